This is an optimization exercise on Yosys and OpenROAD, whose aim is small area, a short achievable clock period and few clock cycles per item, not a production implementation.
Only simulation tests tie the RTL to the original design; equivalence was not proved.
Order is by start time. A run may have started before the one above it ended, and the first run may already hold edits.
Some runs may be left out. An edit can pass the tests and still lose a function that they never use.

**config.mk**
```make
export PLATFORM = sky130hd
export DESIGN_NAME = polygon_best_fit_normal
export DESIGN_NICKNAME = polygon_best_fit_normal
export VERILOG_FILES = /design/flow/design.v
export SDC_FILE = /design/flow/constraint.sdc
export NUM_CORES = 4
export LEC_CHECK = 0
export CAP_MARGIN = 20
export CORE_MARGIN = 2
export CORE_UTILIZATION = 40
export SLEW_MARGIN = 20
```
**constraint.sdc**
```tcl
create_clock -name core_clock -period 11.0 [get_ports {i_clk}]
set_input_delay 2.2000 -clock core_clock [delete_from_list [all_inputs] [get_ports {i_clk}]]
set_output_delay 2.2000 -clock core_clock [all_outputs]
set_load 0.01 [all_outputs]
```
**design.v**
```verilog
`timescale 1ns / 1ps
package pbfn_pkg;
    localparam int COORD_BITS_DEF   = 24;
    localparam int MAX_VERTICES_DEF = 1024;
    localparam int SUM_W            = 64;
    localparam int NRM_W            = 32;
    localparam int ONE_Q30          = 1 << 30;
    typedef struct packed {
        logic signed [SUM_W-1:0] x;
        logic signed [SUM_W-1:0] y;
        logic signed [SUM_W-1:0] z;
    } t_sum;
endpackage
`timescale 1ns / 1ps
module pbfn_queue (
    input  logic           i_clk,
    input  logic           i_rst_n,
    input  logic           i_wr_valid,
    output logic           o_wr_ready,
    input  pbfn_pkg::t_sum i_wr_data,
    output logic           o_rd_valid,
    input  logic           i_rd_ready,
    output pbfn_pkg::t_sum o_rd_data
);
    pbfn_pkg::t_sum r_mem0;
    pbfn_pkg::t_sum r_mem1;
    logic       r_wp;
    logic       r_rp;
    logic [1:0] r_cnt;
    logic       wr_en;
    logic       rd_en;
    assign o_wr_ready = (r_cnt != 2'd2);
    assign o_rd_valid = (r_cnt != 2'd0);
    assign o_rd_data  = r_rp ? r_mem1 : r_mem0;
    assign wr_en      = i_wr_valid && o_wr_ready;
    assign rd_en      = o_rd_valid && i_rd_ready;
    always_ff @(posedge i_clk) begin
        if (!i_rst_n) begin
            r_wp  <= 1'b0;
            r_rp  <= 1'b0;
            r_cnt <= 2'd0;
        end else begin
            if (wr_en) begin
                if (r_wp) r_mem1 <= i_wr_data;
                else      r_mem0 <= i_wr_data;
                r_wp        <= ~r_wp;
            end
            if (rd_en) r_rp <= ~r_rp;
            r_cnt <= r_cnt + 2'(wr_en) - 2'(rd_en);
        end
    end
endmodule
`timescale 1ns / 1ps
module pbfn_front #(
    parameter int COORD_BITS   = pbfn_pkg::COORD_BITS_DEF,
    parameter int MAX_VERTICES = pbfn_pkg::MAX_VERTICES_DEF
) (
    input  logic           i_clk,
    input  logic           i_rst_n,
    input  logic           i_vtx_valid,
    output logic           o_vtx_ready,
    input  logic signed [COORD_BITS-1:0] i_vtx_x,
    input  logic signed [COORD_BITS-1:0] i_vtx_y,
    input  logic signed [COORD_BITS-1:0] i_vtx_z,
    input  logic           i_vtx_last,
    output logic           o_push_valid,
    input  logic           i_push_ready,
    output pbfn_pkg::t_sum o_push_sums
);
    localparam int EW = COORD_BITS + 1;
    localparam int PW = 2 * EW;
    localparam int CW = $clog2(MAX_VERTICES + 1);
    typedef enum logic [1:0] {F_IDLE, F_MUL, F_ACC, F_PUSH} t_fstate;
    typedef logic signed [COORD_BITS-1:0] t_crd;
    t_fstate             r_state;
    logic                r_have_first;
    logic [CW-1:0]       r_cnt;
    logic                r_fin;
    logic                r_closing;
    t_crd                r_first [3];
    t_crd                r_prev  [3];
    t_crd                r_ep    [3];
    t_crd                r_ec    [3];
    logic signed [PW-1:0] r_prod [3];
    logic signed [pbfn_pkg::SUM_W-1:0] r_sum [3];
    t_crd                cur [3];
    logic [CW-1:0]       n_cnt;
    logic                last_eff;
    logic signed [EW-1:0] s_a [3];
    logic signed [EW-1:0] d_a [3];
    logic signed [pbfn_pkg::SUM_W-1:0] sat [3];
    logic signed [pbfn_pkg::SUM_W:0]   wide [3];
    assign cur[0] = i_vtx_x;
    assign cur[1] = i_vtx_y;
    assign cur[2] = i_vtx_z;
    assign o_vtx_ready  = (r_state == F_IDLE);
    assign o_push_valid = (r_state == F_PUSH);
    assign o_push_sums  = {r_sum[0], r_sum[1], r_sum[2]};
    assign n_cnt    = r_have_first ? r_cnt + 1'b1 : {{(CW-1){1'b0}}, 1'b1};
    assign last_eff = i_vtx_last || (n_cnt == MAX_VERTICES);
    always_comb begin
        s_a[0] = {r_ep[2][COORD_BITS-1], r_ep[2]} + {r_ec[2][COORD_BITS-1], r_ec[2]};
        d_a[0] = {r_ep[1][COORD_BITS-1], r_ep[1]} - {r_ec[1][COORD_BITS-1], r_ec[1]};
        s_a[1] = {r_ep[0][COORD_BITS-1], r_ep[0]} + {r_ec[0][COORD_BITS-1], r_ec[0]};
        d_a[1] = {r_ep[2][COORD_BITS-1], r_ep[2]} - {r_ec[2][COORD_BITS-1], r_ec[2]};
        s_a[2] = {r_ep[1][COORD_BITS-1], r_ep[1]} + {r_ec[1][COORD_BITS-1], r_ec[1]};
        d_a[2] = {r_ep[0][COORD_BITS-1], r_ep[0]} - {r_ec[0][COORD_BITS-1], r_ec[0]};
        for (int i = 0; i < 3; i++) begin
            wide[i] = {r_sum[i][pbfn_pkg::SUM_W-1], r_sum[i]} + {{(pbfn_pkg::SUM_W+1-PW){r_prod[i][PW-1]}}, r_prod[i]};
            if (wide[i][pbfn_pkg::SUM_W] != wide[i][pbfn_pkg::SUM_W-1])
                sat[i] = wide[i][pbfn_pkg::SUM_W] ? {1'b1, {(pbfn_pkg::SUM_W-1){1'b0}}}
                                        : {1'b0, {(pbfn_pkg::SUM_W-1){1'b1}}};
            else
                sat[i] = wide[i][pbfn_pkg::SUM_W-1:0];
        end
    end
    always_ff @(posedge i_clk) begin
        if (!i_rst_n) begin
            r_state      <= F_IDLE;
            r_have_first <= 1'b0;
        end else begin
            unique case (r_state)
                F_IDLE: begin
                    if (i_vtx_valid) begin
                        r_cnt <= n_cnt;
                        for (int i = 0; i < 3; i++) r_prev[i] <= cur[i];
                        if (!r_have_first) begin
                            r_have_first <= 1'b1;
                            for (int i = 0; i < 3; i++) begin
                                r_first[i] <= cur[i];
                                r_sum[i]   <= '0;
                                r_ep[i]    <= cur[i];
                                r_ec[i]    <= cur[i];
                            end
                            r_fin     <= 1'b1;
                            r_closing <= 1'b1;
                            if (last_eff) r_state <= F_MUL;
                        end else begin
                            for (int i = 0; i < 3; i++) begin
                                r_ep[i] <= r_prev[i];
                                r_ec[i] <= cur[i];
                            end
                            r_fin     <= last_eff;
                            r_closing <= 1'b0;
                            r_state   <= F_MUL;
                        end
                    end
                end
                F_MUL: begin
                    for (int i = 0; i < 3; i++) r_prod[i] <= s_a[i] * d_a[i];
                    r_state <= F_ACC;
                end
                F_ACC: begin
                    for (int i = 0; i < 3; i++) r_sum[i] <= sat[i];
                    if (r_fin && !r_closing) begin
                        for (int i = 0; i < 3; i++) begin
                            r_ep[i] <= r_prev[i];
                            r_ec[i] <= r_first[i];
                        end
                        r_closing <= 1'b1;
                        r_state   <= F_MUL;
                    end else if (r_fin) begin
                        r_state <= F_PUSH;
                    end else begin
                        r_state <= F_IDLE;
                    end
                end
                F_PUSH: begin
                    if (i_push_ready) begin
                        r_have_first <= 1'b0;
                        r_state      <= F_IDLE;
                    end
                end
                default: r_state <= F_IDLE;
            endcase
        end
    end
endmodule
`timescale 1ns / 1ps
module pbfn_norm (
    input  logic           i_clk,
    input  logic           i_rst_n,
    input  logic           i_q_valid,
    output logic           o_q_ready,
    input  pbfn_pkg::t_sum i_q_data,
    output logic           o_nrm_valid,
    input  logic           i_nrm_ready,
    output logic signed [pbfn_pkg::NRM_W-1:0] o_nrm_x,
    output logic signed [pbfn_pkg::NRM_W-1:0] o_nrm_y,
    output logic signed [pbfn_pkg::NRM_W-1:0] o_nrm_z,
    output logic           o_nrm_degenerate
);
    typedef enum logic [3:0] {
        B_IDLE, B_MAX, B_SHIFT, B_SQM, B_SQA, B_SQRT, B_DIVL, B_DIV, B_OUT
    } t_bstate;
    t_bstate           r_state;
    logic [pbfn_pkg::SUM_W-1:0]  r_m   [3];
    logic              r_neg [3];
    logic [pbfn_pkg::SUM_W-1:0]  r_max;
    logic [pbfn_pkg::SUM_W-1:0]  r_sq;
    logic [61:0]       r_prod;
    logic [1:0]        r_idx;
    logic [5:0]        r_cnt;
    logic [pbfn_pkg::SUM_W-1:0]  r_rad;
    logic [33:0]       r_rem;
    logic [31:0]       r_root;
    logic [61:0]       r_num;
    logic [31:0]       r_drem;
    logic [60:0]       r_quo;
    logic [pbfn_pkg::NRM_W-1:0]  r_nrm [3];
    logic              r_deg;
    logic              r_ovalid;
    logic signed [pbfn_pkg::SUM_W-1:0] sv [3];
    logic [pbfn_pkg::SUM_W-1:0]  mx01;
    logic [pbfn_pkg::SUM_W-1:0]  mx;
    logic [35:0]       rem_n;
    logic [35:0]       trial;
    logic [32:0]       dr_n;
    logic              qbit;
    logic [61:0]       qf;
    logic [pbfn_pkg::NRM_W-1:0]  q32;
    logic [pbfn_pkg::SUM_W-1:0]  sq_n;
    assign sv[0] = i_q_data.x;
    assign sv[1] = i_q_data.y;
    assign sv[2] = i_q_data.z;
    assign o_q_ready        = (r_state == B_IDLE);
    assign o_nrm_valid     = r_ovalid;
    assign o_nrm_x   = r_nrm[0];
    assign o_nrm_y   = r_nrm[1];
    assign o_nrm_z   = r_nrm[2];
    assign o_nrm_degenerate = r_deg;
    always_comb begin
        mx01  = (r_m[0] > r_m[1]) ? r_m[0] : r_m[1];
        mx    = (mx01 > r_m[2]) ? mx01 : r_m[2];
        rem_n = {r_rem, r_rad[pbfn_pkg::SUM_W-1 -: 2]};
        trial = {2'b00, r_root, 2'b01};
        dr_n  = {r_drem, r_num[61]};
        qbit  = (dr_n >= {1'b0, r_root});
        qf    = {r_quo, qbit};
        q32   = (qf > 62'(pbfn_pkg::ONE_Q30)) ? 32'h4000_0000 : qf[pbfn_pkg::NRM_W-1:0];
        sq_n  = r_sq + {2'b00, r_prod};
    end
    always_ff @(posedge i_clk) begin
        if (!i_rst_n) begin
            r_state  <= B_IDLE;
            r_ovalid <= 1'b0;
        end else begin
            unique case (r_state)
                B_IDLE: begin
                    if (i_q_valid) begin
                        for (int i = 0; i < 3; i++) begin
                            r_neg[i] <= sv[i][pbfn_pkg::SUM_W-1];
                            r_m[i]   <= sv[i][pbfn_pkg::SUM_W-1] ? -sv[i] : sv[i];
                        end
                        r_state <= B_MAX;
                    end
                end
                B_MAX: begin
                    if (mx == '0) begin
                        for (int i = 0; i < 3; i++) r_nrm[i] <= '0;
                        r_deg    <= 1'b1;
                        r_ovalid <= 1'b1;
                        r_state  <= B_OUT;
                    end else begin
                        r_max   <= mx;
                        r_state <= B_SHIFT;
                    end
                end
                B_SHIFT: begin
                    if (r_max[pbfn_pkg::SUM_W-1:31] != '0) begin
                        r_max <= r_max >> 1;
                        for (int i = 0; i < 3; i++) r_m[i] <= r_m[i] >> 1;
                    end else begin
                        r_sq    <= '0;
                        r_idx   <= 2'd0;
                        r_state <= B_SQM;
                    end
                end
                B_SQM: begin
                    r_prod  <= r_m[r_idx][30:0] * r_m[r_idx][30:0];
                    r_state <= B_SQA;
                end
                B_SQA: begin
                    r_sq <= sq_n;
                    if (r_idx == 2'd2) begin
                        r_rad   <= sq_n;
                        r_rem   <= '0;
                        r_root  <= '0;
                        r_cnt   <= '0;
                        r_state <= B_SQRT;
                    end else begin
                        r_idx   <= r_idx + 2'd1;
                        r_state <= B_SQM;
                    end
                end
                B_SQRT: begin
                    if (rem_n >= trial) begin
                        r_rem  <= 34'(rem_n - trial);
                        r_root <= {r_root[30:0], 1'b1};
                    end else begin
                        r_rem  <= rem_n[33:0];
                        r_root <= {r_root[30:0], 1'b0};
                    end
                    r_rad <= r_rad << 2;
                    r_cnt <= r_cnt + 6'd1;
                    if (r_cnt == 6'd31) begin
                        r_idx   <= 2'd0;
                        r_state <= B_DIVL;
                    end
                end
                B_DIVL: begin
                    r_num   <= {1'b0, r_m[r_idx][30:0], 30'd0} + 62'(r_root[31:1]);
                    r_drem  <= '0;
                    r_quo   <= '0;
                    r_cnt   <= '0;
                    r_state <= B_DIV;
                end
                B_DIV: begin
                    r_drem <= qbit ? 32'(dr_n - {1'b0, r_root}) : dr_n[31:0];
                    r_num  <= r_num << 1;
                    r_quo  <= qf[60:0];
                    r_cnt  <= r_cnt + 6'd1;
                    if (r_cnt == 6'd61) begin
                        r_nrm[r_idx] <= r_neg[r_idx] ? -q32 : q32;
                        if (r_idx == 2'd2) begin
                            r_deg    <= 1'b0;
                            r_ovalid <= 1'b1;
                            r_state  <= B_OUT;
                        end else begin
                            r_idx   <= r_idx + 2'd1;
                            r_state <= B_DIVL;
                        end
                    end
                end
                B_OUT: begin
                    if (i_nrm_ready) begin
                        r_ovalid <= 1'b0;
                        r_state  <= B_IDLE;
                    end
                end
                default: r_state <= B_IDLE;
            endcase
        end
    end
endmodule
`timescale 1ns / 1ps
module polygon_best_fit_normal #(
    parameter int COORD_BITS   = pbfn_pkg::COORD_BITS_DEF,
    parameter int MAX_VERTICES = pbfn_pkg::MAX_VERTICES_DEF
) (
    input  logic       i_clk,
    input  logic       i_rst_n,
    input  logic       i_vtx_valid,
    output logic       o_vtx_ready,
    input  logic signed [COORD_BITS-1:0] i_vtx_x,
    input  logic signed [COORD_BITS-1:0] i_vtx_y,
    input  logic signed [COORD_BITS-1:0] i_vtx_z,
    input  logic       i_vtx_last,
    output logic       o_nrm_valid,
    input  logic       i_nrm_ready,
    output logic signed [pbfn_pkg::NRM_W-1:0] o_nrm_x,
    output logic signed [pbfn_pkg::NRM_W-1:0] o_nrm_y,
    output logic signed [pbfn_pkg::NRM_W-1:0] o_nrm_z,
    output logic       o_nrm_degenerate
);
    logic push_valid;
    logic push_ready;
    pbfn_pkg::t_sum push_sums;
    logic pop_valid;
    logic pop_ready;
    pbfn_pkg::t_sum pop_sums;
    pbfn_front #(
        .COORD_BITS   (COORD_BITS),
        .MAX_VERTICES (MAX_VERTICES)
    ) u_front (
        .i_clk        (i_clk),
        .i_rst_n      (i_rst_n),
        .i_vtx_valid  (i_vtx_valid),
        .o_vtx_ready  (o_vtx_ready),
        .i_vtx_x      (i_vtx_x),
        .i_vtx_y      (i_vtx_y),
        .i_vtx_z      (i_vtx_z),
        .i_vtx_last   (i_vtx_last),
        .o_push_valid (push_valid),
        .i_push_ready (push_ready),
        .o_push_sums  (push_sums)
    );
    pbfn_queue u_queue (
        .i_clk      (i_clk),
        .i_rst_n    (i_rst_n),
        .i_wr_valid (push_valid),
        .o_wr_ready (push_ready),
        .i_wr_data  (push_sums),
        .o_rd_valid (pop_valid),
        .i_rd_ready (pop_ready),
        .o_rd_data  (pop_sums)
    );
    pbfn_norm u_norm (
        .i_clk     (i_clk),
        .i_rst_n   (i_rst_n),
        .i_q_valid (pop_valid),
        .o_q_ready (pop_ready),
        .i_q_data  (pop_sums),
        .o_nrm_valid      (o_nrm_valid),
        .i_nrm_ready      (i_nrm_ready),
        .o_nrm_x          (o_nrm_x),
        .o_nrm_y          (o_nrm_y),
        .o_nrm_z          (o_nrm_z),
        .o_nrm_degenerate (o_nrm_degenerate)
    );
endmodule
```
**run.sh**
```bash
#!/bin/bash
# synth_recipe.tcl (not shown) runs the flow's synth.tcl, then flattens the netlist and writes it again
# the make line also repeats each setting of config.mk as NAME=value (left out here)
make -C /OpenROAD-flow-scripts/flow DESIGN_CONFIG=/design/flow/config.mk WORK_HOME=/design/flow/orfs CLKGATE_MAP_FILE= SYNTH_SCRIPT=/design/flow/synth_recipe.tcl finish
```
==> results of run 1 <==
[cell usage in the layout, fill, tap and decap left out, types with 39 or more instances in the layout]
| master | Yosys | final |
|---|---|---|
| nand4_1 | 114 | 114 |
| a22oi_1 | 39 | 39 |
| nor2_1 | 1605 | 1592 |
| o22ai_1 | 48 | 48 |
| a31oi_1 | 84 | 81 |
| inv_1 | 3168 | 3168 |
| nand2b_1 | 190 | 188 |
| o21bai_1 | 110 | 109 |
| nor4_1 | 99 | 98 |
| clkinv_2 | 0 | 42 |
| nor2b_1 | 158 | 157 |
| edfxtp_1 | 1770 | 1770 |
| o21ai_1 | 98 | 97 |
| clkdlybuf4s50_1 | 0 | 174 |
| ha_1 | 1281 | 1276 |
| nand3_1 | 173 | 172 |
| clkinv_1 | 10 | 47 |
| nor3_1 | 208 | 205 |
| o21a_1 | 94 | 92 |
| clkbuf_16 | 0 | 203 |
| or3_1 | 63 | 62 |
| xor2_1 | 326 | 309 |
| o31ai_1 | 50 | 46 |
| xnor2_2 | 0 | 80 |
| and3_1 | 98 | 96 |
| a21o_1 | 409 | 409 |
| a21oi_1 | 809 | 796 |
| buf_4 | 15 | 402 |
| and2_1 | 230 | 229 |
| nand2_1 | 2315 | 2311 |
| fa_1 | 2734 | 2734 |
| a211oi_1 | 64 | 64 |
| o21ai_0 | 790 | 790 |
| xnor2_1 | 618 | 522 |
| mux2i_1 | 246 | 243 |
| mux2_2 | 87 | 87 |
[stage by stage]
step                      setup TNS (ns)  util (%)
after floorplan                        0         -
after global placement                 0     42.58
final                                  0     44.00
after global routing            -0.09063     44.00
after detailed placement               0     42.58
after CTS                              0     43.95
[state kept, by name, indices dropped and copies added (netlist names), 72 cells and up]
name and flops:
u_front.r_first 72, u_front.r_ec 72, u_front.r_ep 72, u_front.r_prod 150, u_front.r_sum 192, u_front.r_prev 72, u_queue.r_mem0 192, u_queue.r_mem1 192
u_norm.r_nrm 96, u_norm.r_m 192
[how the worst max path moves through the flow]
stage	cells after the start	to
detailed placement	36	u_front.r_prod[0][45]
finish	39	u_front.r_prod[0][42]
CTS	37	u_front.r_prod[0][42]
floorplan	2	u_norm.r_m[0][0]
global route	37	u_front.r_prod[1][49]
global placement	36	u_front.r_prod[0][45]
[critical path: cells and delay by family (launching register included)]
family                     cells  cell delay, ns
buffers and inverters          5            0.28
adders and majority gates     10            4.60
xor gates and xnor gates       2            0.44
and+or+nand+nor                5            0.91
DFF                            1            0.41
AOI/OAI and AO/OA             17            3.62
[per-layer routing]
layer / global-route usage (%) / vias to the layer above / routed length [um]
li1: - / 62960 / -
met4: 9.348 / 12 / 27280
met1: 31.23 / 68190 / 242700
met5: 0 / - / 73
met3: 4.313 / 1018 / 43120
met2: 35.29 / 4631 / 244700
[layout make-up]
cell class                 instances  share of cell area, %
multi-input combinational      13630                  59.73
clock inverter                   143                 0.6479
antenna                            5               0.005934
sequential                      1782                  25.32
clock buffer                     228                  2.468
timing repair buffer             588                  2.363
inverter                        3183                  5.666
tap                             6400                  3.797
[logic make-up (layout without fill, tap and decap cells)]
family                     Yosys count  after routing  synth area share [%]
xor gates and xnor gates           944            945                 4.289
buffers and inverters             3917           4142                 7.727
and+or+nand+nor                   5426           5426                 12.46
other                                0              5                     0
adders and majority gates         4015           4015                 36.71
muxes                              335            335                 1.805
AOI/OAI and AO/OA                 2912           2912                 9.312
DFF                               1782           1782                 27.70
[repair_timing]
action	in CTS	in global routing
resized for setup	0	23
hold buffers	0	0
setup endpoints to repair	0	26
==> impl_metrics.json, run 1 <==
{
  "maxSlewViolCount": 0,
  "dp.cells": 25580,
  "dp_hpwl_mm": 443.5,
  "timing.fmax_mhz": 95.21,
  "ant_nets": 0,
  "period_share_pct": 95.48,
  "whs_ns": 0.4528,
  "period_needed_ns": 10.50,
  "die_x_um": 698.2,
  "yosysTopAreaCell": "fa_1",
  "finalWorstSetupSlack_ns": 0.4971,
  "core_um2": 479300,
  "grt_pass1_vias": 140200,
  "drt_iter0_markers": 10480,
  "grt_use_total_pct": 22.71,
  "yosysTopAreaCellShare_pct": 28.39,
  "crit_type": "flip-flop to flip-flop",
  "start_util_pct": 40.22,
  "ys.flop_type": "edfxtp_1",
  "synth.net_count": 23420,
  "syn-instance-count": 19330,
  "fin_nets": 23480,
  "hp-start": "u_front.r_sum[2][63]",
  "hold_depth": 0,
  "via_per_inst": 5.270,
  "netlist_top_cells_count": "inv_1 (3168), fa_1 (2734), nand2_1 (2315)",
  "h-tree-depth": 4,
  "routed_wl_mm": 558.0,
  "grt_overflow": 0,
  "syn_avg_cell_area_um2": 9.971,
  "async_flop_share_pct": 0,
  "dpl-instance-area_um2": 204100,
  "layout-area-overhead-vs-synth_pct": 9.397,
  "end_kind": "flip-flop",
  "die_h_um": 698.2,
  "synth_area_um2": 192800,
  "numCtsBuffers": 201,
  "ys_warn_count": 17,
  "arrival_ns": 11.12,
  "synth_edf_count": 1770,
  "yosysSeqAreaShare_pct": 27.70,
  "antenna_found_initial": 18,
  "worstMarginPinSlew_ns": 1.222,
  "place_congestion": 0.9767,
  "place_ws_ns": 0.2493,
  "startpoint": "u_front.r_ec[2][0]",
  "routedWlPerCell_um": 21.49,
  "multiInputGateArea_um2": 126000,
  "rrSetupSlack_ns": 0.50,
  "max_cap_violations": 0,
  "skew_ns": 0.1011,
  "cp_slowest_cell": "fa_1",
  "grt_pass1_wl_mm": 855.9,
  "report.final.hold_viol_count": 0,
  "path_common_cell": "fa_1",
  "placementRows": 254,
  "grt_max_degree": 273,
  "hold_path_class": "flip-flop to flip-flop",
  "clock_sinks": 1782,
  "worstPathMaxFanout": 7,
  "post-cts-setup-buffers": 0,
  "cp.required_ns": 11.62,
  "clkLatencyLatePin_ns": 0.97,
  "io_pins": 176,
  "min_to": "u_queue.r_mem1[63]",
  "rr_startpoint": "u_front.r_ec[2][0]",
  "clockBufferDepth": 4,
  "setup_viol": 0,
  "status": "timing/DRC/antenna clean",
  "critPathLaunchType": "flip-flop",
  "slew_headroom_pct": 17.96,
  "r2r_cells": 39,
  "fin_cells": 25960,
  "fill_cells": 45840,
  "finalInstanceArea_um2": 210900,
  "cts-root-buf": "clkbuf_16",
  "port_buffers": 175,
  "vias": 136800,
  "ys_types": 114,
  "drc": 0,
  "die-area_um2": 487500,
  "ys_ff_latch": 1782,
  "clk_pin_slew_ns": 0.06,
  "yosys-top-cells-area": "fa_1 (28%), edfxtp_1 (28%), ha_1 (8.3%), inv_1 (6.2%), nand2_1 (4.5%)",
  "synth.most_common_cell": "inv_1",
  "first_pass_iters": 6,
  "slowest_delay_ns": 0.57,
  "r2r_end": "u_front.r_prod[0][42]",
  "regArea_um2": 53400,
  "drive_above_1_share_pct": 5.696,
  "cts_tree": "built"
}
Testbench counts, summed over its fixed seeds: cycles 215,971, polygons 900.
Power of run 1 is not shown: default switching activity piles up to over one toggle a cycle in this logic, so the estimate is an artifact.
==> run 2: too many edits to list; what changed since run 1 <==
design.v: 411 -> 2050 lines; modules unchanged: 0
  pbfn_mul25: new, 662 lines, not shown
  pbfn_sq31: new, 818 lines, shown in part
  pbfn_queue: edited, 38 -> 33 lines
  pbfn_front: edited, 125 -> 124 lines
  pbfn_sq_stage: new, 49 lines
  pbfn_sqrt_stage: new, 86 lines
  pbfn_div_stage: new, 89 lines
  pbfn_norm: edited, 166 -> 106 lines
  polygon_best_fit_normal: edited, 65 -> 70 lines
  code outside the modules changed too, not shown
==> module pbfn_sq31 as of run 2, first 29 of 818 lines <==
module pbfn_sq31 (
    input  logic [30:0] x,
    output logic [61:0] p
);
    wire w0 = (x[0] & x[25]) ^ (x[1] & x[24]);
    wire w1 = (x[0] & x[25]) & (x[1] & x[24]);
    wire w2 = (x[0] & x[26]) ^ (x[1] & x[25]);
    wire w3 = (x[0] & x[26]) & (x[1] & x[25]);
    wire w4 = (x[0] & x[27]) ^ (x[1] & x[26]) ^ (x[2] & x[25]);
    wire w5 = ((x[0] & x[27]) & (x[1] & x[26])) | ((x[2] & x[25]) & ((x[0] & x[27]) ^ (x[1] & x[26])));
    wire w6 = (x[3] & x[24]) ^ (x[4] & x[23]);
    wire w7 = (x[3] & x[24]) & (x[4] & x[23]);
    wire w8 = (x[0] & x[28]) ^ (x[1] & x[27]) ^ (x[2] & x[26]);
    wire w9 = ((x[0] & x[28]) & (x[1] & x[27])) | ((x[2] & x[26]) & ((x[0] & x[28]) ^ (x[1] & x[27])));
    wire w10 = (x[3] & x[25]) ^ (x[4] & x[24]);
    wire w11 = (x[3] & x[25]) & (x[4] & x[24]);
    wire w12 = (x[0] & x[29]) ^ (x[1] & x[28]) ^ (x[2] & x[27]);
    wire w13 = ((x[0] & x[29]) & (x[1] & x[28])) | ((x[2] & x[27]) & ((x[0] & x[29]) ^ (x[1] & x[28])));
    wire w14 = (x[3] & x[26]) ^ (x[4] & x[25]) ^ (x[5] & x[24]);
    wire w15 = ((x[3] & x[26]) & (x[4] & x[25])) | ((x[5] & x[24]) & ((x[3] & x[26]) ^ (x[4] & x[25])));
    wire w16 = (x[6] & x[23]) ^ (x[7] & x[22]);
    wire w17 = (x[6] & x[23]) & (x[7] & x[22]);
    wire w18 = (x[0] & x[30]) ^ (x[1] & x[29]) ^ (x[2] & x[28]);
    wire w19 = ((x[0] & x[30]) & (x[1] & x[29])) | ((x[2] & x[28]) & ((x[0] & x[30]) ^ (x[1] & x[29])));
    wire w20 = (x[3] & x[27]) ^ (x[4] & x[26]) ^ (x[5] & x[25]);
    wire w21 = ((x[3] & x[27]) & (x[4] & x[26])) | ((x[5] & x[25]) & ((x[3] & x[27]) ^ (x[4] & x[26])));
    wire w22 = (x[6] & x[24]) ^ (x[7] & x[23]);
    wire w23 = (x[6] & x[24]) & (x[7] & x[23]);
    wire w24 = (x[1] & x[30]) ^ (x[2] & x[29]) ^ (x[3] & x[28]);
==> module pbfn_queue as of run 2 <==
module pbfn_queue #(
    parameter int W = 97,
    parameter int D = 2
) (
    input  logic         i_clk,
    input  logic         i_rst_n,
    input  logic         i_wr,
    input  logic [W-1:0] i_wr_data,
    output logic         o_rd_valid,
    input  logic         i_rd,
    output logic [W-1:0] o_rd_data
);
    localparam int PW = (D > 1) ? $clog2(D) : 1;
    logic [D-1:0][W-1:0] r_mem;
    logic [PW-1:0] r_wp, r_rp;
    logic [PW:0]   r_cnt;
    assign o_rd_valid = (r_cnt != '0);
    assign o_rd_data  = r_mem[r_rp];
    always_ff @(posedge i_clk) begin
        if (i_wr) r_mem[r_wp] <= i_wr_data;
    end
    always_ff @(posedge i_clk) begin
        if (!i_rst_n) begin
            r_wp  <= '0;
            r_rp  <= '0;
            r_cnt <= '0;
        end else begin
            if (i_wr) r_wp <= (r_wp == PW'(D - 1)) ? '0 : r_wp + 1'b1;
            if (i_rd) r_rp <= (r_rp == PW'(D - 1)) ? '0 : r_rp + 1'b1;
            r_cnt <= r_cnt + (PW+1)'(i_wr) - (PW+1)'(i_rd);
        end
    end
endmodule
==> module pbfn_front as of run 2 <==
module pbfn_front #(
    parameter int COORD_BITS   = pbfn_pkg::COORD_BITS_DEF,
    parameter int MAX_VERTICES = pbfn_pkg::MAX_VERTICES_DEF,
    parameter int QD           = 2
) (
    input  logic                         i_clk,
    input  logic                         i_rst_n,
    input  logic                         i_vtx_valid,
    output logic                         o_vtx_ready,
    input  logic signed [COORD_BITS-1:0] i_vtx_x,
    input  logic signed [COORD_BITS-1:0] i_vtx_y,
    input  logic signed [COORD_BITS-1:0] i_vtx_z,
    input  logic                         i_vtx_last,
    input  logic                         i_pop,
    output logic                         o_push,
    output logic [pbfn_pkg::PLW-1:0]     o_push_data
);
    localparam int CB = COORD_BITS;
    localparam int EW = CB + 1;
    localparam int PW = 2 * EW - 1;    
    localparam int AW = pbfn_pkg::AW;
    localparam int TW = pbfn_pkg::TW;
    localparam int CW = $clog2(MAX_VERTICES);
    localparam int FW = $clog2(QD + 1);
    logic          r_ready;
    logic [FW-1:0] r_free;
    logic          r_have_first;
    logic [CW-1:0] r_vcnt;
    logic          r_pend;
    logic          r_fresh;
    logic [2:0][CB-1:0] r_first;
    logic [2:0][CB-1:0] r_prev;
    logic          hs;
    logic          last_eff;
    logic [2:0][CB-1:0] cur;
    logic [2:0][CB-1:0] c;
    logic          issue;
    logic [FW-1:0] free_n;
    logic [2:0][EW-1:0] e_s;
    logic [2:0][EW-1:0] e_d;
    logic          e_clr;
    logic          e_close;
    logic [2:0][PW-1:0] p_prod;
    logic          p_clr;
    logic          p_close;
    logic [2:0][AW-1:0] r_acc;
    logic          a_close;
    logic [2:0][PW-1:0] prod;
    for (genvar i = 0; i < 3; i++) begin : g_mul
        pbfn_mul25 u_mul (.a (e_s[i]), .b (e_d[i]), .p (prod[i]));
    end
    assign cur[0] = i_vtx_x;
    assign cur[1] = i_vtx_y;
    assign cur[2] = i_vtx_z;
    assign o_vtx_ready = r_ready;
    assign hs          = i_vtx_valid && r_ready;
    assign last_eff    = i_vtx_last || (r_vcnt == CW'(MAX_VERTICES - 1));
    assign issue       = r_pend || (hs && r_have_first);
    assign free_n      = r_free - FW'(hs && last_eff) + FW'(i_pop);
    always_comb begin
        for (int i = 0; i < 3; i++) c[i] = r_pend ? r_first[i] : cur[i];
    end
    always_ff @(posedge i_clk) begin
        e_s[0] <= {r_prev[2][CB-1], r_prev[2]} + {c[2][CB-1], c[2]};
        e_s[1] <= {r_prev[0][CB-1], r_prev[0]} + {c[0][CB-1], c[0]};
        e_s[2] <= {r_prev[1][CB-1], r_prev[1]} + {c[1][CB-1], c[1]};
        e_d[0] <= issue ? {r_prev[1][CB-1], r_prev[1]} - {c[1][CB-1], c[1]} : '0;
        e_d[1] <= issue ? {r_prev[2][CB-1], r_prev[2]} - {c[2][CB-1], c[2]} : '0;
        e_d[2] <= issue ? {r_prev[0][CB-1], r_prev[0]} - {c[0][CB-1], c[0]} : '0;
        if (hs) begin
            for (int i = 0; i < 3; i++) r_prev[i] <= cur[i];
            if (!r_have_first) for (int i = 0; i < 3; i++) r_first[i] <= cur[i];
        end
        p_prod <= prod;
        for (int i = 0; i < 3; i++)
            r_acc[i] <= (p_clr ? '0 : r_acc[i]) + {{(AW-PW){p_prod[i][PW-1]}}, p_prod[i]};
    end
    always_ff @(posedge i_clk) begin
        if (!i_rst_n) begin
            r_ready      <= 1'b1;
            r_free       <= FW'(QD);
            r_have_first <= 1'b0;
            r_vcnt       <= '0;
            r_pend       <= 1'b0;
            r_fresh      <= 1'b1;
            e_clr        <= 1'b0;
            e_close      <= 1'b0;
            p_clr        <= 1'b0;
            p_close      <= 1'b0;
            a_close      <= 1'b0;
        end else begin
            r_free  <= free_n;
            r_ready <= (free_n != '0);
            if (hs) begin
                r_have_first <= !last_eff;
                r_vcnt       <= last_eff ? '0 : r_vcnt + 1'b1;
            end
            r_pend  <= hs && last_eff;
            e_clr   <= issue && r_fresh;
            e_close <= r_pend;
            if (r_pend)     r_fresh <= 1'b1;
            else if (issue) r_fresh <= 1'b0;
            p_clr   <= e_clr;
            p_close <= e_close;
            a_close <= p_close;
        end
    end
    logic [2:0][AW-2:0] mag;
    logic [AW-2:0] mor;
    logic [4:0]    sh;
    logic [2:0][TW-1:0] t;
    always_comb begin
        for (int i = 0; i < 3; i++)
            mag[i] = r_acc[i][AW-1] ? (AW-1)'(-r_acc[i]) : r_acc[i][AW-2:0];
        mor = mag[0] | mag[1] | mag[2];
        sh = '0;
        for (int b = TW; b < AW - 1; b++)
            if (mor[b]) sh = 5'(b - TW + 1);
        for (int i = 0; i < 3; i++) t[i] = TW'(mag[i] >> sh);
    end
    assign o_push      = a_close;
    assign o_push_data = {t[0], t[1], t[2], r_acc[0][AW-1], r_acc[1][AW-1], r_acc[2][AW-1],
                          (mor == '0)};
endmodule
==> module pbfn_sq_stage as of run 2 <==
module pbfn_sq_stage (
    input  logic                     i_clk,
    input  logic                     i_rst_n,
    input  logic                     i_valid,
    output logic                     o_ready,
    input  logic [pbfn_pkg::PLW-1:0] i_pl,
    output logic                     o_valid,
    input  logic                     i_ready,
    output logic [pbfn_pkg::PLW-1:0] o_pl,
    output logic [63:0]              o_sq
);
    localparam int TW = pbfn_pkg::TW;
    logic                     r_full;
    logic [2:0]               r_cnt;
    logic [pbfn_pkg::PLW-1:0] r_pl;
    logic [2*TW-1:0]          r_p;
    logic [63:0]              r_sq;
    logic [TW-1:0]            tsel;
    logic [2*TW-1:0]          sqp;
    pbfn_sq31 u_sqr (.x (tsel), .p (sqp));
    logic                     load;
    logic                     leave;
    assign o_valid = r_full && (r_cnt == 3'd4);
    assign leave   = o_valid && i_ready;
    assign o_ready = !r_full || leave;
    assign load    = i_valid && o_ready;
    assign o_pl    = r_pl;
    assign o_sq    = r_sq;
    always_comb begin
        case (r_cnt)
            3'd0:    tsel = r_pl[pbfn_pkg::PLW-1 -: TW];
            3'd1:    tsel = r_pl[pbfn_pkg::PLW-1-TW -: TW];
            default: tsel = r_pl[pbfn_pkg::PLW-1-2*TW -: TW];
        endcase
    end
    always_ff @(posedge i_clk) begin
        if (load) begin
            r_pl  <= i_pl;
            r_cnt <= '0;
        end else if (r_full && r_cnt != 3'd4) begin
            r_cnt <= r_cnt + 3'd1;
        end
        r_p  <= sqp;
        if (r_cnt != 3'd4) r_sq <= (r_cnt == 3'd1 ? 64'd0 : r_sq) + {2'b00, r_p};
        if (!i_rst_n)   r_full <= 1'b0;
        else if (load)  r_full <= 1'b1;
        else if (leave) r_full <= 1'b0;
    end
endmodule
==> module pbfn_sqrt_stage as of run 2 <==
module pbfn_sqrt_stage #(
    parameter int DONE = 0,    
    parameter int N    = 8,    
    parameter int K    = 2     
) (
    input  logic                     i_clk,
    input  logic                     i_rst_n,
    input  logic                     i_valid,
    output logic                     o_ready,
    input  logic [pbfn_pkg::PLW-1:0] i_pl,
    input  logic [63:0]              i_rad,    
    input  logic [33:0]              i_rem,
    input  logic [31:0]              i_root,
    output logic                     o_valid,
    input  logic                     i_ready,
    output logic [pbfn_pkg::PLW-1:0] o_pl,
    output logic [63:0]              o_rad,
    output logic [33:0]              o_rem,
    output logic [31:0]              o_root
);
    localparam int RADW  = 64 - 2 * DONE;
    localparam int ROOTW = DONE + N;
    localparam int REMW  = (ROOTW + 2 < 34) ? ROOTW + 2 : 34;
    localparam int NC    = (N + K - 1) / K;
    localparam int CNTW  = $clog2(NC + 1);
    logic                     r_full;
    logic [CNTW-1:0]          r_cnt;
    logic [pbfn_pkg::PLW-1:0] r_pl;
    logic [RADW-1:0]          r_rad;
    logic [REMW-1:0]          r_rem;
    logic [ROOTW-1:0]         r_root;
    logic                     load;
    logic                     leave;
    logic [RADW-1:0]          rad_n;
    logic [REMW-1:0]          rem_n;
    logic [ROOTW-1:0]         root_n;
    assign o_valid = r_full && (r_cnt == CNTW'(NC));
    assign leave   = o_valid && i_ready;
    assign o_ready = !r_full || leave;
    assign load    = i_valid && o_ready;
    assign o_pl    = r_pl;
    assign o_rad   = 64'({r_rad, {(64-RADW){1'b0}}});
    assign o_rem   = 34'(r_rem);
    assign o_root  = 32'(r_root);
    always_comb begin
        logic [REMW+2:0] rn, tr, df;
        rn = '0;
        tr = '0;
        df = '0;
        rad_n  = r_rad;
        rem_n  = r_rem;
        root_n = r_root;
        for (int k = 0; k < K; k++) begin
            if (int'(r_cnt) * K + k < N) begin
                rn = (REMW+3)'({rem_n, rad_n[RADW-1 -: 2]});
                tr = (REMW+3)'({root_n, 2'b01});
                df = rn - tr;
                if (!df[REMW+2]) begin
                    rem_n  = REMW'(df);
                    root_n = {root_n[ROOTW-2:0], 1'b1};
                end else begin
                    rem_n  = REMW'(rn);
                    root_n = {root_n[ROOTW-2:0], 1'b0};
                end
                rad_n = rad_n << 2;
            end
        end
    end
    always_ff @(posedge i_clk) begin
        if (load) begin
            r_pl   <= i_pl;
            r_rad  <= i_rad[63 -: RADW];
            r_rem  <= REMW'(i_rem);
            r_root <= ROOTW'(i_root);
            r_cnt  <= '0;
        end else if (r_full && r_cnt != CNTW'(NC)) begin
            r_rad  <= rad_n;
            r_rem  <= rem_n;
            r_root <= root_n;
            r_cnt  <= r_cnt + 1'b1;
        end
        if (!i_rst_n)   r_full <= 1'b0;
        else if (load)  r_full <= 1'b1;
        else if (leave) r_full <= 1'b0;
    end
endmodule
==> module pbfn_div_stage as of run 2 <==
module pbfn_div_stage #(
    parameter int DONE = 0,    
    parameter int N    = 8,    
    parameter int K    = 2     
) (
    input  logic        i_clk,
    input  logic        i_rst_n,
    input  logic        i_valid,
    output logic        o_ready,
    input  logic [31:0] i_len,
    input  logic [2:0][31:0] i_rem,
    input  logic [2:0][30:0] i_q,
    input  logic [6:0]  i_fl,       
    output logic        o_valid,
    input  logic        i_ready,
    output logic [31:0] o_len,
    output logic [2:0][31:0] o_rem,
    output logic [2:0][30:0] o_q,
    output logic [6:0]  o_fl
);
    localparam int QW   = DONE + N;
    localparam int NC   = (N + K - 1) / K;
    localparam int CNTW = $clog2(NC + 1);
    logic            r_full;
    logic [CNTW-1:0] r_cnt;
    logic [31:0]     r_len;
    logic [2:0][31:0] r_rem;
    logic [2:0][QW-1:0] r_q;
    logic [6:0]      r_fl;
    logic            load;
    logic            leave;
    logic [2:0][31:0] rem_n;
    logic [2:0][QW-1:0] q_n;
    assign o_valid = r_full && (r_cnt == CNTW'(NC));
    assign leave   = o_valid && i_ready;
    assign o_ready = !r_full || leave;
    assign load    = i_valid && o_ready;
    assign o_len   = r_len;
    assign o_fl    = r_fl;
    always_comb begin
        for (int i = 0; i < 3; i++) begin
            o_rem[i] = r_rem[i];
            o_q[i]   = 31'(r_q[i]);
        end
    end
    always_comb begin
        logic [32:0] r2;
        logic [33:0] df;
        r2 = '0;
        df = '0;
        for (int i = 0; i < 3; i++) begin
            rem_n[i] = r_rem[i];
            q_n[i]   = r_q[i];
            for (int k = 0; k < K; k++) begin
                if (int'(r_cnt) * K + k < N) begin
                    r2 = {rem_n[i], 1'b0};
                    df = {1'b0, r2} - {2'b00, r_len};
                    if (!df[33]) begin
                        rem_n[i] = df[31:0];
                        q_n[i]   = {q_n[i][QW-2:0], 1'b1};
                    end else begin
                        rem_n[i] = r2[31:0];
                        q_n[i]   = {q_n[i][QW-2:0], 1'b0};
                    end
                end
            end
        end
    end
    always_ff @(posedge i_clk) begin
        if (load) begin
            r_len <= i_len;
            r_fl  <= i_fl;
            for (int i = 0; i < 3; i++) begin
                r_rem[i] <= i_rem[i];
                r_q[i]   <= QW'(i_q[i]);
            end
            r_cnt <= '0;
        end else if (r_full && r_cnt != CNTW'(NC)) begin
            for (int i = 0; i < 3; i++) begin
                r_rem[i] <= rem_n[i];
                r_q[i]   <= q_n[i];
            end
            r_cnt <= r_cnt + 1'b1;
        end
        if (!i_rst_n)   r_full <= 1'b0;
        else if (load)  r_full <= 1'b1;
        else if (leave) r_full <= 1'b0;
    end
endmodule
==> module pbfn_norm as of run 2 <==
module pbfn_norm #(
    parameter int K = 2
) (
    input  logic                     i_clk,
    input  logic                     i_rst_n,
    input  logic                     i_q_valid,
    output logic                     o_q_ready,
    input  logic [pbfn_pkg::PLW-1:0] i_q_data,
    output logic                     o_nrm_valid,
    input  logic                     i_nrm_ready,
    output logic signed [pbfn_pkg::NRM_W-1:0] o_nrm_x,
    output logic signed [pbfn_pkg::NRM_W-1:0] o_nrm_y,
    output logic signed [pbfn_pkg::NRM_W-1:0] o_nrm_z,
    output logic                     o_nrm_degenerate
);
    localparam int TW  = pbfn_pkg::TW;
    localparam int PLW = pbfn_pkg::PLW;
    localparam int NS  = 4;    
    localparam int ND  = 4;    
    logic            sq_v, sq_r;
    logic [PLW-1:0]  sq_pl;
    logic [63:0]     sq_sq;
    pbfn_sq_stage u_sq (
        .i_clk (i_clk), .i_rst_n (i_rst_n),
        .i_valid (i_q_valid), .o_ready (o_q_ready), .i_pl (i_q_data),
        .o_valid (sq_v), .i_ready (sq_r), .o_pl (sq_pl), .o_sq (sq_sq)
    );
    logic [NS:0]            s_v;
    logic [NS:0]            s_r;
    logic [NS:0][PLW-1:0]   s_pl;
    logic [NS:0][63:0]      s_rad;
    logic [NS:0][33:0]      s_rem;
    logic [NS:0][31:0]      s_root;
    assign s_v[0]    = sq_v;
    assign sq_r      = s_r[0];
    assign s_pl[0]   = sq_pl;
    assign s_rad[0]  = sq_sq;
    assign s_rem[0]  = '0;
    assign s_root[0] = '0;
    for (genvar g = 0; g < NS; g++) begin : g_sqrt
        pbfn_sqrt_stage #(.DONE(8 * g), .N(8), .K(K)) u_st (
            .i_clk (i_clk), .i_rst_n (i_rst_n),
            .i_valid (s_v[g]), .o_ready (s_r[g]),
            .i_pl (s_pl[g]), .i_rad (s_rad[g]), .i_rem (s_rem[g]), .i_root (s_root[g]),
            .o_valid (s_v[g+1]), .i_ready (s_r[g+1]),
            .o_pl (s_pl[g+1]), .o_rad (s_rad[g+1]), .o_rem (s_rem[g+1]), .o_root (s_root[g+1])
        );
    end
    logic [ND:0]            d_v;
    logic [ND:0]            d_r;
    logic [ND:0][31:0]      d_len;
    logic [ND:0][2:0][31:0] d_rem;
    logic [ND:0][2:0][30:0] d_q;
    logic [ND:0][6:0]       d_fl;
    logic [2:0][TW-1:0]     tt;
    assign tt[0] = s_pl[NS][PLW-1 -: TW];
    assign tt[1] = s_pl[NS][PLW-1-TW -: TW];
    assign tt[2] = s_pl[NS][PLW-1-2*TW -: TW];
    assign d_v[0]   = s_v[NS];
    assign s_r[NS]  = d_r[0];
    assign d_len[0] = s_root[NS];
    for (genvar i = 0; i < 3; i++) begin : g_din
        assign d_rem[0][i] = {1'b0, tt[i]};
        assign d_q[0][i]   = '0;
    end
    assign d_fl[0] = {({1'b0, tt[0]} == s_root[NS]), ({1'b0, tt[1]} == s_root[NS]),
                      ({1'b0, tt[2]} == s_root[NS]), s_pl[NS][3:0]};
    for (genvar g = 0; g < ND; g++) begin : g_div
        pbfn_div_stage #(.DONE(8 * g), .N((g == ND - 1) ? 7 : 8), .K(K)) u_st (
            .i_clk (i_clk), .i_rst_n (i_rst_n),
            .i_valid (d_v[g]), .o_ready (d_r[g]),
            .i_len (d_len[g]), .i_rem (d_rem[g]), .i_q (d_q[g]), .i_fl (d_fl[g]),
            .o_valid (d_v[g+1]), .i_ready (d_r[g+1]),
            .o_len (d_len[g+1]), .o_rem (d_rem[g+1]), .o_q (d_q[g+1]), .o_fl (d_fl[g+1])
        );
    end
    logic        r_ovalid;
    logic [2:0][31:0] r_nrm;
    logic        r_deg;
    logic [2:0][31:0] qv;
    assign d_r[ND] = !r_ovalid;
    always_comb begin
        logic [30:0] q;
        q = '0;
        for (int i = 0; i < 3; i++) begin
            q = d_fl[ND][6-i] ? 31'h4000_0000 : 31'((32'(d_q[ND][i]) + 32'd1) >> 1);
            if (d_fl[ND][0])         qv[i] = '0;
            else if (d_fl[ND][3-i])  qv[i] = -{1'b0, q};
            else                     qv[i] = {1'b0, q};
        end
    end
    always_ff @(posedge i_clk) begin
        if (d_v[ND] && !r_ovalid) begin
            for (int i = 0; i < 3; i++) r_nrm[i] <= qv[i];
            r_deg <= d_fl[ND][0];
        end
        if (!i_rst_n)                    r_ovalid <= 1'b0;
        else if (d_v[ND] && !r_ovalid)   r_ovalid <= 1'b1;
        else if (i_nrm_ready)            r_ovalid <= 1'b0;
    end
    assign o_nrm_valid      = r_ovalid;
    assign o_nrm_x          = r_nrm[0];
    assign o_nrm_y          = r_nrm[1];
    assign o_nrm_z          = r_nrm[2];
    assign o_nrm_degenerate = r_deg;
endmodule
==> module polygon_best_fit_normal as of run 2 <==
module polygon_best_fit_normal #(
    parameter int COORD_BITS   = pbfn_pkg::COORD_BITS_DEF,
    parameter int MAX_VERTICES = pbfn_pkg::MAX_VERTICES_DEF
) (
    input  logic       i_clk,
    input  logic       i_rst_n,
    input  logic       i_vtx_valid,
    output logic       o_vtx_ready,
    input  logic signed [COORD_BITS-1:0] i_vtx_x,
    input  logic signed [COORD_BITS-1:0] i_vtx_y,
    input  logic signed [COORD_BITS-1:0] i_vtx_z,
    input  logic       i_vtx_last,
    output logic       o_nrm_valid,
    input  logic       i_nrm_ready,
    output logic signed [pbfn_pkg::NRM_W-1:0] o_nrm_x,
    output logic signed [pbfn_pkg::NRM_W-1:0] o_nrm_y,
    output logic signed [pbfn_pkg::NRM_W-1:0] o_nrm_z,
    output logic       o_nrm_degenerate
);
    localparam int QD = 2;
    logic                     push;
    logic [pbfn_pkg::PLW-1:0] push_data;
    logic                     pop_valid;
    logic                     pop_ready;
    logic [pbfn_pkg::PLW-1:0] pop_data;
    logic                     pop;
    assign pop = pop_valid && pop_ready;
    pbfn_front #(
        .COORD_BITS   (COORD_BITS),
        .MAX_VERTICES (MAX_VERTICES),
        .QD           (QD)
    ) u_front (
        .i_clk       (i_clk),
        .i_rst_n     (i_rst_n),
        .i_vtx_valid (i_vtx_valid),
        .o_vtx_ready (o_vtx_ready),
        .i_vtx_x     (i_vtx_x),
        .i_vtx_y     (i_vtx_y),
        .i_vtx_z     (i_vtx_z),
        .i_vtx_last  (i_vtx_last),
        .i_pop       (pop),
        .o_push      (push),
        .o_push_data (push_data)
    );
    pbfn_queue #(
        .W (pbfn_pkg::PLW),
        .D (QD)
    ) u_queue (
        .i_clk      (i_clk),
        .i_rst_n    (i_rst_n),
        .i_wr       (push),
        .i_wr_data  (push_data),
        .o_rd_valid (pop_valid),
        .i_rd       (pop),
        .o_rd_data  (pop_data)
    );
    pbfn_norm u_norm (
        .i_clk            (i_clk),
        .i_rst_n          (i_rst_n),
        .i_q_valid        (pop_valid),
        .o_q_ready        (pop_ready),
        .i_q_data         (pop_data),
        .o_nrm_valid      (o_nrm_valid),
        .i_nrm_ready      (i_nrm_ready),
        .o_nrm_x          (o_nrm_x),
        .o_nrm_y          (o_nrm_y),
        .o_nrm_z          (o_nrm_z),
        .o_nrm_degenerate (o_nrm_degenerate)
    );
endmodule
==> run 2 against run 1 <==
Compared with the run above:
- cell count grew 38%
- still clean
- largest cell class unchanged
- first-iteration DRC count rose by 110%
- critical path depth is 8 lower
- clock skew grew 0.010 ns
- global-route usage rose by 4.2 points
- sequential share of layout area increased by 1.7 points
- core utilization shrank 0.33 points
- flip-flop and latch count increased by 904
- worst hold slack got worse by 0.12 ns
- design area is 28% higher
- routed wire length is 57% higher
- die area increased by 29%
- critical endpoint is now u_norm.g_div[2].u_st.r_rem[77]
==> impl_metrics.json, run 2 <==
{
  "grt_max_degree": 135,
  "layout_commonest_cell": "nand2_1",
  "rrSetupSlack_ns": 0.63,
  "synth.net_count": 30730,
  "max_cap_violations": 0,
  "end_kind": "flip-flop",
  "clk_pin_slew_ns": 0.06,
  "vias": 213700,
  "drc": 0,
  "ant_nets": 0,
  "fin_nets": 30160,
  "tns_ns": 0,
  "grt_use_total_pct": 26.88,
  "die_h_um": 792.5,
  "r2r_cells": 31,
  "clock_sinks": 2686,
  "crit_type": "flip-flop to flip-flop",
  "clockBufferDepth": 4,
  "period_share_pct": 94.31,
  "status": "timing/DRC/antenna clean",
  "post-cts-setup-buffers": 0,
  "yosys-top-cells-area": "edfxtp_1 (23%), fa_1 (9.3%), ha_1 (8.7%), dfxtp_1 (6.1%), xnor2_1 (5.0%)",
  "path_common_cell": "a21o_1",
  "synth_edf_count": 1927,
  "antenna_found_initial": 75,
  "async_flop_share_pct": 0,
  "ys_ff_latch": 2686,
  "port_buffers": 175,
  "netlist_top_cells_count": "nand2_1 (2430), nor2_1 (2345), edfxtp_1 (1927)",
  "r2r_end": "u_norm.g_div[2].u_st.r_rem[77]",
  "die-area_um2": 628100,
  "gr-usage-met1_pct": 36.16,
  "cp_slowest_cell": "a211oi_1",
  "worstPathMaxFanout": 29,
  "arrival_ns": 11.20,
  "h-tree-depth": 5,
  "crit_end": "u_norm.g_div[2].u_st.r_rem[77]",
  "setup_viol": 0,
  "period_needed_ns": 10.37,
  "skew_ns": 0.1112,
  "final_cell_mix": "nand2_1 (2425), nor2_1 (2333), edfxtp_1 (1927), a21oi_1 (1808), ha_1 (1722)",
  "cts_tree": "built",
  "timing.fmax_mhz": 96.39,
  "critPathLaunchType": "flip-flop",
  "cts-hold-fix-buffers": 0,
  "dpl-instance-area_um2": 259500,
  "first_pass_iters": 10,
  "io_pins": 176,
  "slowest_delay_ns": 0.94,
  "drt_iter0_markers": 21670,
  "fill_cells": 60290,
  "synth_area_um2": 248700,
  "routed_wl_mm": 874.4,
  "finalInstanceArea_um2": 270500,
  "rr_startpoint": "u_norm.g_div[2].u_st.r_len[1]",
  "clkLatencyLatePin_ns": 1.05,
  "start_util_pct": 40.15,
  "place_congestion": 0.9775,
  "top_register": "u_norm.g_sqrt.u_st.r_pl",
  "synth.most_common_cell": "nand2_1",
  "drive_above_1_share_pct": 6.139,
  "syn-instance-count": 27780,
  "layout-area-overhead-vs-synth_pct": 8.760,
  "yosysTopAreaCellShare_pct": 23.27,
  "largest_reg_flops": 388,
  "rsz0062_at_grt": "no",
  "routedWlPerCell_um": 24.42,
  "syn_avg_cell_area_um2": 8.952,
  "grt_pass1_wl_mm": 1311,
  "grt_overflow": 0,
  "startpoint": "u_norm.g_div[2].u_st.r_len[1]",
  "report.final.hold_viol_count": 0,
  "ys_types": 103,
  "die_x_um": 792.5,
  "grtUsageMet2_pct": 42.32,
  "grt_pass1_vias": 207100,
  "top_regs": "u_norm.g_sqrt.u_st.r_pl (388), u_norm.g_div.u_st.r_rem (384), u_norm.g_div.u_st.r_q (228)",
  "cts_resized": 0,
  "worstMarginPinSlew_ns": 1.203,
  "yosysSeqAreaShare_pct": 29.38,
  "cp.required_ns": 11.83,
  "placementRows": 289,
  "via_per_inst": 5.970,
  "ys_warn_count": 12,
  "numCtsBuffers": 326,
  "cts-root-buf": "clkbuf_16",
  "yosysTopAreaCell": "edfxtp_1",
  "hold_path_class": "flip-flop to flip-flop",
  "core_um2": 619400,
  "slew_headroom_pct": 19.04,
  "ys.flop_type": "edfxtp_1",
  "busiest_layer": "met2",
  "maxSlewViolCount": 0,
  "grt_use_met3_pct": 4.776,
  "dp_hpwl_mm": 653.5
}
==> run 2: critical path: cells and delay by family (launching register included) <==
family	cells	cell delay, ns
buffers and inverters	3	1.29
DFF	1	0.59
and+or+nand+nor	6	1.28
AOI/OAI and AO/OA	19	6.22
muxes	1	0.16
adders and majority gates	2	0.59
==> run 2: cell families (layout without fill, tap and decap cells) <==
logic type,after synthesis,count (layout),share of synthesized area [%]
compound gates,7612,7612,20.02
xor+xnor,2598,2598,9.150
fa+ha+maj,2875,2875,17.94
buf+inv,3279,2978,4.996
flops,2686,2686,29.38
mux,1005,1005,4.206
other cells,0,28,0
simple gates,7727,7727,14.31
==> run 2: worst min-delay path by stage <==
stage	start	endpoint	slack, ns	cells after the start
3_5_place_dp	u_norm.g_div[0].u_st.r_fl[1]	u_norm.g_div[1].u_st.r_fl[1]	0.40	0
5_1_grt	u_norm.g_sqrt[1].u_st.r_pl[48]	u_norm.g_sqrt[2].u_st.r_pl[48]	0.36	0
3_3_place_gp	u_norm.g_sqrt[2].u_st.r_pl[40]	u_norm.g_sqrt[3].u_st.r_pl[40]	0.40	0
6_report	u_norm.g_sqrt[2].u_st.r_pl[69]	u_norm.g_sqrt[3].u_st.r_pl[69]	0.33	0
4_1_cts	u_norm.g_sqrt[2].u_st.r_pl[69]	u_norm.g_sqrt[3].u_st.r_pl[69]	0.33	0
2_1_floorplan	u_norm.g_sqrt[3].u_st.r_pl[0]	u_norm.g_div[0].u_st.r_fl[0]	0.40	0
==> run 2: layout make-up <==
class	count	area, um2	share of cell area [%]
timing repair buffer	699	5784	2.139
tap	8293	10380	3.836
clock buffer	423	8955	3.311
clock inverter	181	1901	0.7027
antenna	28	70.07	0.02590
inverter	1675	6365	2.353
sequential	2686	73110	27.03
multi-input combinational	21820	163900	60.60
==> run 2: metal layers <==
layer  up-vias  part of all wire [%]
li1      98400                     -
met1    104500                    42
met2      9009                    44
met3      1828                   8.4
met4        30                   5.2
met5         -                 0.037
==> run 2: metrics by stage <==
| stage | worst slack [ns] | util, % | std cells | hold slack, ns |
|---|---|---|---|---|
| finish | 0.6254 | 43.67 | 35800 | 0.3347 |
| global route | 0.4000 | 43.66 | 35780 | 0.3592 |
| CTS | 0.8579 | 43.65 | 35770 | 0.3305 |
| detailed placement | 0.9010 | 41.89 | 35170 | 0.4045 |
| global placement | 0.8398 | 41.89 | 35170 | 0.4010 |
| floorplan | 1.806 | - | 27780 | 0.4003 |
Testbench counts for the RTL of run 2, summed over its fixed seeds: cycles 6,237, polygons 900.
Power of run 2 is left out for the same reason.
==> run 3: too many edits to list; what changed since run 2 <==
design.v: 2050 -> 2197 lines; modules unchanged: 1
  pbfn_mac25: new, 781 lines, shown in part
  pbfn_queue: edited, 33 -> 37 lines
  pbfn_front: edited, 124 -> 116 lines
  pbfn_sq_stage: edited, 49 -> 53 lines
  pbfn_sqrt_stage: edited, 86 -> 83 lines
  pbfn_srt_stage: new, 99 lines
  pbfn_norm: edited, 106 -> 127 lines
  polygon_best_fit_normal: edited, 70 -> 70 lines
  removed: pbfn_mul25, pbfn_div_stage
  code outside the modules changed too, not shown
==> module pbfn_mac25 as of run 3, first 37 of 781 lines <==
module pbfn_mac25 (
    input  logic [24:0] a,
    input  logic [24:0] b,
    input  logic [58:0] c,
    output logic [58:0] p
);
    wire [26:0] bx = {b[24], b, 1'b0};
    wire [25:0] ax = {a[24], a};
    wire [25:0] a2 = {a, 1'b0};
    wire one0 = bx[0] ^ bx[1];
    wire two0 = (bx[2] & ~bx[1] & ~bx[0]) | (~bx[2] & bx[1] & bx[0]);
    wire ng0 = bx[2] & ~(bx[1] & bx[0]);
    wire [25:0] pp0 = ((ax & {26{one0}}) | (a2 & {26{two0}})) ^ {26{ng0}};
    wire one1 = bx[2] ^ bx[3];
    wire two1 = (bx[4] & ~bx[3] & ~bx[2]) | (~bx[4] & bx[3] & bx[2]);
    wire ng1 = bx[4] & ~(bx[3] & bx[2]);
    wire [25:0] pp1 = ((ax & {26{one1}}) | (a2 & {26{two1}})) ^ {26{ng1}};
    wire one2 = bx[4] ^ bx[5];
    wire two2 = (bx[6] & ~bx[5] & ~bx[4]) | (~bx[6] & bx[5] & bx[4]);
    wire ng2 = bx[6] & ~(bx[5] & bx[4]);
    wire [25:0] pp2 = ((ax & {26{one2}}) | (a2 & {26{two2}})) ^ {26{ng2}};
    wire one3 = bx[6] ^ bx[7];
    wire two3 = (bx[8] & ~bx[7] & ~bx[6]) | (~bx[8] & bx[7] & bx[6]);
    wire ng3 = bx[8] & ~(bx[7] & bx[6]);
    wire [25:0] pp3 = ((ax & {26{one3}}) | (a2 & {26{two3}})) ^ {26{ng3}};
    wire one4 = bx[8] ^ bx[9];
    wire two4 = (bx[10] & ~bx[9] & ~bx[8]) | (~bx[10] & bx[9] & bx[8]);
    wire ng4 = bx[10] & ~(bx[9] & bx[8]);
    wire [25:0] pp4 = ((ax & {26{one4}}) | (a2 & {26{two4}})) ^ {26{ng4}};
    wire one5 = bx[10] ^ bx[11];
    wire two5 = (bx[12] & ~bx[11] & ~bx[10]) | (~bx[12] & bx[11] & bx[10]);
    wire ng5 = bx[12] & ~(bx[11] & bx[10]);
    wire [25:0] pp5 = ((ax & {26{one5}}) | (a2 & {26{two5}})) ^ {26{ng5}};
    wire one6 = bx[12] ^ bx[13];
    wire two6 = (bx[14] & ~bx[13] & ~bx[12]) | (~bx[14] & bx[13] & bx[12]);
    wire ng6 = bx[14] & ~(bx[13] & bx[12]);
    wire [25:0] pp6 = ((ax & {26{one6}}) | (a2 & {26{two6}})) ^ {26{ng6}};
==> module pbfn_queue as of run 3 <==
module pbfn_queue #(
    parameter int W = 97,
    parameter int D = 2
) (
    input  logic         i_clk,
    input  logic         i_rst_n,
    input  logic         i_wr,
    input  logic [W-1:0] i_wr_data,
    output logic         o_rd_valid,
    input  logic         i_rd,
    output logic [W-1:0] o_rd_data
);
    logic [D-1:0][W-1:0] r_mem;
    logic [D-1:0]        r_wp, r_rp;
    logic [D-1:0]        r_full;
    assign o_rd_valid = |(r_full & r_rp);
    always_comb begin
        o_rd_data = '0;
        for (int i = 0; i < D; i++)
            if (r_rp[i]) o_rd_data = o_rd_data | r_mem[i];
    end
    always_ff @(posedge i_clk) begin
        for (int i = 0; i < D; i++)
            if (i_wr && r_wp[i]) r_mem[i] <= i_wr_data;
    end
    always_ff @(posedge i_clk) begin
        if (!i_rst_n) begin
            r_wp   <= D'(1);
            r_rp   <= D'(1);
            r_full <= '0;
        end else begin
            if (i_wr) r_wp <= {r_wp[D-2:0], r_wp[D-1]};
            if (i_rd) r_rp <= {r_rp[D-2:0], r_rp[D-1]};
            r_full <= (r_full | (i_wr ? r_wp : '0)) & ~(i_rd ? r_rp : '0);
        end
    end
endmodule
==> module pbfn_front, changes in run 3 <==
@@ -17,7 +17,6 @@
 );
     localparam int CB = COORD_BITS;
     localparam int EW = CB + 1;
-    localparam int PW = 2 * EW - 1;    
     localparam int AW = pbfn_pkg::AW;
     localparam int TW = pbfn_pkg::TW;
     localparam int CW = $clog2(MAX_VERTICES);
@@ -40,14 +39,11 @@
     logic [2:0][EW-1:0] e_d;
     logic          e_clr;
     logic          e_close;
-    logic [2:0][PW-1:0] p_prod;
-    logic          p_clr;
-    logic          p_close;
     logic [2:0][AW-1:0] r_acc;
     logic          a_close;
-    logic [2:0][PW-1:0] prod;
-    for (genvar i = 0; i < 3; i++) begin : g_mul
-        pbfn_mul25 u_mul (.a (e_s[i]), .b (e_d[i]), .p (prod[i]));
+    logic [2:0][AW-1:0] acc_n;
+    for (genvar i = 0; i < 3; i++) begin : g_mac
+        pbfn_mac25 u_mac (.a (e_s[i]), .b (e_d[i]), .c (e_clr ? '0 : r_acc[i]), .p (acc_n[i]));
     end
     assign cur[0] = i_vtx_x;
     assign cur[1] = i_vtx_y;
@@ -71,9 +67,7 @@
             for (int i = 0; i < 3; i++) r_prev[i] <= cur[i];
             if (!r_have_first) for (int i = 0; i < 3; i++) r_first[i] <= cur[i];
         end
-        p_prod <= prod;
-        for (int i = 0; i < 3; i++)
-            r_acc[i] <= (p_clr ? '0 : r_acc[i]) + {{(AW-PW){p_prod[i][PW-1]}}, p_prod[i]};
+        r_acc <= acc_n;
     end
     always_ff @(posedge i_clk) begin
         if (!i_rst_n) begin
@@ -85,8 +79,6 @@
             r_fresh      <= 1'b1;
             e_clr        <= 1'b0;
             e_close      <= 1'b0;
-            p_clr        <= 1'b0;
-            p_close      <= 1'b0;
             a_close      <= 1'b0;
         end else begin
             r_free  <= free_n;
@@ -100,25 +92,25 @@
             e_close <= r_pend;
             if (r_pend)     r_fresh <= 1'b1;
             else if (issue) r_fresh <= 1'b0;
-            p_clr   <= e_clr;
-            p_close <= e_close;
-            a_close <= p_close;
+            a_close <= e_close;
         end
     end
     logic [2:0][AW-2:0] mag;
-    logic [AW-2:0] mor;
-    logic [4:0]    sh;
+    logic [AW-2:0]      mor;
+    logic [5:0]         bl;
+    logic [4:0]         s0;
     logic [2:0][TW-1:0] t;
     always_comb begin
         for (int i = 0; i < 3; i++)
             mag[i] = r_acc[i][AW-1] ? (AW-1)'(-r_acc[i]) : r_acc[i][AW-2:0];
         mor = mag[0] | mag[1] | mag[2];
-        sh = '0;
-        for (int b = TW; b < AW - 1; b++)
-            if (mor[b]) sh = 5'(b - TW + 1);
-        for (int i = 0; i < 3; i++) t[i] = TW'(mag[i] >> sh);
+        bl = '0;
+        for (int b = 0; b < AW - 1; b++)
+            if (mor[b]) bl = 6'(b + 1);
+        s0 = (bl < 6'd31) ? 5'(6'd31 - bl) : 5'd0;
+        for (int i = 0; i < 3; i++) t[i] = TW'({mag[i], {TW{1'b0}}} >> bl);
     end
     assign o_push      = a_close;
     assign o_push_data = {t[0], t[1], t[2], r_acc[0][AW-1], r_acc[1][AW-1], r_acc[2][AW-1],
-                          (mor == '0)};
+                          (mor == '0), s0};
 endmodule
==> module pbfn_sq_stage as of run 3 <==
module pbfn_sq_stage (
    input  logic                     i_clk,
    input  logic                     i_rst_n,
    input  logic                     i_valid,
    output logic                     o_ready,
    input  logic [pbfn_pkg::PLW-1:0] i_pl,
    output logic                     o_valid,
    input  logic                     i_ready,
    output logic [pbfn_pkg::PLW-1:0] o_pl,
    output logic [63:0]              o_sq
);
    localparam int TW  = pbfn_pkg::TW;
    localparam int PLW = pbfn_pkg::PLW;
    logic            r_full;
    logic [1:0]      r_cnt;
    logic [PLW-1:0]  r_pl;
    logic [2*TW-1:0] r_p;
    logic [63:0]     r_sq;
    logic [TW-1:0]   tsel;
    logic [2*TW-1:0] sqp;
    logic [63:0]     sq_n;
    logic            load;
    logic            leave;
    pbfn_sq31 u_sqr (.x (tsel), .p (sqp));
    assign sq_n    = r_sq + {2'b00, r_p};
    assign o_valid = r_full && (r_cnt == 2'd3);
    assign leave   = o_valid && i_ready;
    assign o_ready = !r_full || leave;
    assign load    = i_valid && o_ready;
    assign o_pl    = r_pl;
    assign o_sq    = sq_n;
    always_comb begin
        case (r_cnt)
            2'd0:    tsel = r_pl[PLW-1 -: TW];
            2'd1:    tsel = r_pl[PLW-1-TW -: TW];
            default: tsel = r_pl[PLW-1-2*TW -: TW];
        endcase
    end
    always_ff @(posedge i_clk) begin
        if (load) begin
            r_pl  <= i_pl;
            r_cnt <= '0;
        end else if (r_full && r_cnt != 2'd3) begin
            r_cnt <= r_cnt + 2'd1;
        end
        r_p  <= sqp;
        if (r_cnt == 2'd1) r_sq <= {2'b00, r_p};
        else if (r_cnt == 2'd2) r_sq <= sq_n;
        if (!i_rst_n)   r_full <= 1'b0;
        else if (load)  r_full <= 1'b1;
        else if (leave) r_full <= 1'b0;
    end
endmodule
==> module pbfn_sqrt_stage as of run 3 <==
module pbfn_sqrt_stage #(
    parameter int DONE = 0,    
    parameter int NC   = 6,    
    parameter int K    = 2     
) (
    input  logic                     i_clk,
    input  logic                     i_rst_n,
    input  logic                     i_valid,
    output logic                     o_ready,
    input  logic [pbfn_pkg::PLW-1:0] i_pl,
    input  logic [63:0]              i_rad,    
    input  logic [33:0]              i_rem,
    input  logic [31:0]              i_root,
    output logic                     o_valid,
    input  logic                     i_ready,
    output logic [pbfn_pkg::PLW-1:0] o_pl,
    output logic [63:0]              o_rad,
    output logic [33:0]              o_rem,
    output logic [31:0]              o_root
);
    localparam int N     = NC * K;
    localparam int RADW  = 64 - 2 * DONE;
    localparam int ROOTW = DONE + N;
    localparam int REMW  = (ROOTW + 2 < 34) ? ROOTW + 2 : 34;
    localparam int CNTW  = (NC > 1) ? $clog2(NC) : 1;
    logic                     r_full;
    logic [CNTW-1:0]          r_cnt;
    logic [pbfn_pkg::PLW-1:0] r_pl;
    logic [RADW-1:0]          r_rad;
    logic [REMW-1:0]          r_rem;
    logic [ROOTW-1:0]         r_root;
    logic                     last;
    logic                     load;
    logic                     leave;
    logic [RADW-1:0]          rad_n;
    logic [REMW-1:0]          rem_n;
    logic [ROOTW-1:0]         root_n;
    assign last    = (r_cnt == CNTW'(NC - 1));
    assign o_valid = r_full && last;
    assign leave   = o_valid && i_ready;
    assign o_ready = !r_full || leave;
    assign load    = i_valid && o_ready;
    assign o_pl    = r_pl;
    assign o_rad   = 64'({rad_n, {(64-RADW){1'b0}}});
    assign o_rem   = 34'(rem_n);
    assign o_root  = 32'(root_n);
    always_comb begin
        logic [REMW+2:0] rn, tr, df;
        rad_n  = r_rad;
        rem_n  = r_rem;
        root_n = r_root;
        for (int k = 0; k < K; k++) begin
            rn = (REMW+3)'({rem_n, rad_n[RADW-1 -: 2]});
            tr = (REMW+3)'({root_n, 2'b01});
            df = rn - tr;
            if (!df[REMW+2]) begin
                rem_n  = REMW'(df);
                root_n = {root_n[ROOTW-2:0], 1'b1};
            end else begin
                rem_n  = REMW'(rn);
                root_n = {root_n[ROOTW-2:0], 1'b0};
            end
            rad_n = rad_n << 2;
        end
    end
    always_ff @(posedge i_clk) begin
        if (load) begin
            r_pl   <= i_pl;
            r_rad  <= i_rad[63 -: RADW];
            r_rem  <= REMW'(i_rem);
            r_root <= ROOTW'(i_root);
            r_cnt  <= '0;
        end else if (r_full && !last) begin
            r_rad  <= rad_n;
            r_rem  <= rem_n;
            r_root <= root_n;
            r_cnt  <= r_cnt + 1'b1;
        end
        if (!i_rst_n)   r_full <= 1'b0;
        else if (load)  r_full <= 1'b1;
        else if (leave) r_full <= 1'b0;
    end
endmodule
==> module pbfn_srt_stage as of run 3 <==
module pbfn_srt_stage #(
    parameter int DONE = 0,    
    parameter int NC   = 6,    
    parameter int K    = 3     
) (
    input  logic                 i_clk,
    input  logic                 i_rst_n,
    input  logic                 i_valid,
    output logic                 o_ready,
    input  logic [31:0]          i_d,
    input  logic [2:0][34:0]     i_ws,
    input  logic [2:0][34:0]     i_wc,
    input  logic [2:0][32:0]     i_p,
    input  logic [2:0][32:0]     i_n,
    input  logic [3:0]           i_fl,       
    output logic                 o_valid,
    input  logic                 i_ready,
    output logic [31:0]          o_d,
    output logic [2:0][34:0]     o_ws,
    output logic [2:0][34:0]     o_wc,
    output logic [2:0][32:0]     o_p,
    output logic [2:0][32:0]     o_n,
    output logic [3:0]           o_fl
);
    localparam int N    = NC * K;
    localparam int QW   = DONE + N;
    localparam int CNTW = (NC > 1) ? $clog2(NC) : 1;
    logic               r_full;
    logic [CNTW-1:0]    r_cnt;
    logic [31:0]        r_d;
    logic [2:0][34:0]   r_ws, r_wc;
    logic [2:0][QW-1:0] r_p, r_n;
    logic [3:0]         r_fl;
    logic               last;
    logic               load;
    logic               leave;
    logic [2:0][34:0]   ws_n, wc_n;
    logic [2:0][QW-1:0] p_n, n_n;
    assign last    = (r_cnt == CNTW'(NC - 1));
    assign o_valid = r_full && last;
    assign leave   = o_valid && i_ready;
    assign o_ready = !r_full || leave;
    assign load    = i_valid && o_ready;
    assign o_d     = r_d;
    assign o_fl    = r_fl;
    assign o_ws    = ws_n;
    assign o_wc    = wc_n;
    always_comb begin
        for (int i = 0; i < 3; i++) begin
            o_p[i] = 33'(p_n[i]);
            o_n[i] = 33'(n_n[i]);
        end
    end
    always_comb begin
        logic [34:0] s2, c2, op;
        logic [3:0]  y;
        logic        qp, qn;
        for (int i = 0; i < 3; i++) begin
            ws_n[i] = r_ws[i];
            wc_n[i] = r_wc[i];
            p_n[i]  = r_p[i];
            n_n[i]  = r_n[i];
            for (int k = 0; k < K; k++) begin
                s2 = {ws_n[i][33:0], 1'b0};
                c2 = {wc_n[i][33:0], 1'b0};
                y  = s2[34:31] + c2[34:31];
                qp = !y[3];
                qn = y[3] && (y != 4'hf);
                op = qp ? ~{3'b000, r_d} : qn ? {3'b000, r_d} : '0;
                ws_n[i] = s2 ^ c2 ^ op;
                wc_n[i] = {((s2[33:0] & c2[33:0]) | (s2[33:0] & op[33:0]) | (c2[33:0] & op[33:0])), qp};
                p_n[i]  = {p_n[i][QW-2:0], qp};
                n_n[i]  = {n_n[i][QW-2:0], qn};
            end
        end
    end
    always_ff @(posedge i_clk) begin
        if (load) begin
            r_d  <= i_d;
            r_fl <= i_fl;
            r_ws <= i_ws;
            r_wc <= i_wc;
            for (int i = 0; i < 3; i++) begin
                r_p[i] <= QW'(i_p[i]);
                r_n[i] <= QW'(i_n[i]);
            end
            r_cnt <= '0;
        end else if (r_full && !last) begin
            r_ws  <= ws_n;
            r_wc  <= wc_n;
            r_p   <= p_n;
            r_n   <= n_n;
            r_cnt <= r_cnt + 1'b1;
        end
        if (!i_rst_n)   r_full <= 1'b0;
        else if (load)  r_full <= 1'b1;
        else if (leave) r_full <= 1'b0;
    end
endmodule
==> module pbfn_norm as of run 3 <==
module pbfn_norm (
    input  logic                     i_clk,
    input  logic                     i_rst_n,
    input  logic                     i_q_valid,
    output logic                     o_q_ready,
    input  logic [pbfn_pkg::PLW-1:0] i_q_data,
    output logic                     o_nrm_valid,
    input  logic                     i_nrm_ready,
    output logic signed [pbfn_pkg::NRM_W-1:0] o_nrm_x,
    output logic signed [pbfn_pkg::NRM_W-1:0] o_nrm_y,
    output logic signed [pbfn_pkg::NRM_W-1:0] o_nrm_z,
    output logic                     o_nrm_degenerate
);
    localparam int TW  = pbfn_pkg::TW;
    localparam int PLW = pbfn_pkg::PLW;
    localparam int NS  = 3;    
    localparam int ND  = 2;    
    logic            sq_v, sq_r;
    logic [PLW-1:0]  sq_pl;
    logic [63:0]     sq_sq;
    pbfn_sq_stage u_sq (
        .i_clk (i_clk), .i_rst_n (i_rst_n),
        .i_valid (i_q_valid), .o_ready (o_q_ready), .i_pl (i_q_data),
        .o_valid (sq_v), .i_ready (sq_r), .o_pl (sq_pl), .o_sq (sq_sq)
    );
    logic [NS:0]            s_v;
    logic [NS:0]            s_r;
    logic [NS:0][PLW-1:0]   s_pl;
    logic [NS:0][63:0]      s_rad;
    logic [NS:0][33:0]      s_rem;
    logic [NS:0][31:0]      s_root;
    assign s_v[0]    = sq_v;
    assign sq_r      = s_r[0];
    assign s_pl[0]   = sq_pl;
    assign s_rad[0]  = sq_sq;
    assign s_rem[0]  = '0;
    assign s_root[0] = '0;
    for (genvar g = 0; g < NS; g++) begin : g_sqrt
        pbfn_sqrt_stage #(.DONE(12 * g), .NC((g == NS - 1) ? 4 : 6), .K(2)) u_st (
            .i_clk (i_clk), .i_rst_n (i_rst_n),
            .i_valid (s_v[g]), .o_ready (s_r[g]),
            .i_pl (s_pl[g]), .i_rad (s_rad[g]), .i_rem (s_rem[g]), .i_root (s_root[g]),
            .o_valid (s_v[g+1]), .i_ready (s_r[g+1]),
            .o_pl (s_pl[g+1]), .o_rad (s_rad[g+1]), .o_rem (s_rem[g+1]), .o_root (s_root[g+1])
        );
    end
    logic [ND:0]            d_v;
    logic [ND:0]            d_r;
    logic [ND:0][31:0]      d_d;
    logic [ND:0][2:0][34:0] d_ws;
    logic [ND:0][2:0][34:0] d_wc;
    logic [ND:0][2:0][32:0] d_p;
    logic [ND:0][2:0][32:0] d_n;
    logic [ND:0][3:0]       d_fl;
    logic [2:0][TW-1:0]     tt;
    logic [4:0]             s0;
    logic [31:0]            d0;
    logic                   dsh;
    assign tt[0] = s_pl[NS][PLW-1 -: TW];
    assign tt[1] = s_pl[NS][PLW-1-TW -: TW];
    assign tt[2] = s_pl[NS][PLW-1-2*TW -: TW];
    assign s0    = s_pl[NS][4:0];
    assign d0    = s_root[NS] & ({32{1'b1}} << s0);
    assign dsh   = !d0[31];
    assign d_v[0]  = s_v[NS];
    assign s_r[NS] = d_r[0];
    assign d_d[0]  = dsh ? {d0[30:0], 1'b0} : d0;
    for (genvar i = 0; i < 3; i++) begin : g_din
        assign d_ws[0][i] = dsh ? {3'b000, tt[i], 1'b0} : {4'b0000, tt[i]};
        assign d_wc[0][i] = '0;
        assign d_p[0][i]  = '0;
        assign d_n[0][i]  = '0;
    end
    assign d_fl[0] = s_pl[NS][8:5];
    for (genvar g = 0; g < ND; g++) begin : g_div
        pbfn_srt_stage #(.DONE(18 * g), .NC((g == ND - 1) ? 5 : 6), .K(3)) u_st (
            .i_clk (i_clk), .i_rst_n (i_rst_n),
            .i_valid (d_v[g]), .o_ready (d_r[g]),
            .i_d (d_d[g]), .i_ws (d_ws[g]), .i_wc (d_wc[g]), .i_p (d_p[g]), .i_n (d_n[g]),
            .i_fl (d_fl[g]),
            .o_valid (d_v[g+1]), .i_ready (d_r[g+1]),
            .o_d (d_d[g+1]), .o_ws (d_ws[g+1]), .o_wc (d_wc[g+1]), .o_p (d_p[g+1]),
            .o_n (d_n[g+1]), .o_fl (d_fl[g+1])
        );
    end
    logic                   r_ovalid;
    logic [2:0][31:0]       r_nrm;
    logic                   r_deg;
    logic [2:0][31:0]       qv;
    logic                   ld_out;
    assign d_r[ND] = !r_ovalid;
    assign ld_out  = d_v[ND] && !r_ovalid;
    always_comb begin
        logic [34:0] w;
        logic [35:0] xa, ya, pre;
        logic        c;
        for (int i = 0; i < 3; i++) begin
            w = d_ws[ND][i] + d_wc[ND][i];
            if (d_fl[ND][3-i]) begin
                xa = {3'b000, d_n[ND][i]};
                ya = {3'b000, d_p[ND][i]};
                c  = w[34];
            end else begin
                xa = {3'b000, d_p[ND][i]};
                ya = {3'b000, d_n[ND][i]};
                c  = !w[34];
            end
            pre = xa - ya + 36'd3 + {35'd0, c};
            if (d_fl[ND][0]) qv[i] = '0;
            else             qv[i] = pre[34:3];
        end
    end
    always_ff @(posedge i_clk) begin
        if (ld_out) begin
            r_nrm <= qv;
            r_deg <= d_fl[ND][0];
        end
        if (!i_rst_n)          r_ovalid <= 1'b0;
        else if (ld_out)       r_ovalid <= 1'b1;
        else if (i_nrm_ready)  r_ovalid <= 1'b0;
    end
    assign o_nrm_valid      = r_ovalid;
    assign o_nrm_x          = r_nrm[0];
    assign o_nrm_y          = r_nrm[1];
    assign o_nrm_z          = r_nrm[2];
    assign o_nrm_degenerate = r_deg;
endmodule
==> module polygon_best_fit_normal, changes in run 3 <==
@@ -17,7 +17,7 @@
     output logic signed [pbfn_pkg::NRM_W-1:0] o_nrm_z,
     output logic       o_nrm_degenerate
 );
-    localparam int QD = 2;
+    localparam int QD = 3;
     logic                     push;
     logic [pbfn_pkg::PLW-1:0] push_data;
     logic                     pop_valid;
==> run 3 against run 2 <==
Compared with the run above:
- core utilization rose by 0.47 points
- clock skew fell by 0.023 ns
- critical path depth rose by 20
- synthesized cell count fell by 17%
- die area fell by 13%
- sequential share of layout area rose by 0.89 points
- design area fell by 12%
- first-iteration DRC count fell by 25%
- register-to-register slack got worse by 0.03 ns
- highest routed layer unchanged
==> impl_metrics.json, run 3 <==
{
  "status": "timing/DRC/antenna clean",
  "maxSlewViolCount": 0,
  "cp_top_family": "compound AO/OA/AOI/OAI gates",
  "vias": 170500,
  "cts-hold-fix-buffers": 0,
  "place_congestion": 0.9915,
  "h-tree-depth": 5,
  "die_h_um": 738.9,
  "clockBufferDepth": 4,
  "syn-instance-count": 23120,
  "start_util_pct": 40.21,
  "grt_pass1_wl_mm": 1074,
  "grt_max_degree": 200,
  "period_share_pct": 94.57,
  "first_pass_iters": 10,
  "yosys-top-cells-area": "edfxtp_1 (24%), fa_1 (17%), dfxtp_1 (7.1%), ha_1 (6.1%), nand2_1 (5.3%)",
  "worstMarginPinSlew_ns": 1.289,
  "syn_avg_cell_area_um2": 9.342,
  "numCtsBuffers": 288,
  "ant_nets": 0,
  "multiInputGateArea_um2": 136300,
  "layout_commonest_cell": "nand2_1",
  "dp_hpwl_mm": 527.3,
  "fill_cells": 51900,
  "timing.fmax_mhz": 96.13,
  "ys.flop_type": "edfxtp_1",
  "io_pins": 176,
  "arrival_ns": 11.10,
  "report.final.hold_viol_count": 0,
  "fin_nets": 25730,
  "path_common_cell": "a21o_1",
  "hold_path_class": "flip-flop to flip-flop",
  "grt_pass1_vias": 170300,
  "routed_wl_mm": 711.0,
  "crit_end": "u_norm.r_nrm[60]",
  "ys_types": 125,
  "regArea_um2": 66200,
  "skew_ns": 0.08789,
  "grt_overflow": 0,
  "yosysSeqAreaShare_pct": 30.63,
  "die-area_um2": 545900,
  "yosysTopAreaCell": "edfxtp_1",
  "rr_startpoint": "u_norm.g_div[1].u_st.r_wc[65]",
  "cts-root-buf": "clkbuf_16",
  "port_buffers": 175,
  "worstPathBufferInverterCount": 10,
  "cp_slowest_cell": "fa_1",
  "cts_tree": "built",
  "die_x_um": 738.9,
  "crit_type": "flip-flop to flip-flop",
  "clkLatencyLatePin_ns": 1.00,
  "slowest_delay_ns": 0.58,
  "slew_headroom_pct": 12.93,
  "period_needed_ns": 10.40,
  "ys_ff_latch": 2458,
  "worstPathMaxFanout": 6,
  "synth.net_count": 26090,
  "cp.required_ns": 11.70,
  "yosysTopAreaCellShare_pct": 23.54,
  "antenna_found_initial": 31,
  "placementRows": 269,
  "async_flop_share_pct": 0,
  "routedWlPerCell_um": 23.53,
  "r2r_cells": 51,
  "via_per_inst": 5.641,
  "crit_cells": 51,
  "clock_sinks": 2458,
  "drt_iter0_markers": 16170,
  "setup_viol": 0,
  "ys_warn_count": 9,
  "grt_use_total_pct": 25.35,
  "drc": 0,
  "synth_area_um2": 216000,
  "startpoint": "u_norm.g_div[1].u_st.r_wc[65]",
  "rrSetupSlack_ns": 0.60,
  "critPathLaunchType": "flip-flop",
  "synth.most_common_cell": "nand2_1",
  "netlist_top_cells_count": "nand2_1 (3059), inv_1 (2302), fa_1 (1842)",
  "clk_pin_slew_ns": 0.08,
  "end_kind": "flip-flop",
  "layout-area-overhead-vs-synth_pct": 9.766,
  "max_cap_violations": 0,
  "top_regs": "u_norm.g_sqrt.u_st.r_pl (306), u_queue.r_mem (306), u_norm.g_div.u_st.r_ws (204)",
  "core_um2": 537200,
  "final_cell_mix": "nand2_1 (3050), inv_1 (2291), fa_1 (1835), edfxtp_1 (1693), o21ai_0 (1382)",
  "r2r_end": "u_norm.r_nrm[60]",
  "synth_edf_count": 1693,
  "whs_ns": 0.3959,
  "drive_above_1_share_pct": 7.567
}
run 3: cell count changes in the layout (fill, tap and decap cells not counted), moves of 535 or more:
cell     previous run  this run
ha_1             1722      1049
nand2_1          2425      3050
fa_1             1152      1835
inv_1            1641      2291
a21oi_1          1808      1136
xnor2_1          1414       879
nor2_1           2333      1321
run 3: how the worst min path moves through the flow:
stage                                         startpoint                        endpoint  cells past startpoint
after global placement    u_norm.g_sqrt[0].u_st.r_pl[81]  u_norm.g_sqrt[1].u_st.r_pl[81]                      0
after floorplan            u_norm.g_sqrt[2].u_st.r_pl[5]    u_norm.g_div[0].u_st.r_fl[0]                      0
after detailed placement    u_norm.g_div[0].u_st.r_fl[1]    u_norm.g_div[1].u_st.r_fl[1]                      0
after global routing      u_norm.g_sqrt[0].u_st.r_pl[53]  u_norm.g_sqrt[1].u_st.r_pl[53]                      0
after CTS                            u_norm.u_sq.r_pl[0]   u_norm.g_sqrt[0].u_st.r_pl[0]                      0
final                                u_norm.u_sq.r_pl[0]   u_norm.g_sqrt[0].u_st.r_pl[0]                      0
run 3: final cells by class:
cell class / instances / area share [%]
clock inverter: 142 / 0.6834
tap: 7181 / 3.789
clock buffer: 386 / 3.396
multi-input combinational: 16830 / 57.50
sequential: 2458 / 27.92
antenna: 43 / 0.04538
timing repair buffer: 868 / 2.990
inverter: 2315 / 3.679
run 3: cells by family (layout without fill, tap and decap cells):
family	Yosys count	after routing	share of synthesized area, %
fa+ha+maj	2895	2895	23.17
compound gates	4955	4956	14.68
simple gates	6232	6232	12.85
mux	932	932	4.486
flops	2458	2458	30.63
buf+inv	3838	3711	6.825
other cells	0	43	0
xor+xnor	1811	1811	7.363
run 3: layer usage:
metal / share of wire, % / global-route usage, % / up-vias / wire, um
li1: - / - / 77940 / -
met1: 40 / 32.04 / 83710 / 283500
met2: 47 / 41.91 / 7120 / 333100
met3: 7.3 / 3.964 / 1676 / 52040
met4: 6.0 / 13.30 / 8 / 42400
met5: 0.0073 / 0 / - / 52
run 3: stage by stage:
step                utilization [%]  setup WS (ns)  TNS (ns)  area, um2  std cells
floorplan                         -       0.004534         0     216200      23120
global placement              42.23       -0.02673  -0.03428     226800      29630
detailed placement            42.23       -0.04151  -0.07250     226800      29630
CTS                           44.03        0.02712         0     236500      30160
global route                  44.13      -0.009828  -0.01989     237100      30210
finish                        44.14         0.5973         0     237100      30220
run 3: repair_timing:
action	4_1_cts	5_1_grt
resized for setup	3	69
pin swaps	1	29
setup endpoints to repair	3	36
cloned	0	2
setup buffers	0	15
Testbench counts for the RTL of run 3, summed over its fixed seeds: cycles 5,953, polygons 900.
Power of run 3 is left out for the same reason.
==> run 4, diff against run 3 <==
--- a/config.mk
+++ b/config.mk
@@ -5,7 +5,9 @@
 export SDC_FILE = /design/flow/constraint.sdc
 export NUM_CORES = 4
 export LEC_CHECK = 0
+export ABC_CLOCK_PERIOD_IN_PS = 5500
 export CAP_MARGIN = 20
 export CORE_MARGIN = 2
 export CORE_UTILIZATION = 40
+export SETUP_SLACK_MARGIN = 5
 export SLEW_MARGIN = 20
==> run 4 against run 3 <==
Compared with the run above:
- critical endpoint is now u_norm.r_nrm[30]
- sequential share of layout area fell by 3.4 points
- design area rose by 14%
- die area did not move
- clock skew rose by 0.039 ns
- area after synthesis did not move
- cell count rose by 5.0%
==> impl_metrics.json, run 4 <==
{
  "synth_fa_ha_area_share_pct": 23.17,
  "dp_hpwl_mm": 515.7,
  "start_util_pct": 40.21,
  "place_congestion": 0.9610,
  "synthSimpleGateAreaFrac_pct": 12.85,
  "end_kind": "flip-flop",
  "synth.most_common_cell": "nand2_1",
  "cp.required_ns": 11.70,
  "slowest_delay_ns": 0.60,
  "routedWlPerCell_um": 24.58,
  "layout-area-overhead-vs-synth_pct": 25.54,
  "fill_cells": 48190,
  "busiest_layer": "met2",
  "final_cell_mix": "nand2_1 (2642), inv_1 (2216), edfxtp_1 (1693), fa_1 (1609), buf_4 (1376)",
  "slew_headroom_pct": 18.11,
  "report.final.hold_viol_count": 0,
  "netlist_top_cells_count": "nand2_1 (3059), inv_1 (2302), fa_1 (1842)",
  "yosysSeqAreaShare_pct": 30.63,
  "die-area_um2": 545900,
  "hold_path_class": "flip-flop to flip-flop",
  "arrival_ns": 10.88,
  "worstPathBufferInverterCount": 6,
  "grt_use_met3_pct": 5.950,
  "synth_xor_area_share_pct": 7.363,
  "grt_overflow": 0,
  "cts-hold-fix-buffers": 0,
  "first_pass_iters": 9,
  "path_common_cell": "a21o_1",
  "setup_viol": 0,
  "drive_above_1_share_pct": 24.04,
  "tns_ns": 0,
  "top_regs": "u_norm.g_sqrt.u_st.r_pl (306), u_queue.r_mem (306), u_norm.g_div.u_st.r_ws (204)",
  "status": "timing/DRC/antenna clean",
  "h-tree-depth": 5,
  "placementRows": 269,
  "yosysTopAreaCellShare_pct": 23.54,
  "synth_edf_count": 1693,
  "ys.flop_type": "edfxtp_1",
  "multiInputGateArea_um2": 152400,
  "routed_wl_mm": 779.7,
  "cts-root-buf": "clkbuf_16",
  "timing.fmax_mhz": 98.27,
  "synth_area_um2": 216000,
  "clkLatencyLatePin_ns": 1.03,
  "numCtsBuffers": 296,
  "grt_use_total_pct": 27.20,
  "crit_type": "flip-flop to flip-flop",
  "grtUsageMet2_pct": 43.40,
  "cts_tree": "built",
  "clockBufferDepth": 4,
  "cp_top_family": "adder cells",
  "ys_warn_count": 9,
  "skew_ns": 0.1265,
  "drt_iter0_markers": 19270,
  "synth.mux.area_fraction_pct": 4.486,
  "period_share_pct": 92.51,
  "die_h_um": 738.9,
  "synth.net_count": 26090,
  "syn_avg_cell_area_um2": 9.342,
  "core_um2": 537200,
  "synth_comb_area_leader": "adder cells",
  "ys_types": 125,
  "maxSlewViolCount": 0,
  "yosys-top-cells-area": "edfxtp_1 (24%), fa_1 (17%), dfxtp_1 (7.1%), ha_1 (6.1%), nand2_1 (5.3%)",
  "whs_ns": 0.3671,
  "ys_ff_latch": 2458,
  "antenna_found_initial": 33,
  "worstMarginPinSlew_ns": 1.228,
  "cp_slowest_cell": "fa_2",
  "die_x_um": 738.9,
  "vias": 183000,
  "syn-instance-count": 23120,
  "async_flop_share_pct": 0,
  "via_per_inst": 5.771,
  "clock_sinks": 2458,
  "gr-usage-met1_pct": 34.72,
  "ant_nets": 0,
  "worstPathMaxFanout": 4,
  "grt_pass1_vias": 182700,
  "critPathLaunchType": "flip-flop",
  "port_buffers": 175,
  "period_needed_ns": 10.18,
  "drc": 0,
  "rsz0062_at_grt": "yes",
  "layout_commonest_cell": "nand2_1",
  "yosysTopAreaCell": "edfxtp_1",
  "max_cap_violations": 0,
  "regArea_um2": 66390,
  "grt_pass1_wl_mm": 1150,
  "fin_nets": 27240,
  "synth-compound-area-share_pct": 14.68,
  "grt_max_degree": 162,
  "clk_pin_slew_ns": 0.06,
  "io_pins": 176
}
==> run 4: cell counts after synthesis <==
Identical to the previous run, type by type.
==> run 4: area by class of cell <==
| class | count | share of cell area (%) |
|---|---|---|
| Antenna cell | 19 | 0.01753 |
| Clock buffer | 412 | 3.071 |
| Clock inverter | 131 | 0.5643 |
| Inverter | 2315 | 3.270 |
| Multi-Input combinational cell | 16850 | 56.21 |
| Sequential cell | 2458 | 24.48 |
| Tap cell | 7181 | 3.313 |
| Timing Repair Buffer | 2345 | 9.064 |
| Timing Repair inverter | 2 | 0.005998 |
==> run 4: routing by layer <==
| layer | vias to the layer above | wire, um |
|---|---|---|
| met2 | 9138 | 351000 |
| li1 | 81030 | - |
| met4 | 18 | 48990 |
| met3 | 2583 | 74590 |
| met5 | - | 128 |
| met1 | 90260 | 305000 |
==> run 4: kinds of logic (layout without fill, tap and decap cells) <==
logic type / after synthesis / in the layout
AO/OA/AOI/OAI: 4955 / 4968
XOR/XNOR: 1811 / 1811
adder cells (fa/ha/maj): 2895 / 2895
buffers and inverters: 3838 / 5205
flip-flops: 2458 / 2458
multiplexers: 932 / 932
other: 0 / 19
AND/OR/NAND/NOR: 6232 / 6247
==> run 4: worst paths after layout <==
kind	startpoint	to	slack [ns]	depth (start not counted)
max	u_norm.g_div[1].u_st.r_ws[30]	u_norm.r_nrm[30]	0.82	47
max reg2reg	u_norm.g_div[1].u_st.r_ws[30]	u_norm.r_nrm[30]	0.82	47
min reg2reg	u_norm.g_sqrt[0].u_st.r_pl[46]	u_norm.g_sqrt[1].u_st.r_pl[46]	0.37	0
min	u_norm.g_sqrt[0].u_st.r_pl[46]	u_norm.g_sqrt[1].u_st.r_pl[46]	0.37	0
==> run 4: repair_timing <==
item | in CTS | in global routing
hold endpoints to repair | 0 | 0
setup buffers | 1037 | 462
cloned | 109 | 15
endpoints found under the setup margin | 1110 | 1202
gates resized for setup | 3228 | 1653
pin swaps | 1111 | 1035
==> run 4: stage by stage <==
| stage | setup slack [ns] | cell area, um2 | cells | utilization, % |
|---|---|---|---|---|
| 2_1_floorplan | 0.4698 | 216700 | 23120 | - |
| 3_3_place_gp | 0.3510 | 226400 | 29530 | 42.14 |
| 3_5_place_dp | 0.3254 | 226400 | 29530 | 42.15 |
| 4_1_cts | 0.8597 | 260300 | 31220 | 48.46 |
| 5_1_grt | 0.4224 | 271100 | 31700 | 50.48 |
| 6_report | 0.8235 | 271200 | 31720 | 50.48 |
Power of run 4 is left out for the same reason.
==> run 5: too many edits to list; what changed since run 4 <==
design.v: 2197 -> 2109 lines; modules unchanged: 3
  pbfn_mul25cs: new, 664 lines, not shown
  pbfn_sq31cs: new, 820 lines, shown in part
  pbfn_front: edited, 116 -> 138 lines
  pbfn_sq_stage: edited, 53 -> 54 lines
  pbfn_srt_stage: edited, 99 -> 101 lines
  pbfn_norm: edited, 127 -> 129 lines
  removed: pbfn_mac25, pbfn_sq31
==> module pbfn_sq31cs as of run 5, first 30 of 820 lines <==
module pbfn_sq31cs (
    input  logic [30:0] x,
    output logic [61:0] pa,
    output logic [61:0] pb
);
    wire w0 = (x[0] & x[25]) ^ (x[1] & x[24]);
    wire w1 = (x[0] & x[25]) & (x[1] & x[24]);
    wire w2 = (x[0] & x[26]) ^ (x[1] & x[25]);
    wire w3 = (x[0] & x[26]) & (x[1] & x[25]);
    wire w4 = (x[0] & x[27]) ^ (x[1] & x[26]) ^ (x[2] & x[25]);
    wire w5 = ((x[0] & x[27]) & (x[1] & x[26])) | ((x[2] & x[25]) & ((x[0] & x[27]) ^ (x[1] & x[26])));
    wire w6 = (x[3] & x[24]) ^ (x[4] & x[23]);
    wire w7 = (x[3] & x[24]) & (x[4] & x[23]);
    wire w8 = (x[0] & x[28]) ^ (x[1] & x[27]) ^ (x[2] & x[26]);
    wire w9 = ((x[0] & x[28]) & (x[1] & x[27])) | ((x[2] & x[26]) & ((x[0] & x[28]) ^ (x[1] & x[27])));
    wire w10 = (x[3] & x[25]) ^ (x[4] & x[24]);
    wire w11 = (x[3] & x[25]) & (x[4] & x[24]);
    wire w12 = (x[0] & x[29]) ^ (x[1] & x[28]) ^ (x[2] & x[27]);
    wire w13 = ((x[0] & x[29]) & (x[1] & x[28])) | ((x[2] & x[27]) & ((x[0] & x[29]) ^ (x[1] & x[28])));
    wire w14 = (x[3] & x[26]) ^ (x[4] & x[25]) ^ (x[5] & x[24]);
    wire w15 = ((x[3] & x[26]) & (x[4] & x[25])) | ((x[5] & x[24]) & ((x[3] & x[26]) ^ (x[4] & x[25])));
    wire w16 = (x[6] & x[23]) ^ (x[7] & x[22]);
    wire w17 = (x[6] & x[23]) & (x[7] & x[22]);
    wire w18 = (x[0] & x[30]) ^ (x[1] & x[29]) ^ (x[2] & x[28]);
    wire w19 = ((x[0] & x[30]) & (x[1] & x[29])) | ((x[2] & x[28]) & ((x[0] & x[30]) ^ (x[1] & x[29])));
    wire w20 = (x[3] & x[27]) ^ (x[4] & x[26]) ^ (x[5] & x[25]);
    wire w21 = ((x[3] & x[27]) & (x[4] & x[26])) | ((x[5] & x[25]) & ((x[3] & x[27]) ^ (x[4] & x[26])));
    wire w22 = (x[6] & x[24]) ^ (x[7] & x[23]);
    wire w23 = (x[6] & x[24]) & (x[7] & x[23]);
    wire w24 = (x[1] & x[30]) ^ (x[2] & x[29]) ^ (x[3] & x[28]);
==> module pbfn_front, changes in run 5 <==
@@ -39,11 +39,14 @@
     logic [2:0][EW-1:0] e_d;
     logic          e_clr;
     logic          e_close;
+    logic [2:0][AW-1:0] p_a, p_b;
+    logic          p_clr;
+    logic          p_close;
     logic [2:0][AW-1:0] r_acc;
     logic          a_close;
-    logic [2:0][AW-1:0] acc_n;
-    for (genvar i = 0; i < 3; i++) begin : g_mac
-        pbfn_mac25 u_mac (.a (e_s[i]), .b (e_d[i]), .c (e_clr ? '0 : r_acc[i]), .p (acc_n[i]));
+    logic [2:0][AW-1:0] pa_n, pb_n;
+    for (genvar i = 0; i < 3; i++) begin : g_mul
+        pbfn_mul25cs u_mul (.a (e_s[i]), .b (e_d[i]), .pa (pa_n[i]), .pb (pb_n[i]));
     end
     assign cur[0] = i_vtx_x;
     assign cur[1] = i_vtx_y;
@@ -67,7 +70,10 @@
             for (int i = 0; i < 3; i++) r_prev[i] <= cur[i];
             if (!r_have_first) for (int i = 0; i < 3; i++) r_first[i] <= cur[i];
         end
-        r_acc <= acc_n;
+        p_a <= pa_n;
+        p_b <= pb_n;
+        for (int i = 0; i < 3; i++)
+            r_acc[i] <= (p_clr ? '0 : r_acc[i]) + p_a[i] + p_b[i];
     end
     always_ff @(posedge i_clk) begin
         if (!i_rst_n) begin
@@ -79,7 +85,10 @@
             r_fresh      <= 1'b1;
             e_clr        <= 1'b0;
             e_close      <= 1'b0;
+            p_clr        <= 1'b0;
+            p_close      <= 1'b0;
             a_close      <= 1'b0;
+            m_close      <= 1'b0;
         end else begin
             r_free  <= free_n;
             r_ready <= (free_n != '0);
@@ -92,12 +101,19 @@
             e_close <= r_pend;
             if (r_pend)     r_fresh <= 1'b1;
             else if (issue) r_fresh <= 1'b0;
-            a_close <= e_close;
+            p_clr   <= e_clr;
+            p_close <= e_close;
+            a_close <= p_close;
+            m_close <= a_close;
         end
     end
     logic [2:0][AW-2:0] mag;
     logic [AW-2:0]      mor;
     logic [5:0]         bl;
+    logic               m_close;
+    logic [2:0][AW-2:0] r_mag;
+    logic [5:0]         r_bl;
+    logic [2:0]         r_neg;
     logic [4:0]         s0;
     logic [2:0][TW-1:0] t;
     always_comb begin
@@ -107,10 +123,16 @@
         bl = '0;
         for (int b = 0; b < AW - 1; b++)
             if (mor[b]) bl = 6'(b + 1);
-        s0 = (bl < 6'd31) ? 5'(6'd31 - bl) : 5'd0;
-        for (int i = 0; i < 3; i++) t[i] = TW'({mag[i], {TW{1'b0}}} >> bl);
     end
-    assign o_push      = a_close;
-    assign o_push_data = {t[0], t[1], t[2], r_acc[0][AW-1], r_acc[1][AW-1], r_acc[2][AW-1],
-                          (mor == '0), s0};
+    always_ff @(posedge i_clk) begin
+        r_mag <= mag;
+        r_bl  <= bl;
+        r_neg <= {r_acc[0][AW-1], r_acc[1][AW-1], r_acc[2][AW-1]};
+    end
+    always_comb begin
+        s0 = (r_bl < 6'd31) ? 5'(6'd31 - r_bl) : 5'd0;
+        for (int i = 0; i < 3; i++) t[i] = TW'({r_mag[i], {TW{1'b0}}} >> r_bl);
+    end
+    assign o_push      = m_close;
+    assign o_push_data = {t[0], t[1], t[2], r_neg, (r_bl == '0), s0};
 endmodule
==> module pbfn_sq_stage, changes in run 5 <==
@@ -14,18 +14,18 @@
     logic            r_full;
     logic [1:0]      r_cnt;
     logic [PLW-1:0]  r_pl;
-    logic [2*TW-1:0] r_p;
+    logic [2*TW-1:0] r_pa, r_pb;
     logic [63:0]     r_sq;
     logic [TW-1:0]   tsel;
-    logic [2*TW-1:0] sqp;
+    logic [2*TW-1:0] sqa, sqb;
     logic [63:0]     sq_n;
     logic            load;
     logic            leave;
-    pbfn_sq31 u_sqr (.x (tsel), .p (sqp));
-    assign sq_n    = r_sq + {2'b00, r_p};
+    pbfn_sq31cs u_sqr (.x (tsel), .pa (sqa), .pb (sqb));
+    assign sq_n    = r_sq + {2'b00, r_pa} + {2'b00, r_pb};
     assign o_valid = r_full && (r_cnt == 2'd3);
     assign leave   = o_valid && i_ready;
-    assign o_ready = !r_full || leave;
+    assign o_ready = !r_full;
     assign load    = i_valid && o_ready;
     assign o_pl    = r_pl;
     assign o_sq    = sq_n;
@@ -43,8 +43,9 @@
         end else if (r_full && r_cnt != 2'd3) begin
             r_cnt <= r_cnt + 2'd1;
         end
-        r_p  <= sqp;
-        if (r_cnt == 2'd1) r_sq <= {2'b00, r_p};
+        r_pa <= sqa;
+        r_pb <= sqb;
+        if (r_cnt == 2'd1) r_sq <= {2'b00, r_pa} + {2'b00, r_pb};
         else if (r_cnt == 2'd2) r_sq <= sq_n;
         if (!i_rst_n)   r_full <= 1'b0;
         else if (load)  r_full <= 1'b1;
==> module pbfn_srt_stage, changes in run 5 <==
@@ -1,7 +1,9 @@
 module pbfn_srt_stage #(
     parameter int DONE = 0,    
     parameter int NC   = 6,    
-    parameter int K    = 3     
+    parameter int K    = 2,    
+    parameter int RREG = 0,    
+    parameter int OREG = 0     
 ) (
     input  logic                 i_clk,
     input  logic                 i_rst_n,
@@ -10,21 +12,21 @@
     input  logic [31:0]          i_d,
     input  logic [2:0][34:0]     i_ws,
     input  logic [2:0][34:0]     i_wc,
-    input  logic [2:0][32:0]     i_p,
-    input  logic [2:0][32:0]     i_n,
+    input  logic [2:0][31:0]     i_p,
+    input  logic [2:0][31:0]     i_n,
     input  logic [3:0]           i_fl,       
     output logic                 o_valid,
     input  logic                 i_ready,
     output logic [31:0]          o_d,
     output logic [2:0][34:0]     o_ws,
     output logic [2:0][34:0]     o_wc,
-    output logic [2:0][32:0]     o_p,
-    output logic [2:0][32:0]     o_n,
+    output logic [2:0][31:0]     o_p,
+    output logic [2:0][31:0]     o_n,
     output logic [3:0]           o_fl
 );
     localparam int N    = NC * K;
     localparam int QW   = DONE + N;
-    localparam int CNTW = (NC > 1) ? $clog2(NC) : 1;
+    localparam int CNTW = $clog2(NC + 1);
     logic               r_full;
     logic [CNTW-1:0]    r_cnt;
     logic [31:0]        r_d;
@@ -36,19 +38,19 @@
     logic               leave;
     logic [2:0][34:0]   ws_n, wc_n;
     logic [2:0][QW-1:0] p_n, n_n;
-    assign last    = (r_cnt == CNTW'(NC - 1));
+    assign last    = (r_cnt == CNTW'(OREG ? NC : NC - 1));
     assign o_valid = r_full && last;
     assign leave   = o_valid && i_ready;
-    assign o_ready = !r_full || leave;
+    assign o_ready = RREG ? !r_full : (!r_full || leave);
     assign load    = i_valid && o_ready;
     assign o_d     = r_d;
     assign o_fl    = r_fl;
-    assign o_ws    = ws_n;
-    assign o_wc    = wc_n;
+    assign o_ws    = OREG ? r_ws : ws_n;
+    assign o_wc    = OREG ? r_wc : wc_n;
     always_comb begin
         for (int i = 0; i < 3; i++) begin
-            o_p[i] = 33'(p_n[i]);
-            o_n[i] = 33'(n_n[i]);
+            o_p[i] = 32'(OREG ? r_p[i] : p_n[i]);
+            o_n[i] = 32'(OREG ? r_n[i] : n_n[i]);
         end
     end
     always_comb begin
==> module pbfn_norm, changes in run 5 <==
@@ -13,8 +13,8 @@
 );
     localparam int TW  = pbfn_pkg::TW;
     localparam int PLW = pbfn_pkg::PLW;
-    localparam int NS  = 3;    
-    localparam int ND  = 2;    
+    localparam int NS  = 5;    
+    localparam int ND  = 3;    
     logic            sq_v, sq_r;
     logic [PLW-1:0]  sq_pl;
     logic [63:0]     sq_sq;
@@ -36,7 +36,8 @@
     assign s_rem[0]  = '0;
     assign s_root[0] = '0;
     for (genvar g = 0; g < NS; g++) begin : g_sqrt
-        pbfn_sqrt_stage #(.DONE(12 * g), .NC((g == NS - 1) ? 4 : 6), .K(2)) u_st (
+        pbfn_sqrt_stage #(.DONE((g == 0) ? 0 : 8 + 6 * (g - 1)), .NC((g == 0) ? 4 : 6),
+                          .K((g == 0) ? 2 : 1)) u_st (
             .i_clk (i_clk), .i_rst_n (i_rst_n),
             .i_valid (s_v[g]), .o_ready (s_r[g]),
             .i_pl (s_pl[g]), .i_rad (s_rad[g]), .i_rem (s_rem[g]), .i_root (s_root[g]),
@@ -49,8 +50,8 @@
     logic [ND:0][31:0]      d_d;
     logic [ND:0][2:0][34:0] d_ws;
     logic [ND:0][2:0][34:0] d_wc;
-    logic [ND:0][2:0][32:0] d_p;
-    logic [ND:0][2:0][32:0] d_n;
+    logic [ND:0][2:0][31:0] d_p;
+    logic [ND:0][2:0][31:0] d_n;
     logic [ND:0][3:0]       d_fl;
     logic [2:0][TW-1:0]     tt;
     logic [4:0]             s0;
@@ -73,7 +74,8 @@
     end
     assign d_fl[0] = s_pl[NS][8:5];
     for (genvar g = 0; g < ND; g++) begin : g_div
-        pbfn_srt_stage #(.DONE(18 * g), .NC((g == ND - 1) ? 5 : 6), .K(3)) u_st (
+        pbfn_srt_stage #(.DONE((g == 0) ? 0 : (g == 1) ? 10 : 22), .NC((g == 1) ? 6 : 5), .K(2),
+                         .RREG((g == 0) ? 1 : 0), .OREG((g == ND - 1) ? 1 : 0)) u_st (
             .i_clk (i_clk), .i_rst_n (i_rst_n),
             .i_valid (d_v[g]), .o_ready (d_r[g]),
             .i_d (d_d[g]), .i_ws (d_ws[g]), .i_wc (d_wc[g]), .i_p (d_p[g]), .i_n (d_n[g]),
@@ -92,7 +94,7 @@
     assign ld_out  = d_v[ND] && !r_ovalid;
     always_comb begin
         logic [34:0] w;
-        logic [35:0] xa, ya, pre;
+        logic [34:0] xa, ya, pre;
         logic        c;
         for (int i = 0; i < 3; i++) begin
             w = d_ws[ND][i] + d_wc[ND][i];
@@ -105,9 +107,9 @@
                 ya = {3'b000, d_n[ND][i]};
                 c  = !w[34];
             end
-            pre = xa - ya + 36'd3 + {35'd0, c};
+            pre = xa - ya + 35'd1 + {34'd0, c};
             if (d_fl[ND][0]) qv[i] = '0;
-            else             qv[i] = pre[34:3];
+            else             qv[i] = pre[33:2];
         end
     end
     always_ff @(posedge i_clk) begin
--- a/config.mk
+++ b/config.mk
@@ -5,9 +5,9 @@
 export SDC_FILE = /design/flow/constraint.sdc
 export NUM_CORES = 4
 export LEC_CHECK = 0
-export ABC_CLOCK_PERIOD_IN_PS = 5500
+export ABC_CLOCK_PERIOD_IN_PS = 6000
 export CAP_MARGIN = 20
 export CORE_MARGIN = 2
 export CORE_UTILIZATION = 40
-export SETUP_SLACK_MARGIN = 5
+export SETUP_SLACK_MARGIN = 4.5
 export SLEW_MARGIN = 20
==> run 5 against run 4 <==
Compared with the run above:
- flip-flop and latch count increased by 1215
- worst hold slack got worse by 0.078 ns
- maximum frequency increased by 62%
- critical path type unchanged
- critical endpoint is now u_norm.g_div[0].u_st.r_ws[84]
- largest cell class unchanged
==> impl_metrics.json, run 5 <==
{
  "rr_startpoint": "u_norm.g_div[0].u_st.r_ws[101]",
  "fin_nets": 26720,
  "critPathLaunchType": "flip-flop",
  "io_pins": 176,
  "crit_type": "flip-flop to flip-flop",
  "post-cts-setup-buffers": 0,
  "first_pass_iters": 10,
  "crit_path_cell_trace": "ha_1, a21o_1, a21oi_1, xnor2_2, clkbuf_8, and2_1, buf_6, nand2_1, o21ai_0, fa_1, ha_1, a21o_1, a21oi_1, xnor2_1, xnor2_2, buf_8, inv_1, nand2_1, buf_8, a21oi_1, fa_1, nand2_1, o21ai_0",
  "max_cap_violations": 0,
  "cts-root-buf": "clkbuf_16",
  "ys_warn_count": 12,
  "routedWlPerCell_um": 22.89,
  "worstPathBufferInverterCount": 5,
  "maxSlewViolCount": 0,
  "ys_ff_latch": 3673,
  "clockBufferDepth": 4,
  "largest_reg_flops": 510,
  "final_cell_mix": "nand2_1 (3724), edfxtp_1 (2355), fa_1 (1909), inv_1 (1811), nor2_1 (1453)",
  "clk_pin_slew_ns": 0.06,
  "h-tree-depth": 5,
  "period_share_pct": 56.97,
  "synth.net_count": 27270,
  "via_per_inst": 5.547,
  "startpoint": "u_norm.g_div[0].u_st.r_ws[101]",
  "cts_tree": "built",
  "hold_path_class": "flip-flop to flip-flop",
  "timing.fmax_mhz": 159.6,
  "skew_ns": 0.1298,
  "yosysSeqAreaShare_pct": 39.39,
  "top_regs": "u_norm.g_sqrt.u_st.r_pl (510), u_norm.g_div.u_st.r_ws (309), u_queue.r_mem (306)",
  "numCtsBuffers": 409,
  "placementRows": 288,
  "place_congestion": 0.9587,
  "synth.most_common_cell": "nand2_1",
  "synth_area_um2": 246500,
  "yosys-top-cells-area": "edfxtp_1 (29%), fa_1 (16%), dfxtp_1 (11%), nand2_1 (5.7%), ha_1 (5.2%)",
  "arrival_ns": 6.98,
  "ys_types": 94,
  "cts-hold-fix-buffers": 0,
  "drc": 0,
  "cp_slowest_cell": "fa_1",
  "syn_avg_cell_area_um2": 10.17,
  "hp-start": "u_norm.g_sqrt[1].u_st.r_pl[81]",
  "worstPathMaxFanout": 37,
  "netlist_top_cells_count": "nand2_1 (3732), edfxtp_1 (2355), fa_1 (1909)",
  "slowest_delay_ns": 0.55,
  "die_x_um": 789,
  "clkLatencyLatePin_ns": 1.09,
  "tns_ns": 0,
  "start_util_pct": 40.12,
  "drt_iter0_markers": 16580,
  "port_buffers": 175,
  "layout_commonest_cell": "nand2_1",
  "dp_hpwl_mm": 521.5,
  "grt_use_total_pct": 23.06,
  "yosysTopAreaCell": "edfxtp_1",
  "grt_pass1_wl_mm": 1116,
  "grt_pass1_vias": 179000,
  "antenna_found_initial": 42,
  "top_register": "u_norm.g_sqrt.u_st.r_pl",
  "vias": 178800,
  "cp.required_ns": 11.72,
  "fin_util_pct": 44.13,
  "async_flop_share_pct": 0,
  "setup_viol": 0,
  "worstMarginPinSlew_ns": 1.350,
  "die_h_um": 789,
  "report.final.hold_viol_count": 0,
  "synth_edf_count": 2355,
  "slew_headroom_pct": 9.677,
  "end_kind": "flip-flop",
  "drive_above_1_share_pct": 6.830,
  "ant_nets": 0,
  "yosysTopAreaCellShare_pct": 28.69,
  "layout-area-overhead-vs-synth_pct": 9.984,
  "core_um2": 614400,
  "period_needed_ns": 6.267,
  "rsz0062_at_grt": "no",
  "grt_max_degree": 167,
  "ys.flop_type": "edfxtp_1",
  "clock_sinks": 3673,
  "status": "timing/DRC/antenna clean",
  "syn-instance-count": 24250,
  "cp_top_family": "adder cells",
  "die-area_um2": 622500,
  "routed_wl_mm": 737.5,
  "grt_overflow": 0
}
[run 5: routing by layer]
metal	vias to the layer above	GRT usage, %	wire, um	share of wire [%]
met4	12	11.24	42200	5.7
met5	-	0.06866	139	0.019
met3	1647	3.718	57330	7.8
li1	81690	-	-	-
met1	88060	30.70	306600	42
met2	7359	36.68	331300	45
[run 5: final timing paths]
path / end / slack, ns / cells after the start
worst min register to register: u_norm.g_sqrt[2].u_st.r_pl[81] / 0.29 / 0
worst max register to register: u_norm.g_div[0].u_st.r_ws[84] / 4.73 / 23
worst min-delay path: u_norm.g_sqrt[2].u_st.r_pl[81] / 0.29 / 0
worst max-delay path: u_norm.g_div[0].u_st.r_ws[84] / 4.73 / 23
[run 5: through the flow]
stage | instances | instance area [um2] | hold slack [ns] | setup WS [ns]
after floorplan | 24250 | 246500 | 0.3290 | 4.666
after global placement | 31410 | 256500 | 0.3365 | 4.211
after detailed placement | 31410 | 256600 | 0.3437 | 4.083
after CTS | 32170 | 270800 | 0.2898 | 4.500
after global routing | 32220 | 271100 | 0.2996 | 4.506
final | 32230 | 271100 | 0.2888 | 4.733
[run 5: logic make-up after synthesis]
kind of cell,after synthesis,share of synthesized area [%]
mux,841,4.042
simple gates,6882,12.08
compound gates,4752,12.23
buf+inv,3362,5.126
fa+ha+maj,2940,20.74
flops,3673,39.39
xor+xnor,1798,6.389
[run 5: timing repair]
action,CTS,global route
endpoints found under the setup margin,310,444
resized for setup,13,41
gates cloned,0,0
[run 5: layout make-up]
| cell class | instances | area, um2 |
|---|---|---|
| Clock inverter | 221 | 2933 |
| Inverter | 1844 | 6969 |
| Multi-Input combinational cell | 17210 | 137600 |
| Antenna cell | 53 | 132.6 |
| Timing Repair Buffer | 562 | 4880 |
| Sequential cell | 3673 | 97170 |
| Tap cell | 8120 | 10160 |
| Fill cell | 57950 | 343300 |
| Clock buffer | 542 | 11260 |
Testbench counts for the RTL of run 5, summed over its fixed seeds: cycles 6,090, polygons 900.
Power of run 5 is not shown: the default activity estimate is doubtful for this run.
==> run 6, diff against run 5 <==
--- a/config.mk
+++ b/config.mk
@@ -9,5 +9,5 @@
 export CAP_MARGIN = 20
 export CORE_MARGIN = 2
 export CORE_UTILIZATION = 40
-export SETUP_SLACK_MARGIN = 4.5
+export SETUP_SLACK_MARGIN = 5
 export SLEW_MARGIN = 20
==> run 6 against run 5 <==
Compared with the run above:
- worst hold slack worse by 0.0080 ns
- critical path depth is 1 higher
- still clean
- clock skew is 0.011 ns higher
- sequential share of layout area is 0.10 points lower
- count of clock-buffer cells in the layout is 29 higher
- cell count is 0.16% higher
- global-route usage is 0.12 points lower
- core utilization is 0.13 points higher
==> impl_metrics.json, run 6 <==
{
  "rrSetupSlack_ns": 5.14,
  "period_needed_ns": 5.857,
  "yosysSeqAreaShare_pct": 39.39,
  "dp_hpwl_mm": 518.1,
  "synth.net_count": 27270,
  "yosysTopAreaCell": "edfxtp_1",
  "period_share_pct": 53.24,
  "numCtsBuffers": 413,
  "max_cap_violations": 0,
  "crit_type": "flip-flop to flip-flop",
  "critPathLaunchType": "flip-flop",
  "r2r_cells": 24,
  "clk_pin_slew_ns": 0.06,
  "h-tree-depth": 5,
  "grt_max_degree": 188,
  "ys.flop_type": "edfxtp_1",
  "synth_edf_count": 2355,
  "clockBufferDepth": 4,
  "ant_nets": 0,
  "via_per_inst": 5.537,
  "die-area_um2": 622500,
  "drive_above_1_share_pct": 6.988,
  "arrival_ns": 6.71,
  "syn_avg_cell_area_um2": 10.17,
  "clock_sinks": 3673,
  "crit_end": "u_norm.g_div[2].u_st.r_ws[86]",
  "final_cell_mix": "nand2_1 (3723), edfxtp_1 (2355), fa_1 (1909), inv_1 (1809), nor2_1 (1453)",
  "grt_use_total_pct": 22.93,
  "timing.fmax_mhz": 170.7,
  "layout_commonest_cell": "nand2_1",
  "rr_startpoint": "u_norm.g_div[2].u_st.r_wc[101]",
  "hold_path_class": "flip-flop to flip-flop",
  "routedWlPerCell_um": 22.93,
  "place_congestion": 0.9494,
  "slew_headroom_pct": 12.53,
  "cp.required_ns": 11.85,
  "finalWorstSetupSlack_ns": 5.143,
  "grt_pass1_wl_mm": 1111,
  "vias": 178700,
  "yosys-top-cells-area": "edfxtp_1 (29%), fa_1 (16%), dfxtp_1 (11%), nand2_1 (5.7%), ha_1 (5.2%)",
  "netlist_top_cells_count": "nand2_1 (3732), edfxtp_1 (2355), fa_1 (1909)",
  "layout-area-overhead-vs-synth_pct": 10.30,
  "ys_warn_count": 12,
  "cts-root-buf": "clkbuf_16",
  "largest_reg_flops": 510,
  "syn-instance-count": 24250,
  "drc": 0,
  "placementRows": 288,
  "ys_ff_latch": 3673,
  "clkLatencyLatePin_ns": 1.10,
  "synth_area_um2": 246500,
  "die_x_um": 789,
  "worstPathMaxFanout": 19,
  "status": "timing/DRC/antenna clean",
  "port_buffers": 175,
  "end_kind": "flip-flop",
  "top_regs": "u_norm.g_sqrt.u_st.r_pl (510), u_norm.g_div.u_st.r_ws (309), u_queue.r_mem (306)",
  "setup_viol": 0,
  "async_flop_share_pct": 0,
  "routed_wl_mm": 740.1,
  "grt_pass1_vias": 179500,
  "skew_ns": 0.1409,
  "core_um2": 614400,
  "yosysTopAreaCellShare_pct": 28.69,
  "startpoint": "u_norm.g_div[2].u_st.r_wc[101]",
  "cts_tree": "built",
  "ys_types": 94,
  "io_pins": 176,
  "r2r_end": "u_norm.g_div[2].u_st.r_ws[86]",
  "finalInstanceArea_um2": 271900,
  "worstMarginPinSlew_ns": 1.305,
  "grt_overflow": 0,
  "first_pass_iters": 7,
  "start_util_pct": 40.12,
  "dpl-instance-area_um2": 256400,
  "antenna_found_initial": 42,
  "drt_iter0_markers": 16430,
  "place_ws_ns": 3.924,
  "fin_nets": 26740,
  "die_h_um": 789,
  "synth.most_common_cell": "nand2_1",
  "cts-hold-fix-buffers": 0,
  "whs_ns": 0.2808,
  "rsz0062_at_grt": "yes",
  "maxSlewViolCount": 0,
  "report.final.hold_viol_count": 0,
  "tns_ns": 0,
  "top_register": "u_norm.g_sqrt.u_st.r_pl"
}
-- run 6: cell count changes in the layout (fill, tap and decap cells not counted), sizes merged --
cell	before	now
clkinv	154	129
buf	385	396
bufinv	46	42
inv	1852	1859
diode	53	73
clkinvlp	13	16
clkbuf	545	583
-- run 6: how the worst min path moves through the flow --
stage,from,end,slack [ns],depth (start not counted)
6_report,u_norm.g_sqrt[3].u_st.r_pl[78],u_norm.g_sqrt[4].u_st.r_pl[78],0.28,0
5_1_grt,u_norm.g_sqrt[3].u_st.r_pl[42],u_norm.g_sqrt[4].u_st.r_pl[42],0.28,0
4_1_cts,u_norm.g_sqrt[3].u_st.r_pl[78],u_norm.g_sqrt[4].u_st.r_pl[78],0.27,0
3_5_place_dp,u_norm.u_sq.r_pl[0],u_norm.g_sqrt[0].u_st.r_pl[0],0.40,0
3_3_place_gp,u_norm.g_sqrt[0].u_st.r_pl[41],u_norm.g_sqrt[1].u_st.r_pl[41],0.40,0
2_1_floorplan,u_front.r_acc[117],u_front.r_neg[1],0.33,0
-- run 6: what timing repair did --
| item | CTS | global route |
|---|---|---|
| setup buffers | 1 | 16 |
| resized for setup | 67 | 87 |
| setup endpoints to repair | 516 | 497 |
| pin swaps | 1 | 6 |
| gates cloned | 0 | 12 |
| endpoints found under the hold margin | 0 | 0 |
-- run 6: final cells by class --
type / instances / area (um2)
inverters: 1844 / 6982
clock inverters: 202 / 2624
well taps: 8120 / 10160
diodes: 73 / 182.7
clock buffers: 571 / 11640
fillers: 57640 / 342500
repair buffers: 582 / 5340
flip-flops and latches: 3673 / 97170
multi-input cells: 17210 / 137800
-- run 6: per-stage QoR --
| stage | util (%) | std cells |
|---|---|---|
| after global routing | 44.25 | 32270 |
| after floorplan | - | 24250 |
| after CTS | 44.10 | 32180 |
| after global placement | 41.74 | 31400 |
| final | 44.25 | 32280 |
| after detailed placement | 41.74 | 31400 |
-- run 6: critical path, stage by stage (launching register included) --
cell	delay, ns
edfxtp_1	0.45
ha_1	0.35
a21o_1	0.20
a21oi_2	0.23
xor2_4	0.21
buf_12	0.22
nand2b_4	0.24
buf_12	0.19
a21oi_1	0.11
fa_1	0.60
ha_1	0.25
a21o_1	0.19
a21oi_2	0.20
xnor2_1	0.13
xnor2_2	0.24
clkbuf_16	0.24
inv_1	0.12
a31oi_4	0.18
buf_12	0.16
buf_8	0.27
nand2_1	0.08
o21ai_0	0.16
fa_1	0.47
nand2_1	0.08
nand2_1	0.06
-- run 6: cell families after synthesis --
| family | share of synthesized area (%) |
|---|---|
| XOR/XNOR | 6.389 |
| multiplexers | 4.042 |
| AO/OA/AOI/OAI | 12.23 |
| flip-flops | 39.39 |
| buffers and inverters | 5.126 |
| AND/OR/NAND/NOR | 12.08 |
| adder cells (fa/ha/maj) | 20.74 |
-- run 6: layer usage --
| layer | vias up | GRT usage [%] | part of all wire [%] |
|---|---|---|---|
| met3 | 1620 | 3.834 | 8.1 |
| met5 | - | 0 | 0.0057 |
| met4 | 6 | 11.29 | 5.7 |
| met1 | 88000 | 30.13 | 41 |
| met2 | 7306 | 36.81 | 45 |
| li1 | 81790 | - | - |
Power of run 6 is not shown: the default activity estimate is doubtful for this run.
==> run 7, diff against run 6 <==
--- a/config.mk
+++ b/config.mk
@@ -8,6 +8,6 @@
 export ABC_CLOCK_PERIOD_IN_PS = 6000
 export CAP_MARGIN = 20
 export CORE_MARGIN = 2
-export CORE_UTILIZATION = 40
+export CORE_UTILIZATION = 55
 export SETUP_SLACK_MARGIN = 5
-export SLEW_MARGIN = 20
+export SLEW_MARGIN = 30
==> run 7 against run 6 <==
Compared with the run above:
- register-to-register slack better by 0.05 ns
- count of clock-buffer cells in the layout is 39 lower
- synthesized cell count unchanged
- worst hold slack improved by 0.12 ns
- global-route usage increased by 9.0 points
- design area down 1.2%
- die area shrank 27%
- area after synthesis is the same
- cell count down 7.0%
- highest routed layer unchanged
==> impl_metrics.json, run 7 <==
{
  "min_to": "u_norm.g_sqrt[4].u_st.r_pl[0]",
  "syn-instance-count": 24250,
  "worstMarginPinSlew_ns": 1.126,
  "routedWlPerCell_um": 24.43,
  "drt_iter0_markers": 16290,
  "synthSimpleGateAreaFrac_pct": 12.08,
  "top_regs": "u_norm.g_sqrt.u_st.r_pl (510), u_norm.g_div.u_st.r_ws (309), u_queue.r_mem (306)",
  "synth_fa_ha_area_share_pct": 20.74,
  "ys.flop_type": "edfxtp_1",
  "yosysTopAreaCellShare_pct": 28.69,
  "ys_warn_count": 12,
  "maxSlewViolCount": 0,
  "die_h_um": 673.5,
  "final_cell_mix": "nand2_1 (3721), edfxtp_1 (2355), fa_1 (1908), inv_1 (1810), nor2_1 (1451)",
  "drc": 0,
  "core_um2": 445700,
  "rr_startpoint": "u_norm.u_sq.r_cnt[0]",
  "hold_path_class": "flip-flop to flip-flop",
  "synth.mux.area_fraction_pct": 4.042,
  "slew_headroom_pct": 24.44,
  "r2r_cells": 15,
  "multiInputGateArea_um2": 138000,
  "period_needed_ns": 5.805,
  "cts-root-buf": "clkbuf_16",
  "netlist_top_cells_count": "nand2_1 (3732), edfxtp_1 (2355), fa_1 (1909)",
  "cts-hold-fix-buffers": 0,
  "layout-area-overhead-vs-synth_pct": 8.970,
  "layout_commonest_cell": "nand2_1",
  "cp.required_ns": 11.85,
  "async_flop_share_pct": 0,
  "io_pins": 176,
  "end_kind": "flip-flop",
  "die_x_um": 673.5,
  "status": "timing/DRC/antenna clean",
  "synth.most_common_cell": "nand2_1",
  "ys_types": 94,
  "first_pass_iters": 9,
  "grt_use_total_pct": 31.97,
  "grt_pass1_wl_mm": 1109,
  "grt_overflow": 0,
  "critPathLaunchType": "flip-flop",
  "fin_nets": 26730,
  "place_congestion": 0.9435,
  "yosysTopAreaCell": "edfxtp_1",
  "worstPathMaxFanout": 32,
  "arrival_ns": 6.66,
  "report.final.hold_viol_count": 0,
  "yosys-top-cells-area": "edfxtp_1 (29%), fa_1 (16%), dfxtp_1 (11%), nand2_1 (5.7%), ha_1 (5.2%)",
  "grt_max_degree": 167,
  "placementRows": 245,
  "tns_ns": 0,
  "synth_edf_count": 2355,
  "clk_pin_slew_ns": 0.06,
  "crit_type": "flip-flop to flip-flop",
  "antenna_found_initial": 30,
  "max_cap_violations": 0,
  "ant_nets": 0,
  "synth_area_um2": 246500,
  "grt_pass1_vias": 177800,
  "via_per_inst": 5.912,
  "cp_top_family": "adder cells",
  "h-tree-depth": 5,
  "rrSetupSlack_ns": 5.19,
  "synth-compound-area-share_pct": 12.23,
  "largest_reg_flops": 510,
  "yosysSeqAreaShare_pct": 39.39,
  "rsz0062_at_grt": "yes",
  "clockBufferDepth": 4,
  "setup_viol": 0,
  "vias": 177500,
  "r2r_end": "u_norm.u_sq.r_pa[32]",
  "top_register": "u_norm.g_sqrt.u_st.r_pl",
  "synth_xor_area_share_pct": 6.389,
  "hp-start": "u_norm.g_sqrt[3].u_st.r_pl[0]",
  "ys_ff_latch": 3673,
  "crit_path_cell_trace": "inv_1, ha_4, a22oi_2, nand2_2, clkinv_1, buf_4, nor2_1, fa_1, inv_1, fa_1, fa_1, fa_1, inv_1, fa_1, fa_1",
  "syn_avg_cell_area_um2": 10.17,
  "slowest_delay_ns": 0.56,
  "fill_cells": 37740,
  "timing.fmax_mhz": 172.3,
  "drive_above_1_share_pct": 6.949,
  "worstPathBufferInverterCount": 5,
  "clkLatencyLatePin_ns": 1.05,
  "synth_comb_area_leader": "adder cells",
  "skew_ns": 0.1110,
  "dp_hpwl_mm": 529.0,
  "die-area_um2": 453500,
  "path_common_cell": "fa_1",
  "clock_sinks": 3673,
  "regArea_um2": 97170,
  "numCtsBuffers": 411,
  "routed_wl_mm": 733.5,
  "start_util_pct": 55.30,
  "period_share_pct": 52.77,
  "port_buffers": 175,
  "hold_depth": 0,
  "cts_tree": "built",
  "cp_slowest_cell": "fa_1",
  "synth.net_count": 27270
}
-- run 7: cell counts after synthesis --
Identical to the previous run, type by type.
-- run 7: cell families after synthesis --
kind of cell,after synthesis
buffers and inverters,3362
multiplexers,841
adder cells (fa/ha/maj),2940
flip-flops,3673
XOR/XNOR,1798
AND/OR/NAND/NOR,6882
AO/OA/AOI/OAI,4752
-- run 7: how the worst max path moves through the flow --
stage / startpoint / to / slack (ns) / cells after the start
global route: u_norm.g_div[2].u_st.r_wc[66] / u_norm.g_div[2].u_st.r_ws[54] / 4.96 / 23
floorplan: u_norm.g_div[2].u_st.r_cnt[1] / u_norm.g_div[2].u_st.r_n[0] / 5.04 / 8
global placement: u_norm.g_div[2].u_st.r_wc[31] / u_norm.g_div[2].u_st.r_ws[3] / 4.00 / 23
detailed placement: u_norm.u_sq.r_cnt[0] / u_norm.u_sq.r_pa[29] / 4.02 / 16
CTS: u_norm.g_div[0].u_st.r_ws[66] / u_norm.g_div[0].u_st.r_ws[66] / 5.00 / 23
finish: u_norm.u_sq.r_cnt[0] / u_norm.u_sq.r_pa[32] / 5.19 / 15
-- run 7: final cells by class --
| cell class | count | area share [%] |
|---|---|---|
| Antenna cell | 37 | 0.03447 |
| Clock buffer | 532 | 4.171 |
| Clock inverter | 232 | 0.9172 |
| Multi-Input combinational cell | 17210 | 51.39 |
| Tap cell | 5928 | 2.761 |
| Timing Repair inverter | 1 | 0.001863 |
| Inverter | 1844 | 2.605 |
| Sequential cell | 3673 | 36.18 |
| Timing Repair Buffer | 565 | 1.942 |
-- run 7: what timing repair did --
item | CTS | global route
cloned | 2 | 3
gates resized for setup | 50 | 96
pin swaps | 0 | 2
endpoints found under the setup margin | 600 | 667
setup buffers | 1 | 6
-- run 7: metal layers --
layer / part of all wire, % / global-route usage [%] / vias to the layer above
met4: 5.3 / 15.02 / 2
met1: 41 / 42.71 / 87540
met3: 7.4 / 4.980 / 1391
met5: 0.0019 / 0.03189 / -
li1: - / - / 81710
met2: 46 / 51.35 / 6892
-- run 7: through the flow --
step | hold slack, ns | std cells | utilization, % | worst slack (ns) | area [um2]
floorplan | 0.3290 | 24250 | - | 5.041 | 246500
global placement | 0.4003 | 29200 | 56.96 | 3.998 | 253900
detailed placement | 0.4045 | 29210 | 56.99 | 4.020 | 254000
CTS | 0.3992 | 29980 | 60.10 | 5.002 | 267900
global route | 0.4033 | 30020 | 60.26 | 4.963 | 268600
finish | 0.3995 | 30030 | 60.26 | 5.195 | 268600
Power of run 7 is not shown: the default activity estimate is doubtful for this run.

-- separate check: timing with driven ports --
In the flow no input, the clock included, has a driving cell. The finished layouts below were timed again as built, in two steps. Step 1: set_driving_cell puts a clkbuf_16 on i_clk and a buf_2 on each other input, an assumption about the parent block. Step 2 times the ports against the registers' clock, not the clock port: input delays grow and output delays shrink by t, the midpoint of the rising clock arrivals with the driver on. a / b / c = no drivers / after step 1 / after step 2; a / b = the first two.
| run | t (ns) | setup WS [ns] | worst setup path at the end | latest minus earliest clock arrival (ns) | worst data-port slew with drivers (ns) |
|---|---|---|---|---|---|
| run 1 | 1.025 | 0.497 / 0.497 / 0.497 | register to register | 0.124 / 0.124 | 0.21 |
| run 2 | 1.121 | 0.625 / 0.625 / 0.625 | register to register | 0.117 / 0.117 | 0.28 |
| run 3 | 1.076 | 0.597 / 0.597 / 0.597 | register to register | 0.102 / 0.102 | 0.14 |
| run 4 | 1.094 | 0.824 / 0.824 / 0.824 | register to register | 0.131 / 0.131 | 0.05 |
| run 5 | 1.137 | 4.733 / 4.733 / 4.232 | input to register | 0.161 / 0.161 | 0.19 |
| run 6 | 1.142 | 5.143 / 5.143 / 4.314 | input to register | 0.175 / 0.174 | 0.20 |
| run 7 | 1.120 | 5.195 / 5.195 / 4.275 | input to register | 0.117 / 0.118 | 0.08 |
After both steps setup and hold are still met in every run listed. For run 7, which loses most, drivers alone change the setup slack by 0.000 ns; drivers and shift together by -0.920 ns.
